What follows belongs to an exercise in optimizing a design on an open flow for a short achievable clock period and few clock cycles; a production flow would make more cautious choices. In this exercise RTL edits were held to simulation tests only and were not proved equivalent to the original. Order is by start time. A run may have started before the one above it ended, and the first run may already hold edits. Some runs may be left out. An edit can pass the tests and still lose a function that they never use.

===== flow/run.sh =====
#!/bin/bash
# synth_recipe.tcl (not shown) runs the flow's synth.tcl, then flattens the netlist and writes it again
# the make line also repeats each setting of config.mk as NAME=value (left out here)
make -C /OpenROAD-flow-scripts/flow DESIGN_CONFIG=/design/flow/config.mk WORK_HOME=/design/flow/orfs CLKGATE_MAP_FILE= SYNTH_SCRIPT=/design/flow/synth_recipe.tcl finish

===== flow/config.mk =====
export PLATFORM = sky130hd
export DESIGN_NAME = cpuTop
export DESIGN_NICKNAME = cpuTop
export VERILOG_FILES = /design/flow/design.v
export SDC_FILE = /design/flow/constraint.sdc
export NUM_CORES = 4
export LEC_CHECK = 0
export CAP_MARGIN = 20
export CORE_MARGIN = 2
export CORE_UTILIZATION = 40
export SLEW_MARGIN = 20

===== flow/constraint.sdc =====
create_clock -name core_clock -period 9.0 [get_ports {Clk}]
set_input_delay 1.8000 -clock core_clock [delete_from_list [all_inputs] [get_ports {Clk}]]
set_output_delay 1.8000 -clock core_clock [all_outputs]
set_load 0.01 [all_outputs]

===== flow/design.v =====
package cpuPkg;
    typedef logic [32-1:0] word_t;
    typedef logic [$clog2(16)-1:0] regIdx_t;
    typedef enum logic [3:0] {
        OP_AND   = 4'd0,
        OP_EOR   = 4'd1,
        OP_SUB   = 4'd2,
        OP_RSB   = 4'd3,
        OP_ADD   = 4'd4,
        OP_ORR   = 4'd12,
        OP_MOV   = 4'd13,
        OP_PASSA = 4'd14,
        OP_INC4  = 4'd15
    } aluOp_t;
    typedef enum logic [3:0] {
        FETCH0, FETCH1, DECODE, DPREG, DPIMM, MEMADDR,
        LOADWAIT, LOADWB, STOREDATA, STOREWAIT, HALT
    } microState_t;
    typedef enum logic [1:0] {SEQ, DISPATCH, WAITACK, STOP} nextSel_t;
    typedef enum logic [1:0] {A_RN, A_RD, A_PC} aSel_t;
    typedef enum logic [1:0] {B_REG, B_IMM8, B_OFF12, B_MDR} bSel_t;
    typedef struct packed {
        logic        regWrite;
        logic        irLoad;
        logic        marLoad;
        logic        mdrLoad;
        logic        mdrFromBus;
        logic        busReq;
        logic        busWrite;
        aSel_t       aSel;
        bSel_t       bSel;
        aluOp_t      aluOpSel;
        logic        useInstrOp;
        logic        cSelPc;
        nextSel_t    nextSel;
        microState_t target;
    } microWord_t;
endpackage
`timescale 1ns/100ps
module registerFile (
    input  logic            Clk,
    input  logic            reset,
    input  cpuPkg::regIdx_t aIdx,
    input  cpuPkg::regIdx_t bIdx,
    input  cpuPkg::regIdx_t cIdx,
    input  logic            writeEn,
    input  cpuPkg::word_t   writeData,
    output cpuPkg::word_t   portA,
    output cpuPkg::word_t   portB
);
    cpuPkg::word_t regs [0:16-1];
    always_ff @(posedge Clk) begin
        if (reset) begin
            for (int i = 0; i < 16; i++) begin
                regs[i] <= '0;
            end
        end else if (writeEn) begin
            regs[cIdx] <= writeData;
        end
    end
    assign portA = regs[aIdx];  
    assign portB = regs[bIdx];
endmodule
`timescale 1ns/100ps
module alu (
    input  cpuPkg::word_t  a,
    input  cpuPkg::word_t  b,
    input  cpuPkg::aluOp_t op,
    output cpuPkg::word_t  result
);
    always_comb begin
        case (op)
            cpuPkg::OP_AND:   result = a & b;
            cpuPkg::OP_EOR:   result = a ^ b;
            cpuPkg::OP_SUB:   result = a - b;
            cpuPkg::OP_RSB:   result = b - a;    
            cpuPkg::OP_ADD:   result = a + b;
            cpuPkg::OP_ORR:   result = a | b;
            cpuPkg::OP_MOV:   result = b;
            cpuPkg::OP_PASSA: result = a;        
            cpuPkg::OP_INC4:  result = a + cpuPkg::word_t'(4);
            default:  result = '0;
        endcase
    end
endmodule
`timescale 1ns/100ps
module datapath (
    input  logic           Clk,
    input  logic           reset,
    input  logic           regWrite,
    input  logic           irLoad,
    input  logic           marLoad,
    input  logic           mdrLoad,
    input  logic           mdrFromBus,
    input  logic           busReq,
    input  logic           busWrite,
    input  cpuPkg::aSel_t  aSel,
    input  cpuPkg::bSel_t  bSel,
    input  cpuPkg::aluOp_t aluOpSel,
    input  logic           useInstrOp,
    input  logic           cSelPc,
    input  cpuPkg::word_t  DatI,
    input  logic           Ack,
    output cpuPkg::word_t  instr,
    output logic           Cyc,
    output logic           Stb,
    output logic           We,
    output cpuPkg::word_t  Adr,
    output cpuPkg::word_t  DatO
);
    cpuPkg::word_t   ir, mar, mdr;
    cpuPkg::word_t   portA, portB, aluB, aluResult;
    cpuPkg::regIdx_t rn, rd, aIdx, bIdx, cIdx;
    cpuPkg::aluOp_t  aluOp;
    logic    writeEn;
    assign rn = instr[16 +: 4];
    assign rd = instr[12 +: 4];
    always_comb begin
        case (aSel)
            cpuPkg::A_RN:    aIdx = rn;
            cpuPkg::A_RD:    aIdx = rd;
            default: aIdx = cpuPkg::regIdx_t'(15);
        endcase
    end
    assign bIdx = (mdrLoad && !mdrFromBus) ? rd : instr[3:0];
    assign cIdx = cSelPc ? cpuPkg::regIdx_t'(15) : rd;
    always_comb begin
        case (bSel)
            cpuPkg::B_REG:   aluB = portB;
            cpuPkg::B_IMM8:  aluB = cpuPkg::word_t'(instr[7:0]);
            cpuPkg::B_OFF12: aluB = cpuPkg::word_t'(instr[11:0]);
            default: aluB = mdr;
        endcase
    end
    assign aluOp = useInstrOp ? cpuPkg::aluOp_t'(instr[21 +: 4]) : aluOpSel;
    assign writeEn = regWrite && (!busReq || Ack);
    registerFile uRegFile (
        .Clk       (Clk),
        .reset     (reset),
        .aIdx      (aIdx),
        .bIdx      (bIdx),
        .cIdx      (cIdx),
        .writeEn   (writeEn),
        .writeData (aluResult),
        .portA     (portA),
        .portB     (portB)
    );
    alu uAlu (
        .a      (portA),
        .b      (aluB),
        .op     (aluOp),
        .result (aluResult)
    );
    always_ff @(posedge Clk) begin
        if (irLoad && Ack) begin
            ir <= DatI;
        end
        if (marLoad) begin
            mar <= aluResult;
        end
        if (mdrLoad && (!mdrFromBus || Ack)) begin
            mdr <= mdrFromBus ? DatI : portB;
        end
    end
    assign instr = ir;
    assign Cyc   = busReq;
    assign Stb   = busReq;
    assign We    = busWrite;
    assign Adr   = mar;
    assign DatO  = mdr;
endmodule
`timescale 1ns/100ps
module microstore (
    input  cpuPkg::microState_t state,
    output logic                regWrite,
    output logic                irLoad,
    output logic                marLoad,
    output logic                mdrLoad,
    output logic                mdrFromBus,
    output logic                busReq,
    output logic                busWrite,
    output cpuPkg::aSel_t       aSel,
    output cpuPkg::bSel_t       bSel,
    output cpuPkg::aluOp_t      aluOpSel,
    output logic                useInstrOp,
    output logic                cSelPc,
    output cpuPkg::nextSel_t    nextSel,
    output cpuPkg::microState_t target
);
    cpuPkg::microWord_t mw;
    always_comb begin
        mw = '0;
        case (state)
            cpuPkg::FETCH0: begin
                mw.aSel     = cpuPkg::A_PC;
                mw.aluOpSel = cpuPkg::OP_PASSA;
                mw.marLoad  = 1'b1;  
                mw.target   = cpuPkg::FETCH1;
            end
            cpuPkg::FETCH1: begin
                mw.busReq   = 1'b1;
                mw.irLoad   = 1'b1;
                mw.aSel     = cpuPkg::A_PC;
                mw.aluOpSel = cpuPkg::OP_INC4;
                mw.regWrite = 1'b1;
                mw.cSelPc   = 1'b1;  
                mw.nextSel  = cpuPkg::WAITACK;
                mw.target   = cpuPkg::DECODE;
            end
            cpuPkg::DECODE: begin
                mw.nextSel = cpuPkg::DISPATCH;
            end
            cpuPkg::DPREG, cpuPkg::DPIMM: begin
                mw.aSel       = cpuPkg::A_RN;
                mw.bSel       = (state == cpuPkg::DPIMM) ? cpuPkg::B_IMM8 : cpuPkg::B_REG;
                mw.useInstrOp = 1'b1;
                mw.regWrite   = 1'b1;
                mw.target     = cpuPkg::FETCH0;
            end
            cpuPkg::MEMADDR: begin
                mw.aSel     = cpuPkg::A_RN;
                mw.bSel     = cpuPkg::B_OFF12;
                mw.aluOpSel = cpuPkg::OP_ADD;
                mw.marLoad  = 1'b1;
                mw.nextSel  = cpuPkg::DISPATCH;  
            end
            cpuPkg::LOADWAIT: begin
                mw.busReq     = 1'b1;
                mw.mdrLoad    = 1'b1;
                mw.mdrFromBus = 1'b1;
                mw.nextSel    = cpuPkg::WAITACK;
                mw.target     = cpuPkg::LOADWB;
            end
            cpuPkg::LOADWB: begin
                mw.bSel     = cpuPkg::B_MDR;
                mw.aluOpSel = cpuPkg::OP_MOV;
                mw.regWrite = 1'b1;
                mw.target   = cpuPkg::FETCH0;
            end
            cpuPkg::STOREDATA: begin
                mw.mdrLoad = 1'b1;  
                mw.target  = cpuPkg::STOREWAIT;
            end
            cpuPkg::STOREWAIT: begin
                mw.busReq   = 1'b1;
                mw.busWrite = 1'b1;
                mw.nextSel  = cpuPkg::WAITACK;
                mw.target   = cpuPkg::FETCH0;
            end
            cpuPkg::HALT: begin
                mw.nextSel = cpuPkg::STOP;
                mw.target  = cpuPkg::HALT;
            end
            default: mw.target = cpuPkg::HALT;  
        endcase
    end
    assign regWrite   = mw.regWrite;
    assign irLoad     = mw.irLoad;
    assign marLoad    = mw.marLoad;
    assign mdrLoad    = mw.mdrLoad;
    assign mdrFromBus = mw.mdrFromBus;
    assign busReq     = mw.busReq;
    assign busWrite   = mw.busWrite;
    assign aSel       = mw.aSel;
    assign bSel       = mw.bSel;
    assign aluOpSel   = mw.aluOpSel;
    assign useInstrOp = mw.useInstrOp;
    assign cSelPc     = mw.cSelPc;
    assign nextSel    = mw.nextSel;
    assign target     = mw.target;
endmodule
`timescale 1ns/100ps
module microSequencer (
    input  logic                Clk,
    input  logic                reset,
    input  cpuPkg::word_t       instr,
    input  logic                Ack,
    input  cpuPkg::nextSel_t    nextSel,
    input  cpuPkg::microState_t target,
    output cpuPkg::microState_t state,
    output logic                Halted
);
    cpuPkg::microState_t dispatchState;
    cpuPkg::microState_t nextState;
    logic [3:0]  opcode;
    logic        dpOpOk;
    assign opcode = instr[21 +: 4];
    always_comb begin
        case (opcode)
            cpuPkg::OP_AND, cpuPkg::OP_EOR, cpuPkg::OP_SUB, cpuPkg::OP_RSB, cpuPkg::OP_ADD, cpuPkg::OP_ORR, cpuPkg::OP_MOV: dpOpOk = 1'b1;
            default: dpOpOk = 1'b0;
        endcase
    end
    always_comb begin
        dispatchState = cpuPkg::HALT;
        if (state == cpuPkg::MEMADDR) begin
            dispatchState = instr[20] ? cpuPkg::LOADWAIT : cpuPkg::STOREDATA;
        end else begin
            case (instr[27:25])
                3'b000: begin  
                    if (dpOpOk && !instr[20] && instr[11:4] == 8'h00) begin
                        dispatchState = cpuPkg::DPREG;
                    end
                end
                3'b001: begin  
                    if (dpOpOk && !instr[20] && instr[11:8] == 4'h0) begin
                        dispatchState = cpuPkg::DPIMM;
                    end
                end
                3'b010: begin
                    if (instr[24:21] == 4'b1100) begin
                        dispatchState = cpuPkg::MEMADDR;
                    end
                end
                default: dispatchState = cpuPkg::HALT;
            endcase
        end
    end
    always_comb begin
        case (nextSel)
            cpuPkg::SEQ:      nextState = target;
            cpuPkg::DISPATCH: nextState = dispatchState;
            cpuPkg::WAITACK:  nextState = Ack ? target : state;  
            default:  nextState = state;
        endcase
    end
    always_ff @(posedge Clk) begin
        if (reset) begin
            state <= cpuPkg::FETCH0;
        end else begin
            state <= nextState;
        end
    end
    assign Halted = (state == cpuPkg::HALT);
endmodule
`timescale 1ns/100ps
module cpuTop (
    input  logic          Clk,
    input  logic          reset,
    output logic          Cyc,
    output logic          Stb,
    output logic          We,
    output cpuPkg::word_t Adr,
    output cpuPkg::word_t DatO,
    input  cpuPkg::word_t DatI,
    input  logic          Ack,
    output logic          Halted
);
    cpuPkg::microState_t state, target;
    cpuPkg::nextSel_t    nextSel;
    cpuPkg::aSel_t       aSel;
    cpuPkg::bSel_t       bSel;
    cpuPkg::aluOp_t      aluOpSel;
    cpuPkg::word_t       instr;
    logic        regWrite, irLoad, marLoad, mdrLoad, mdrFromBus;
    logic        busReq, busWrite, useInstrOp, cSelPc;
    microSequencer uSeq (
        .Clk     (Clk),
        .reset   (reset),
        .instr   (instr),
        .Ack     (Ack),
        .nextSel (nextSel),
        .target  (target),
        .state   (state),
        .Halted  (Halted)
    );
    microstore uStore (
        .state      (state),
        .regWrite   (regWrite),
        .irLoad     (irLoad),
        .marLoad    (marLoad),
        .mdrLoad    (mdrLoad),
        .mdrFromBus (mdrFromBus),
        .busReq     (busReq),
        .busWrite   (busWrite),
        .aSel       (aSel),
        .bSel       (bSel),
        .aluOpSel   (aluOpSel),
        .useInstrOp (useInstrOp),
        .cSelPc     (cSelPc),
        .nextSel    (nextSel),
        .target     (target)
    );
    datapath uDatapath (
        .Clk        (Clk),
        .reset      (reset),
        .regWrite   (regWrite),
        .irLoad     (irLoad),
        .marLoad    (marLoad),
        .mdrLoad    (mdrLoad),
        .mdrFromBus (mdrFromBus),
        .busReq     (busReq),
        .busWrite   (busWrite),
        .aSel       (aSel),
        .bSel       (bSel),
        .aluOpSel   (aluOpSel),
        .useInstrOp (useInstrOp),
        .cSelPc     (cSelPc),
        .DatI       (DatI),
        .Ack        (Ack),
        .instr      (instr),
        .Cyc        (Cyc),
        .Stb        (Stb),
        .We         (We),
        .Adr        (Adr),
        .DatO       (DatO)
    );
endmodule

==> out/summary.txt, run 1 <==
final wirelength - 175 mm
Final #Nets - 4188
setup ws final - 0.477 ns
HP Class - reg2reg
CTS buffer count - 70
Slew HR - 23.2%
synth warn - 5
Net Count, Synth - 4141
reg-to-reg endpoint - uDatapath.uRegFile.regs[10][31]
main combinational cell family by area after synthesis - simple AND/OR/NAND/NOR gates
# IOs - 103
Crit. Startpoint - uSeq.state[0]
TritonCTS clock tree - done
vias per cell - 6.62
Yosys reg bits - 608
# H-tree levels - 3
XOR/XNOR Fraction of Synth Area - 2.40%
asr flop ratio synth - 0%
multiplexer area fraction after synthesis - 7.94%
GRT Util Overall - 34.2%
CP required - 9.32 ns
multi-input logic area - 0.0190 mm2
crit share post-route - 94.7%
first-pass GRT wire length - 243 mm
FILL cells - 9068
Syn Inst Count - 3978
GPL Wtd Cong - 1.02
Max-Cap Viols - 0
syn_area_per_cell - 9.74 um2
R2R cell count - 21
share of post-route cells with drive strength above 1 - 11.4%
clock sinks - 608
Setup-failing EPs final - 0
Top Usage Layer GRT - met2
highest clock rate - 117 MHz
crit-path max FO - 21
worst r2r src - uSeq.state[0]
post-DP HPWL - 115 mm
top cell type's share of synthesized area - 46.8%
crit path time final - 8.52 ns
prevailing post-synth register cell - edfxtp_1
synth top area cells - edfxtp_1, nor2_1, mux2i_1, nand2_1, ha_1
status - no timing/DRC/antenna violations
largest net degree at the start of global routing - 81
simple-gate share of the synthesized area - 17.6%
router iterations before antenna repair - 8
number of cell rows - 114
Slew @ Worst Pin - 1.15 ns
RSZ-0062 raised after global routing - no
CP endpoint kind - flop
Slew Viols, Final - 0
skew final - 0.0369 ns
M1 GR Usage - 45.9%
core footprint - 0.0963 mm2
Final Util - 45.8%
cts hold-fix bufs - 0
drt wl/cell - 32.6 um
die area - 0.0994 mm2
Placement Setup Slack - 0.656 ns
die height - 315 um
Clock Path Buffers - 3
mapped cell area - 0.0387 mm2
endpoints failing hold - 0
area grow syn2layout - 13.8%
Routed Antenna Nets - 0
post-synthesis compound-gate area fraction - 16.0%
vias in the first global route - 32900
CP Data Arrival Time - 8.85 ns
clk slew on worst S/H paths - 0.06 ns
Worst Setup EP - uDatapath.uRegFile.regs[10][31]
antenna violations before repair - 8
routing usage on met3 - 9.95%
Initial Utilization - 40.2%
Vias - 35500
Worst-Skew Late Latency - 0.64 ns
FF-to-FF setup slack - 0.48 ns
total grt overflow - 0
Sum Neg Setup Slack - 0 ns
kind of critical path - reg2reg
Yosys top cell by area - edfxtp_1
residual DRC count - 0
Seq/Total Area, Yosys - 47.0%
EDFF count, synth - 604
Register Area - 0.0182 mm2
Hold WS - 0.840 ns
DR iter-0 viols - 6426
IO buf count - 102
Netlist cell types - 94
die width - 315 um
met2 Use GR - 49.5%
clk root buf - clkbuf_16
CP Launch Type - flop
Adder-Cell Fraction of Synth Area - 4.17%
[cells by family after synthesis]
group,count (synthesis)
DFF,608
muxes,261
buffers and inverters,442
and+or+nand+nor,1551
xor gates and xnor gates,106
adders and majority gates,128
AOI/OAI and AO/OA,882
[Yosys cell counts, types with 85 or more instances]
master	number
a21oi_1	153
edfxtp_1	604
mux2i_1	202
nand2_1	456
nor2_1	641
inv_1	131
clkbuf_1	185
ha_1	126
o21ai_0	171
nand3_1	159
xnor2_1	89
nor2b_1	85
[area by class of cell]
cell class | instances | area share, %
Multi-Input combinational cell | 2928 | 43.2
Sequential cell | 608 | 41.3
Timing Repair Buffer | 284 | 5.52
Clock buffer | 86 | 4.35
Tap cell | 1276 | 3.62
Inverter | 133 | 1.13
Clock inverter | 42 | 0.899
Antenna cell | 3 | 0.0170
[critical path, stage by stage, from the launching register on]
cell and delay (ns):
dfxtp_1 0.33, nor4b_4 0.29, buf_4 0.29, mux2_4 0.49, nor2_4 0.55, a32oi_1 0.30
a32oi_1 0.64, nand2_2 0.29, or4b_4 0.59, or3_4 0.36, nor2b_1 0.33, a21oi_1 0.15
xnor2_1 0.18, ha_1 0.38, a2111o_1 0.45, o21ai_0 0.45, o31ai_1 0.21, a221oi_1 0.89
a211oi_1 0.17, nor3_4 0.35, buf_4 0.33, a31oi_2 0.12
[through the flow]
step / std cells / instance area [um2]
4_1_cts: 5356 / 44100
3_3_place_gp: 5228 / 41800
6_report: 5360 / 44100
2_1_floorplan: 3978 / 38700
3_5_place_dp: 5228 / 41800
5_1_grt: 5357 / 44100
[state kept, by name, summed over array words and instances, names as in the netlist]
signal,flops
uSeq.state,4
uDatapath.uRegFile.regs,512
uDatapath.ir,28
uDatapath.mdr,32
uDatapath.mar,32
[how the worst min path moves through the flow]
stage,endpoint,cells after the start,startpoint
after detailed placement,uSeq.state[3],4,uSeq.state[0]
after CTS,uSeq.state[0],5,uDatapath.ir[7]
after global placement,uSeq.state[3],3,uSeq.state[3]
after floorplan,uSeq.state[0],3,uDatapath.ir[27]
final,uSeq.state[3],4,uSeq.state[0]
after global routing,uSeq.state[3],4,uSeq.state[0]
[timing repair]
item | in CTS | in global routing
endpoints found under the setup margin | 0 | 1
setup buffers | 0 | 0
gates resized for setup | 0 | 1
[layer usage]
layer  part of all wire, %  routed length [um]
met5                 0.030                  53
met4                   6.3               11000
met3                    14               25200
met2                    42               72700
met1                    38               65700
[layout by cell type (no fill, tap or decap), types with 29 or more instances in the layout]
master           instances
a2111oi_0               29
a211oi_1                66
a21oi_1                147
a221oi_1                47
a311oi_1                36
a31oi_1                 46
a32oi_1                 75
buf_4                  177
clkbuf_16               75
clkdlybuf4s50_1        102
edfxtp_1               604
ha_1                   126
inv_1                  131
mux2i_1                201
mux4_2                  34
nand2_1                438
nand3_1                159
nor2_1                 631
nor2b_1                 85
nor3_1                  38
o21ai_0                170
o221ai_1                29
xnor2_1                 89
Testbench counts, summed over its fixed seeds: cycles 95,722.
Power of run 1 is not shown: the default activity estimate is doubtful for this run.
==> inputs of run 2 (changes only) <==
==> flow/design.v (replaced) <==
package cpuPkg;
    typedef logic [32-1:0] word_t;
    typedef logic [$clog2(16)-1:0] regIdx_t;
    typedef enum logic [3:0] {
        OP_AND   = 4'd0,
        OP_EOR   = 4'd1,
        OP_SUB   = 4'd2,
        OP_RSB   = 4'd3,
        OP_ADD   = 4'd4,
        OP_ORR   = 4'd12,
        OP_MOV   = 4'd13,
        OP_PASSA = 4'd14,
        OP_INC4  = 4'd15
    } aluOp_t;
    typedef enum logic [3:0] {
        FETCH0, FETCH1, DECODE, DPREG, DPIMM, MEMADDR,
        LOADWAIT, LOADWB, STOREDATA, STOREWAIT, HALT
    } microState_t;
    typedef enum logic [1:0] {SEQ, DISPATCH, WAITACK, STOP} nextSel_t;
    typedef enum logic [1:0] {A_RN, A_RD, A_PC} aSel_t;
    typedef enum logic [1:0] {B_REG, B_IMM8, B_OFF12, B_MDR} bSel_t;
    typedef struct packed {
        logic        regWrite;
        logic        irLoad;
        logic        marLoad;
        logic        mdrLoad;
        logic        mdrFromBus;
        logic        busReq;
        logic        busWrite;
        aSel_t       aSel;
        bSel_t       bSel;
        aluOp_t      aluOpSel;
        logic        useInstrOp;
        logic        cSelPc;
        nextSel_t    nextSel;
        microState_t target;
    } microWord_t;
endpackage
`timescale 1ns/100ps
module ksAdd #(parameter int W = 32) (
    input  logic [W-1:0] a,
    input  logic [W-1:0] b,
    input  logic         cin,
    output logic [W-1:0] s
);
    localparam int L = $clog2(W);
    logic [W-1:0] g [0:L];
    logic [W-1:0] p [0:L];
    logic [W-1:0] c;
    always_comb begin
        g[0] = a & b;
        p[0] = a ^ b;
        g[0][0] = (a[0] & b[0]) | ((a[0] ^ b[0]) & cin);
        for (int k = 0; k < L; k++) begin
            for (int i = 0; i < W; i++) begin
                if (i >= (1 << k)) begin
                    g[k+1][i] = g[k][i] | (p[k][i] & g[k][i - (1 << k)]);
                    p[k+1][i] = p[k][i] & p[k][i - (1 << k)];
                end else begin
                    g[k+1][i] = g[k][i];
                    p[k+1][i] = p[k][i];
                end
            end
        end
        c = {g[L][W-2:0], cin};
        s = (a ^ b) ^ c;
    end
endmodule
`timescale 1ns/100ps
module cpuTop (
    input  logic        Clk,
    input  logic        reset,
    output logic        Cyc,
    output logic        Stb,
    output logic        We,
    output logic [31:0] Adr,
    output logic [31:0] DatO,
    input  logic [31:0] DatI,
    input  logic        Ack,
    output logic        Halted
);
    logic clr;     
    logic fw;      
    logic fs;      
    logic lsa;     
    logic lw;      
    logic rdv;     
    logic exv;     
    logic stbQ, weQ, haltQ;
    logic [31:0] ir, pc, adrQ, datoQ;
    logic [31:0] regs [0:14];
    logic [15:0] selN, selM, selD;    
    logic [31:0] opA, opB, res2;
    logic        exArith, exCin, exPc, ldPc;
    logic [14:0] exWen;
    logic [3:0] dOp;
    logic       dOpOk, dDp, dLs, dPcw, dCont, dHalt;
    assign dOp   = DatI[24:21];
    assign dOpOk = (dOp == 4'd0) || (dOp == 4'd1) || (dOp == 4'd2) || (dOp == 4'd3) ||
                   (dOp == 4'd4) || (dOp == 4'd12) || (dOp == 4'd13);
    assign dDp   = !DatI[20] && dOpOk &&
                   ((DatI[27:25] == 3'b000 && DatI[11:4] == 8'h00) ||
                    (DatI[27:25] == 3'b001 && DatI[11:8] == 4'h0));
    assign dLs   = (DatI[27:25] == 3'b010) && (DatI[24:21] == 4'b1100);
    assign dPcw  = (DatI[15:12] == 4'hf);
    assign dCont = dDp && !dPcw;
    assign dHalt = !dDp && !dLs;
    logic [3:0]  op;
    logic [31:0] va, vm, vd, vb;
    logic [19:0] vaHiInc;
    logic [31:0] rf [0:15];
    logic [19:0] rfHiInc [0:15];
    assign op = ir[24:21];
    always_comb begin
        for (int i = 0; i < 15; i++) rf[i] = regs[i];
        rf[15] = pc;    
        for (int i = 0; i < 16; i++) rfHiInc[i] = rf[i][31:12] + 20'd1;
    end
    always_comb begin
        va = '0;
        vm = '0;
        vd = '0;
        vaHiInc = '0;
        for (int i = 0; i < 16; i++) begin
            va      = va      | (rf[i] & {32{selN[i]}});
            vm      = vm      | (rf[i] & {32{selM[i]}});
            vd      = vd      | (rf[i] & {32{selD[i]}});
            vaHiInc = vaHiInc | (rfHiInc[i] & {20{selN[i]}});
        end
    end
    assign vb = ir[25] ? {24'h0, ir[7:0]} : vm;
    logic [12:0] adrLo;
    logic [31:0] lsAdr;
    assign adrLo = {1'b0, va[11:0]} + {1'b0, ir[11:0]};
    assign lsAdr = {adrLo[12] ? vaHiInc : va[31:12], adrLo[11:0]};
    logic [31:0] sum, wdata, pc4;
    logic        jmp;
    ksAdd #(.W(32)) uSum (.a(opA), .b(opB), .cin(exCin), .s(sum));
    assign wdata = exArith ? sum : res2;
    assign jmp   = exv && exPc;
    assign pc4   = pc + 32'd4;
    logic ackNext;    
    assign ackNext = fw ? dCont : !ldPc;
    always_ff @(posedge Clk) begin
        clr <= reset;
        if (reset) begin
            fw    <= 1'b0;
            fs    <= 1'b0;
            lsa   <= 1'b0;
            lw    <= 1'b0;
            rdv   <= 1'b0;
            exv   <= 1'b0;
            stbQ  <= 1'b0;
            haltQ <= 1'b0;
        end else begin
            stbQ  <= Ack ? ackNext : (stbQ || clr || lsa || jmp);
            fw    <= Ack ? ackNext : (fw || clr || jmp);
            fs    <= Ack ? ackNext : (clr || jmp);
            lw    <= Ack ? 1'b0 : (lw || lsa);
            lsa   <= Ack && fw && dLs;
            rdv   <= Ack && fw && dDp;
            haltQ <= haltQ || (Ack && fw && dHalt);
            exv   <= rdv || (Ack && lw && !weQ);
        end
    end
    logic [31:0] adrNoAck, pcNext;
    always_comb begin
        if (clr)      adrNoAck = '0;
        else if (lsa) adrNoAck = lsAdr;
        else if (jmp) adrNoAck = wdata;
        else          adrNoAck = adrQ;
        if (clr)      pcNext = '0;
        else if (jmp) pcNext = wdata;
        else if (fs)  pcNext = pc4;
        else          pcNext = pc;
    end
    always_ff @(posedge Clk) begin
        if (fw) begin
            ir <= DatI;
            for (int i = 0; i < 16; i++) begin
                selN[i] <= (DatI[19:16] == 4'(i));
                selM[i] <= (DatI[3:0] == 4'(i));
                selD[i] <= (DatI[15:12] == 4'(i));
            end
        end
        pc   <= pcNext;
        adrQ <= Ack ? pc : adrNoAck;
        weQ  <= Ack ? 1'b0 : (lsa ? !ir[20] : (weQ && !clr));
        if (lsa) begin
            datoQ   <= vd;
            exArith <= 1'b0;
            ldPc    <= ir[20] && selD[15];
        end
        if (rdv) begin
            exArith <= (op == 4'd2) || (op == 4'd3) || (op == 4'd4) || (op == 4'd13);
            exCin   <= (op == 4'd2) || (op == 4'd3);
            opA     <= (op == 4'd13) ? 32'h0 : ((op == 4'd3) ? ~va : va);
            opB     <= (op == 4'd2) ? ~vb : vb;
            case (op)
                4'd0:    res2 <= va & vb;
                4'd1:    res2 <= va ^ vb;
                default: res2 <= va | vb;
            endcase
        end
        if (rdv || lsa) begin
            exPc  <= selD[15];
            exWen <= selD[14:0];
        end
        if (lw) res2 <= DatI;
        for (int i = 0; i < 15; i++) begin
            if (clr) regs[i] <= '0;
            else if (exv && exWen[i]) regs[i] <= wdata;
        end
    end
    assign Cyc    = stbQ;
    assign Stb    = stbQ;
    assign We     = weQ;
    assign Adr    = adrQ;
    assign DatO   = datoQ;
    assign Halted = haltQ;
endmodule
--- a/flow/config.mk
+++ b/flow/config.mk
@@ -6,6 +6,9 @@
 export NUM_CORES = 4
 export LEC_CHECK = 0
+export ABC_AREA = 0
+export ABC_CLOCK_PERIOD_IN_PS = 2500
 export CAP_MARGIN = 20
 export CORE_MARGIN = 2
 export CORE_UTILIZATION = 40
+export SETUP_SLACK_MARGIN = 5
 export SLEW_MARGIN = 20
==> run 2 against run 1 <==
Against the previous run: register-to-register slack improved by 4.2 ns; still clean; setup slack gained 4.2 ns; final cell count rose by 31%; critical path depth down 11.
==> out/summary.txt, run 2 <==
status - no timing/DRC/antenna violations
Netlist cell types - 82 (-13%)
area grow syn2layout - 13.8% (about the same)
top cell type's share of synthesized area - 21.9% (-25 points)
Vias - 52100 (+47%)
crit-path max FO - 8 (-62%)
asr flop ratio synth - 0% (unchanged)
residual DRC count - 0 (unchanged)
EDFF count, synth - 245 (-59%)
kind of critical path - reg2reg
R2R cell count - 10 (-52%)
RSZ-0062 raised after global routing - yes
Worst-Skew Late Latency - 0.75 ns (+0.11 ns)
Largest Register - regs
Worst Hold Launch - haltQ
skew final - 0.0699 ns (+0.0330 ns)
total grt overflow - 0 (unchanged)
Slew Viols, Final - 0 (unchanged)
Slew HR - 12.9% (-10 points)
cts hold-fix bufs - 0 (unchanged)
Routed Antenna Nets - 0 (unchanged)
Yosys reg bits - 767 (+26%)
most common cell in the netlist - nor2_1
FF-to-FF setup slack - 4.70 ns (+4.23 ns)
CP endpoint kind - flop
Worst Hold Depth - 2 (-2)
Final Util - 46.0% (+0.21 points)
crit path time final - 4.30 ns (-4.23 ns)
Initial Utilization - 40.4% (+0.18 points)
DR iter-0 viols - 10400 (+61%)
prevailing post-synth register cell - dfxtp_1
die width - 350 um (+11%)
Net Count, Synth - 5750 (+39%)
clk slew on worst S/H paths - 0.06 ns (about the same)
IO buf count - 102 (unchanged)
drt wl/cell - 39.7 um (+22%)
share of post-route cells with drive strength above 1 - 10.8% (-0.65 points)
flip-flop count of the largest register after layout - 480 (-6.3%)
post-DP HPWL - 183 mm (+59%)
Final #Nets - 5565 (+33%)
vias per cell - 7.41 (+12%)
synth warn - 7 (+2)
core footprint - 0.118 mm2 (+23%)
clock sinks - 767 (+26%)
largest net degree at the start of global routing - 201 (+150%)
TritonCTS clock tree - done
Synth top cells by count - nor2_1, clkbuf_1, dfxtp_1
Max-Cap Viols - 0 (unchanged)
Seq/Total Area, Yosys - 37.3% (-9.8 points)
syn_area_per_cell - 8.55 um2 (-12%)
Syn Inst Count - 5588 (+40%)
HP Class - reg2reg
GRT Util Overall - 44.3% (+10 points)
Slew @ Worst Pin - 1.31 ns (+0.155 ns)
reg-to-reg endpoint - adrQ[24]
synth top area cells - dfxtp_1, edfxtp_1, a211oi_1, nor2_1, a221oi_1
crit share post-route - 47.7% (-47 points)
CP required - 9.44 ns (+0.12 ns)
endpoints failing hold - 0 (unchanged)
first-pass GRT wire length - 382 mm (+58%)
commonest cells after routing, fill and taps aside - nor2_1, dfxtp_1, a211oi_1
Clock Path Buffers - 3 (unchanged)
# H-tree levels - 3 (unchanged)
commonest non-fill, non-tap cell in the layout - nor2_1
final wirelength - 279 mm (+60%)
Setup-failing EPs final - 0 (unchanged)
Placement Setup Slack - 3.84 ns (+3.19 ns)
number of cell rows - 126 (+11%)
CP Launch Type - flop
CP Data Arrival Time - 4.74 ns (-4.11 ns)
die height - 350 um (+11%)
# IOs - 103 (unchanged)
Sum Neg Setup Slack - 0 ns (unchanged)
die area - 0.122 mm2 (+23%)
FILL cells - 11300 (+25%)
Min-Delay Endpoint - haltQ
vias in the first global route - 46800 (+42%)
CTS buffer count - 88 (+26%)
highest clock rate - 233 MHz (+98%)
worst r2r src - regs[8][12]
mapped cell area - 0.0478 mm2 (+23%)
setup ws final - 4.70 ns (+4.23 ns)
clk root buf - clkbuf_16
antenna violations before repair - 15 (+7)
router iterations before antenna repair - 13 (+5)
GPL Wtd Cong - 1.16 (+14%)
Yosys top cell by area - dfxtp_1
==> run 2: cell count changes after synthesis, moves of 262 or more <==
cell      previous run  this run
a211oi_1            68       420
edfxtp_1           604       245
a22o_1               2       264
a22oi_1              9       330
dfxtp_1              4       522
clkbuf_1           185       559
==> run 2: kinds of logic after synthesis <==
family	share of synthesized area (%)
simple gates	16.6
compound gates	27.6
fa+ha+maj	3.37
buf+inv	6.17
flops	37.3
mux	1.55
xor+xnor	7.40
==> run 2: worst max-delay path, stage by stage, from the launching register on <==
cell and delay, ns:
dfxtp_1 0.60, ha_1 0.29, and4_1 0.67, nand3_1 0.20, xnor2_1 0.18, a222oi_1 0.49, o221ai_1 0.20, nor4_1 0.48
nand4_1 0.50, o21ai_1 0.27, o211ai_1 0.12
==> run 2: layer usage <==
| layer | up-vias | GRT usage [%] | wire length (um) |
|---|---|---|---|
| met5 | - | 0.706 | 21 |
| met4 | 2 | 37.6 | 31200 |
| met3 | 1728 | 16.5 | 37600 |
| met2 | 4901 | 62.2 | 111000 |
| met1 | 24800 | 53.3 | 99100 |
| li1 | 20700 | - | - |
==> run 2: cell type report <==
class | instances | area (um2) | area share [%]
multi-input cells | 4058 | 27700 | 50.9
repair buffers | 363 | 3370 | 6.20
clock buffers | 122 | 2590 | 4.76
flip-flops and latches | 767 | 17800 | 32.8
well taps | 1536 | 1920 | 3.53
clock inverters | 42 | 477 | 0.876
inverters | 125 | 473 | 0.869
diodes | 22 | 55.1 | 0.101
==> run 2: repair_timing <==
item | in CTS | in global routing
gates cloned | 10 | 1
setup buffers | 31 | 25
gates resized for setup | 75 | 62
endpoints found under the setup margin | 29 | 82
pin swaps | 28 | 40
==> run 2: worst max-delay path by stage <==
stage               slack [ns]  cells after the start   startpoint        to
global placement          3.90                     15      selN[3]  adrQ[14]
CTS                       5.00                     16      selN[7]  adrQ[28]
global route              4.71                     20      selN[7]  adrQ[30]
detailed placement        3.84                     15      selN[3]  adrQ[14]
floorplan                 5.01                     18      selN[4]  adrQ[21]
finish                    4.70                     10  regs[8][12]  adrQ[24]
==> run 2: stage by stage <==
step / std cells / hold WS [ns] / cell area, um2
final: 7035 / 0.478 / 54400
after floorplan: 5588 / 0.461 / 47800
after global placement: 6780 / 0.461 / 49900
after detailed placement: 6780 / 0.468 / 49900
after global routing: 7013 / 0.525 / 54300
after CTS: 6985 / 0.482 / 53800
Testbench counts for the RTL of run 2, summed over its fixed seeds: cycles 60,435.
Power of run 2 is not shown: the default activity estimate is doubtful for this run.
==> inputs of run 3 (changes only) <==
--- a/flow/design.v
+++ b/flow/design.v
@@ -83,4 +83,5 @@
     logic fw;      
     logic fs;      
+    logic lsr;     
     logic lsa;     
     logic lw;      
@@ -108,12 +109,9 @@
     logic [3:0]  op;
     logic [31:0] va, vm, vd, vb;
-    logic [19:0] vaHiInc;
     logic [31:0] rf [0:15];
-    logic [19:0] rfHiInc [0:15];
     assign op = ir[24:21];
     always_comb begin
         for (int i = 0; i < 15; i++) rf[i] = regs[i];
         rf[15] = pc;    
-        for (int i = 0; i < 16; i++) rfHiInc[i] = rf[i][31:12] + 20'd1;
     end
     always_comb begin
@@ -121,17 +119,14 @@
         vm = '0;
         vd = '0;
-        vaHiInc = '0;
         for (int i = 0; i < 16; i++) begin
             va      = va      | (rf[i] & {32{selN[i]}});
             vm      = vm      | (rf[i] & {32{selM[i]}});
             vd      = vd      | (rf[i] & {32{selD[i]}});
-            vaHiInc = vaHiInc | (rfHiInc[i] & {20{selN[i]}});
         end
     end
     assign vb = ir[25] ? {24'h0, ir[7:0]} : vm;
-    logic [12:0] adrLo;
-    logic [31:0] lsAdr;
-    assign adrLo = {1'b0, va[11:0]} + {1'b0, ir[11:0]};
-    assign lsAdr = {adrLo[12] ? vaHiInc : va[31:12], adrLo[11:0]};
+    logic [31:0] baseQ, lsAdr;
+    logic [11:0] offQ;
+    ksAdd #(.W(32)) uAdr (.a(baseQ), .b({20'h0, offQ}), .cin(1'b0), .s(lsAdr));
     logic [31:0] sum, wdata, pc4;
     logic        jmp;
@@ -147,4 +142,5 @@
             fw    <= 1'b0;
             fs    <= 1'b0;
+            lsr   <= 1'b0;
             lsa   <= 1'b0;
             lw    <= 1'b0;
@@ -158,5 +154,6 @@
             fs    <= Ack ? ackNext : (clr || jmp);
             lw    <= Ack ? 1'b0 : (lw || lsa);
-            lsa   <= Ack && fw && dLs;
+            lsr   <= Ack && fw && dLs;
+            lsa   <= lsr;
             rdv   <= Ack && fw && dDp;
             haltQ <= haltQ || (Ack && fw && dHalt);
@@ -186,9 +183,13 @@
         pc   <= pcNext;
         adrQ <= Ack ? pc : adrNoAck;
-        weQ  <= Ack ? 1'b0 : (lsa ? !ir[20] : (weQ && !clr));
-        if (lsa) begin
+        weQ  <= Ack ? 1'b0 : (lsr ? !ir[20] : (weQ && !clr));
+        if (lsr) begin
+            baseQ   <= va;
+            offQ    <= ir[11:0];
             datoQ   <= vd;
             exArith <= 1'b0;
             ldPc    <= ir[20] && selD[15];
+            exPc    <= selD[15];
+            exWen   <= selD[14:0];
         end
         if (rdv) begin
@@ -203,5 +204,5 @@
             endcase
         end
-        if (rdv || lsa) begin
+        if (rdv) begin
             exPc  <= selD[15];
             exWen <= selD[14:0];
==> flow/flow/run.sh (new file) <==
#!/bin/bash
set -euo pipefail
bash standard.sh SETUP_SLACK_MARGIN=6.5 finish > orfs_make.log 2>&1
==> flow/standard.sh (new file) <==
#!/bin/bash
# synth_recipe.tcl (not shown) runs the flow's synth.tcl, then flattens the netlist and writes it again
# the make line also repeats each setting of config.mk as NAME=value (left out here)
make -C /OpenROAD-flow-scripts/flow DESIGN_CONFIG=/design/flow/config.mk WORK_HOME=/design/flow/orfs CLKGATE_MAP_FILE= SYNTH_SCRIPT=/design/flow/synth_recipe.tcl "${@:-finish}"
--- a/flow/config.mk
+++ b/flow/config.mk
@@ -6,6 +6,4 @@
 export NUM_CORES = 4
 export LEC_CHECK = 0
-export ABC_AREA = 0
-export ABC_CLOCK_PERIOD_IN_PS = 2500
 export CAP_MARGIN = 20
 export CORE_MARGIN = 2
removed: flow/run.sh
==> run 3 against run 2 <==
Against the previous run: flip-flop and latch count rose by 45; routed wire length fell by 20%; cell area rose by 4.0%; via count fell by 13%; utilization rose by 7.9 points; critical endpoint is now adrQ[22]; register-to-register slack improved by 1.0 ns.
==> out/summary.txt, run 3 <==
Sum Neg Setup Slack - 0 ns (unchanged)
Syn Inst Count - 4513 (-19%)
Seq/Total Area, Yosys - 45.4% (+8.2 points)
IO buf count - 102 (unchanged)
WP buf/inv - 5 (+5)
Yosys top cell by area - dfxtp_1
Max-Cap Viols - 0 (unchanged)
router iterations before antenna repair - 19 (+6)
crit share post-route - 36.4% (-11 points)
endpoints failing hold - 0 (unchanged)
area grow syn2layout - 34.2%
die height - 329 um (-6.0%)
Netlist cell types - 73 (-11%)
GPL Wtd Cong - 0.958 (-17%)
Largest Register - regs
commonest cells after routing, fill and taps aside - nor2_1, dfxtp_1, edfxtp_1
non-filler cells in the finished layout - 6206 (-12%)
placed insts - 5674 (-16%)
crit-path max FO - 5 (-3)
Slew Viols, Final - 0 (unchanged)
vias per cell - 7.26 (-1.9%)
top cell type's share of synthesized area - 24.8% (+3.0 points)
most used cell, CP - buf_6
die area - 0.108 mm2 (-12%)
Vias - 45100 (-13%)
Hold WS - 0.420 ns (-0.0580 ns)
R2R cell count - 15 (+5)
Register Area - 0.0192 mm2 (+7.6%)
Worst-Skew Late Latency - 0.70 ns (-0.05 ns)
first-pass GRT wire length - 304 mm (-20%)
Min-Delay Endpoint - offQ[10]
Clock Path Buffers - 3 (unchanged)
Synth top cells by count - nor2_1, dfxtp_1, a211oi_1
Yosys reg bits - 812 (+5.9%)
CP Data Arrival Time - 3.80 ns (-0.94 ns)
clk slew on worst S/H paths - 0.06 ns (about the same)
multi-input logic area - 0.0256 mm2 (-7.4%)
CP endpoint kind - flop
Worst path top cell family by delay - compound AO/OA/AOI/OAI gates
slowest cell delay on critical path - 0.36 ns (-0.31 ns)
# H-tree levels - 3 (unchanged)
residual DRC count - 0 (unchanged)
Final Util - 53.9% (+7.9 points)
DR iter-0 viols - 9277 (-10%)
TritonCTS clock tree - done
number of cell rows - 119 (-5.6%)
EDFF count, synth - 289 (+18%)
FILL cells - 9009 (-21%)
reg-to-reg endpoint - adrQ[22]
Worst Hold Launch - ir[10]
CP Launch Type - flop
Worst path slowest cell - edfxtp_1
RSZ-0062 raised after global routing - yes
asr flop ratio synth - 0% (unchanged)
die width - 329 um (-6.0%)
vias in the first global route - 41000 (-12%)
crit path time final - 3.27 ns (-1.02 ns)
Routed Antenna Nets - 0 (unchanged)
commonest non-fill, non-tap cell in the layout - nor2_1
prevailing post-synth register cell - dfxtp_1
CP required - 9.52 ns (+0.08 ns)
mapped cell area - 0.0422 mm2 (-12%)
antenna violations before repair - 16 (+1)
CTS buffer count - 88 (unchanged)
skew final - 0.0319 ns (-0.0380 ns)
largest net degree at the start of global routing - 184 (-8.5%)
Slew HR - 14.7% (+1.8 points)
drt wl/cell - 36.2 um (-8.9%)
Worst Hold Depth - 0 (-2)
kind of critical path - reg2reg
core footprint - 0.105 mm2 (-11%)
worst r2r src - opA[0]
Slew @ Worst Pin - 1.28 ns (-0.0271 ns)
highest clock rate - 306 MHz (+31%)
Net Count, Synth - 4658 (-19%)
clock sinks - 812 (+5.9%)
GRT Util Overall - 39.1% (-5.2 points)
Setup-failing EPs final - 0 (unchanged)
HP Class - reg2reg
total grt overflow - 0 (unchanged)
most common cell in the netlist - nor2_1
FF-to-FF setup slack - 5.73 ns (+1.02 ns)
Initial Utilization - 40.2% (-0.26 points)
synth top area cells - dfxtp_1, edfxtp_1, a211oi_1, a22o_1, a221oi_1
flip-flop count of the largest register after layout - 480 (unchanged)
# IOs - 103 (unchanged)
status - no timing/DRC/antenna violations
post-DP HPWL - 112 mm (-39%)
Final #Nets - 4876 (-12%)
clk root buf - clkbuf_16
syn_area_per_cell - 9.34 um2 (+9.2%)
final wirelength - 225 mm (-20%)
share of post-route cells with drive strength above 1 - 30.9% (+20 points)
sequence of cells on the critical path - fa_2, inv_2, fa_2, nor2b_4, o21ai_4, buf_6, a21oi_4, a211oi_4, buf_6, buf_12, nor3b_4, buf_6, mux2_4, a221oi_2, a22o_1
synth warn - 6 (-1)
==> run 3: changes by cell type in the layout (fill, tap and decap cells not counted), moves of 102 or more <==
cell	delta
nand2_1	-137
xnor2_1	-180
xor2_1	-105
a211oi_1	-248
nor2_1	-123
a221oi_1	-107
nand3_1	-102
a211oi_2	+258
==> run 3: what timing repair did <==
action	in CTS	in global routing
setup endpoints to repair	739	646
cloned	26	15
gates resized for setup	984	484
pin swaps	161	197
setup buffers	214	103
hold buffers	0	0
==> run 3: final cells by class <==
type / instances / share of cell area, %
Multi-Input combinational cell: 3166 / 45.3
Sequential cell: 812 / 33.9
Timing Repair Buffer: 570 / 12.0
Clock buffer: 137 / 4.66
Tap cell: 1391 / 3.08
Inverter: 93 / 0.633
Clock inverter: 27 / 0.394
Antenna cell: 10 / 0.0442
==> run 3: through the flow <==
| step | setup WS [ns] | instance area [um2] |
|---|---|---|
| floorplan | 5.85 | 43200 |
| global placement | 4.85 | 45000 |
| detailed placement | 4.85 | 45000 |
| CTS | 5.81 | 53200 |
| global route | 5.62 | 56500 |
| finish | 5.73 | 56600 |
==> run 3: cells by family (layout without fill, tap and decap cells) <==
family,Yosys count,count (layout),share of synthesized area (%)
AO/OA/AOI/OAI,1625,1625,29.1
other,0,10,0
flip-flops,812,812,45.4
AND/OR/NAND/NOR,1235,1237,13.0
multiplexers,64,64,1.63
XOR/XNOR,130,130,2.70
adder cells (fa/ha/maj),110,110,3.32
buffers and inverters,537,827,4.82
==> run 3: how the worst max path moves through the flow <==
stage / startpoint / to / depth (start not counted)
3_5_place_dp: DatI[27] / stbQ / 9
6_report: opA[0] / adrQ[22] / 15
5_1_grt: opB[0] / adrQ[22] / 15
2_1_floorplan: DatI[27] / stbQ / 8
3_3_place_gp: DatI[27] / stbQ / 9
4_1_cts: opA[7] / adrQ[24] / 10
==> run 3: metal layers <==
metal	up-vias	routed length (um)	global-route usage, %
met5	-	207	0.399
met4	16	23700	30.1
met3	1568	36100	16.7
met2	4309	87100	53.3
met1	21400	77400	48.4
li1	17800	-	-
Testbench counts for the RTL of run 3, summed over its fixed seeds: cycles 64,112.
Power of run 3 is not shown: the default activity estimate is doubtful for this run.
==> inputs of run 4 (changes only) <==
--- a/flow/design.v
+++ b/flow/design.v
@@ -67,4 +67,31 @@
     end
 endmodule
+module ksAddPG #(parameter int W = 32) (
+    input  logic [W-1:0] g,
+    input  logic [W-1:0] p,
+    input  logic         cin,
+    output logic [W-1:0] s
+);
+    localparam int L = $clog2(W);
+    logic [W-1:0] gg [0:L];
+    logic [W-1:0] pp [0:L];
+    always_comb begin
+        gg[0] = g;
+        pp[0] = p;
+        gg[0][0] = g[0] | (p[0] & cin);
+        for (int k = 0; k < L; k++) begin
+            for (int i = 0; i < W; i++) begin
+                if (i >= (1 << k)) begin
+                    gg[k+1][i] = gg[k][i] | (pp[k][i] & gg[k][i - (1 << k)]);
+                    pp[k+1][i] = pp[k][i] & pp[k][i - (1 << k)];
+                end else begin
+                    gg[k+1][i] = gg[k][i];
+                    pp[k+1][i] = pp[k][i];
+                end
+            end
+        end
+        s = p ^ {gg[L][W-2:0], cin};
+    end
+endmodule
 `timescale 1ns/100ps
 module cpuTop (
@@ -82,5 +109,4 @@
     logic clr;     
     logic fw;      
-    logic fs;      
     logic lsr;     
     logic lsa;     
@@ -88,13 +114,15 @@
     logic rdv;     
     logic exv;     
+    logic jf;      
     logic stbQ, weQ, haltQ;
     logic [31:0] ir, pc, adrQ, datoQ;
     logic [31:0] regs [0:14];
-    logic [15:0] selN, selM, selD;    
-    logic [31:0] opA, opB, res2;
-    logic        exArith, exCin, exPc, ldPc;
+    logic [15:0] selD;                
+    logic [15:0] selN, selM, selNn, selMn;
+    logic [31:0] exG, exP;    
+    logic        exCin, exPc, ldPc;
     logic [14:0] exWen;
     logic [3:0] dOp;
-    logic       dOpOk, dDp, dLs, dPcw, dCont, dHalt;
+    logic       dOpOk, dDp, dLs, dPcw, dCont, dHalt, dJmpImm;
     assign dOp   = DatI[24:21];
     assign dOpOk = (dOp == 4'd0) || (dOp == 4'd1) || (dOp == 4'd2) || (dOp == 4'd3) ||
@@ -107,8 +135,7 @@
     assign dCont = dDp && !dPcw;
     assign dHalt = !dDp && !dLs;
-    logic [3:0]  op;
+    assign dJmpImm = dDp && dPcw && DatI[25] && (dOp == 4'd4);
     logic [31:0] va, vm, vd, vb;
     logic [31:0] rf [0:15];
-    assign op = ir[24:21];
     always_comb begin
         for (int i = 0; i < 15; i++) rf[i] = regs[i];
@@ -120,19 +147,30 @@
         vd = '0;
         for (int i = 0; i < 16; i++) begin
-            va      = va      | (rf[i] & {32{selN[i]}});
-            vm      = vm      | (rf[i] & {32{selM[i]}});
-            vd      = vd      | (rf[i] & {32{selD[i]}});
-        end
-    end
-    assign vb = ir[25] ? {24'h0, ir[7:0]} : vm;
+            va = va | (rf[i] & {{16{~selNn[i]}}, {16{selN[i]}}});
+            vm = vm | (rf[i] & {{16{~selMn[i]}}, {16{selM[i]}}});
+            vd = vd | (rf[i] & {32{selD[i]}});
+        end
+    end
+    assign vb = vm | ({24'h0, ir[7:0]} & {32{ir[25]}});
+    logic opAnd, opSub, opRsb, opOrr, opMov, opArith;
+    logic [31:0] aIn, bIn;
+    assign aIn = opRsb ? ~va : (opMov ? 32'h0 : va);
+    assign bIn = opSub ? ~vb : vb;
     logic [31:0] baseQ, lsAdr;
-    logic [11:0] offQ;
-    ksAdd #(.W(32)) uAdr (.a(baseQ), .b({20'h0, offQ}), .cin(1'b0), .s(lsAdr));
-    logic [31:0] sum, wdata, pc4;
+    ksAdd #(.W(32)) uAdr (.a(baseQ), .b({20'h0, ir[11:0]}), .cin(1'b0), .s(lsAdr));
+    logic [15:0] dSelN;
+    logic [31:0] vaEarly;
+    logic        baseHaz;    
+    always_comb begin
+        for (int i = 0; i < 16; i++) dSelN[i] = (DatI[19:16] == 4'(i));
+        vaEarly = pc4 & {32{dSelN[15]}};
+        for (int i = 0; i < 15; i++) vaEarly = vaEarly | (regs[i] & {32{dSelN[i]}});
+    end
+    assign baseHaz = exv && ((exWen & dSelN[14:0]) != 15'h0);
+    logic [31:0] sum, pc4;
     logic        jmp;
-    ksAdd #(.W(32)) uSum (.a(opA), .b(opB), .cin(exCin), .s(sum));
-    assign wdata = exArith ? sum : res2;
-    assign jmp   = exv && exPc;
-    assign pc4   = pc + 32'd4;
+    ksAddPG #(.W(32)) uSum (.g(exG), .p(exP), .cin(exCin), .s(sum));
+    assign jmp = exv && exPc;
+    assign pc4 = pc + 32'd4;
     logic ackNext;    
     assign ackNext = fw ? dCont : !ldPc;
@@ -141,66 +179,70 @@
         if (reset) begin
             fw    <= 1'b0;
-            fs    <= 1'b0;
             lsr   <= 1'b0;
             lsa   <= 1'b0;
             lw    <= 1'b0;
             rdv   <= 1'b0;
+            jf    <= 1'b0;
             exv   <= 1'b0;
             stbQ  <= 1'b0;
             haltQ <= 1'b0;
         end else begin
-            stbQ  <= Ack ? ackNext : (stbQ || clr || lsa || jmp);
-            fw    <= Ack ? ackNext : (fw || clr || jmp);
-            fs    <= Ack ? ackNext : (clr || jmp);
+            stbQ  <= Ack ? ackNext : (stbQ || clr || lsa || jmp || jf);
+            fw    <= Ack ? ackNext : (fw || clr || jmp || jf);
             lw    <= Ack ? 1'b0 : (lw || lsa);
-            lsr   <= Ack && fw && dLs;
-            lsa   <= lsr;
-            rdv   <= Ack && fw && dDp;
+            lsr   <= Ack && fw && dLs && baseHaz;
+            lsa   <= lsr || (Ack && fw && dLs && !baseHaz);
+            rdv   <= Ack && fw && dDp && !(dJmpImm && !exv);
+            jf    <= Ack && fw && dJmpImm && !exv;
             haltQ <= haltQ || (Ack && fw && dHalt);
             exv   <= rdv || (Ack && lw && !weQ);
         end
     end
-    logic [31:0] adrNoAck, pcNext;
-    always_comb begin
-        if (clr)      adrNoAck = '0;
-        else if (lsa) adrNoAck = lsAdr;
-        else if (jmp) adrNoAck = wdata;
-        else          adrNoAck = adrQ;
-        if (clr)      pcNext = '0;
-        else if (jmp) pcNext = wdata;
-        else if (fs)  pcNext = pc4;
-        else          pcNext = pc;
+    logic [31:0] adrNoAck, pcNoAck;
+    always_comb begin
+        if (clr)             adrNoAck = '0;
+        else if (jmp)        adrNoAck = sum;
+        else if (lsa || lw || jf) adrNoAck = lsAdr;
+        else                 adrNoAck = pc;
+        if (clr)      pcNoAck = '0;
+        else if (jmp) pcNoAck = sum;
+        else if (jf)  pcNoAck = lsAdr;
+        else          pcNoAck = pc;
     end
     always_ff @(posedge Clk) begin
         if (fw) begin
             ir <= DatI;
-            for (int i = 0; i < 16; i++) begin
-                selN[i] <= (DatI[19:16] == 4'(i));
-                selM[i] <= (DatI[3:0] == 4'(i));
-                selD[i] <= (DatI[15:12] == 4'(i));
-            end
-        end
-        pc   <= pcNext;
-        adrQ <= Ack ? pc : adrNoAck;
-        weQ  <= Ack ? 1'b0 : (lsr ? !ir[20] : (weQ && !clr));
-        if (lsr) begin
-            baseQ   <= va;
-            offQ    <= ir[11:0];
-            datoQ   <= vd;
-            exArith <= 1'b0;
-            ldPc    <= ir[20] && selD[15];
-            exPc    <= selD[15];
-            exWen   <= selD[14:0];
-        end
-        if (rdv) begin
-            exArith <= (op == 4'd2) || (op == 4'd3) || (op == 4'd4) || (op == 4'd13);
-            exCin   <= (op == 4'd2) || (op == 4'd3);
-            opA     <= (op == 4'd13) ? 32'h0 : ((op == 4'd3) ? ~va : va);
-            opB     <= (op == 4'd2) ? ~vb : vb;
-            case (op)
-                4'd0:    res2 <= va & vb;
-                4'd1:    res2 <= va ^ vb;
-                default: res2 <= va | vb;
-            endcase
+            for (int i = 0; i < 16; i++) selD[i] <= (DatI[15:12] == 4'(i));
+        end
+        for (int i = 0; i < 16; i++) begin
+            selN[i]  <= (DatI[19:16] == 4'(i));
+            selNn[i] <= !(DatI[19:16] == 4'(i));
+            selM[i]  <= !DatI[25] && (DatI[3:0] == 4'(i));
+            selMn[i] <= !(!DatI[25] && (DatI[3:0] == 4'(i)));
+        end
+        opAnd <= (DatI[24:21] == 4'd0);
+        opSub <= (DatI[24:21] == 4'd2);
+        opRsb <= (DatI[24:21] == 4'd3);
+        opOrr <= (DatI[24:21] == 4'd12);
+        opMov <= (DatI[24:21] == 4'd13);
+        opArith <= (DatI[24:21] == 4'd2) || (DatI[24:21] == 4'd3) || (DatI[24:21] == 4'd4);
+        pc   <= (Ack && fw) ? pc4 : pcNoAck;
+        adrQ <= Ack ? (fw ? pc4 : pc) : adrNoAck;
+        datoQ <= vd;
+        weQ   <= !ir[20] && (lsa || (lw && !Ack));
+        if (fw || lsr) baseQ <= lsr ? va : vaEarly;
+        if (lsa) begin
+            ldPc  <= ir[20] && selD[15];
+            exPc  <= selD[15];
+            exWen <= selD[14:0];
+        end
+        if (lw) begin
+            exP   <= DatI;
+            exG   <= '0;
+            exCin <= 1'b0;
+        end else begin
+            exP   <= opAnd ? (va & vb) : (opOrr ? (va | vb) : (aIn ^ bIn));
+            exG   <= opArith ? (aIn & bIn) : 32'h0;
+            exCin <= opSub || opRsb;
         end
         if (rdv) begin
@@ -208,8 +250,7 @@
             exWen <= selD[14:0];
         end
-        if (lw) res2 <= DatI;
         for (int i = 0; i < 15; i++) begin
             if (clr) regs[i] <= '0;
-            else if (exv && exWen[i]) regs[i] <= wdata;
+            else if (exv && exWen[i]) regs[i] <= sum;
         end
     end
==> run 4 against run 3 <==
Against the previous run: register-to-register slack improved by 0.14 ns; setup slack improved by 0.14 ns; global-route usage rose by 12 points; largest cell class unchanged; routed wire length rose by 34%; non-clock buffer count rose by 233.
==> out/summary.txt, run 4 <==
Slew @ Worst Pin - 1.17 ns (-0.106 ns)
CTS buffer count - 93 (+5.7%)
commonest cells after routing, fill and taps aside - nand2_1, dfxtp_1, buf_4
crit path time final - 3.13 ns (-0.142 ns)
Vias - 55800 (+24%)
asr flop ratio synth - 0% (unchanged)
area grow syn2layout - 40.6%
router iterations before antenna repair - 22 (+3)
Routed Antenna Nets - 0 (unchanged)
largest net degree at the start of global routing - 98 (-47%)
Final #Nets - 5803 (+19%)
FILL cells - 9418 (+4.5%)
synth top area cells - dfxtp_1, edfxtp_1, a22oi_1, nand2_1, a221oi_1
CP required - 9.64 ns (+0.12 ns)
GRT Util Overall - 50.7% (+12 points)
Worst-Skew Late Latency - 0.73 ns (+0.03 ns)
sequence of cells on the critical path - ha_4, or2_4, ha_4, o211ai_1, a21boi_2, a211o_4, buf_6, o21ai_4, buf_6, a31o_4, xnor2_4, buf_12, buf_16, nand2_4, a21oi_2
endpoints failing hold - 0 (unchanged)
core footprint - 0.109 mm2 (+3.4%)
Slew Viols, Final - 0 (unchanged)
die height - 334 um (+1.7%)
EDFF count, synth - 111 (-62%)
Seq/Total Area, Yosys - 39.2% (-6.2 points)
die width - 334 um (+1.7%)
RSZ-0062 raised after global routing - yes
commonest non-fill, non-tap cell in the layout - nand2_1
# H-tree levels - 3 (unchanged)
DR iter-0 viols - 12300 (+33%)
mapped cell area - 0.0437 mm2 (+3.6%)
Net Count, Synth - 5420 (+16%)
TritonCTS clock tree - done
HP Class - reg2reg
Slew HR - 21.2% (+6.5 points)
total grt overflow - 0 (unchanged)
Initial Utilization - 40.2% (+0.055 points)
Sum Neg Setup Slack - 0 ns (unchanged)
vias per cell - 7.71 (+6.1%)
crit share post-route - 34.8% (-1.6 points)
synth warn - 9 (+3)
flip-flop count of the largest register after layout - 480 (unchanged)
share of post-route cells with drive strength above 1 - 33.1% (+2.2 points)
highest clock rate - 319 MHz (+4.5%)
Yosys top cell by area - dfxtp_1
die area - 0.112 mm2 (+3.5%)
most common cell in the netlist - nand2_1
CP Launch Type - flop
cts hold-fix bufs - 0 (unchanged)
kind of critical path - reg2reg
clk slew on worst S/H paths - 0.06 ns (about the same)
Largest Register - regs
Syn Inst Count - 5338 (+18%)
residual DRC count - 0 (unchanged)
Area after DPL - 0.0466 mm2 (+3.6%)
# IOs - 103 (unchanged)
syn_area_per_cell - 8.18 um2 (-12%)
fin area - 0.0614 mm2 (+8.5%)
clock sinks - 800 (-1.5%)
slowest cell delay on critical path - 0.44 ns (+0.08 ns)
Worst path top cell family by delay - compound AO/OA/AOI/OAI gates
Hold WS - 0.476 ns (+0.0556 ns)
top cell type's share of synthesized area - 31.6% (+6.8 points)
WP buf/inv - 4 (-1)
Worst path slowest cell - a211o_4
Max-Cap Viols - 0 (unchanged)
vias in the first global route - 49200 (+20%)
post-DP HPWL - 161 mm (+44%)
drt wl/cell - 41.5 um (+15%)
antenna violations before repair - 15 (-1)
Clock Path Buffers - 3 (unchanged)
CP Data Arrival Time - 3.77 ns (-0.03 ns)
CP endpoint kind - flop
Netlist cell types - 89 (+22%)
status - no timing/DRC/antenna violations
IO buf count - 102 (unchanged)
skew final - 0.0466 ns (+0.0147 ns)
Yosys reg bits - 800 (-1.5%)
crit-path max FO - 8 (+3)
Final Util - 56.5% (+2.7 points)
first-pass GRT wire length - 398 mm (+31%)
Synth top cells by count - nand2_1, dfxtp_1, a21oi_1
clk root buf - clkbuf_16
number of cell rows - 121 (+1.7%)
prevailing post-synth register cell - dfxtp_1
Setup-failing EPs final - 0 (unchanged)
GPL Wtd Cong - 1.07 (+11%)
final wirelength - 301 mm (+34%)
## run 4: timing repair
item                       4_1_cts  5_1_grt
pin swaps                      286      321
setup endpoints to repair      697      506
setup buffers                  379       94
gates resized for setup       1229      590
hold endpoints to repair         0        0
cloned                          52        6
## run 4: routing by layer
layer | routed length [um] | global-route usage [%] | vias to the layer above
met5 | 2560 | 9.99 | -
met4 | 29100 | 35.9 | 59
met3 | 59700 | 36.1 | 2140
met2 | 108000 | 63.4 | 6316
met1 | 101000 | 58.3 | 26300
li1 | - | - | 20900
## run 4: worst paths after layout
check        slack, ns   start          end  cells past startpoint
max reg2reg       5.87  exP[0]  regs[1][18]                     15
max               5.87  exP[0]  regs[1][18]                     15
min reg2reg       0.48  ir[20]          weQ                      1
min               0.48  ir[20]          weQ                      1
## run 4: final cells by class
cell class	count	area, um2	area share (%)
Multi-Input combinational cell	3839	29000	47.2
Clock buffer	136	2840	4.63
Antenna cell	22	55.1	0.0897
Tap cell	1414	1770	2.88
Sequential cell	800	17400	28.3
Clock inverter	39	327	0.532
Inverter	184	830	1.35
Timing Repair Buffer	803	9240	15.1
## run 4: logic make-up after synthesis
family | count (synthesis) | share of synthesized area, %
buffers and inverters | 700 | 6.21
and+or+nand+nor | 1678 | 17.5
DFF | 800 | 39.2
muxes | 61 | 1.49
AOI/OAI and AO/OA | 1927 | 31.6
adders and majority gates | 47 | 1.36
xor gates and xnor gates | 125 | 2.56
## run 4: through the flow
| stage | setup WS (ns) | instances |
|---|---|---|
| after detailed placement | 3.61 | 6508 |
| final | 5.87 | 7237 |
| after floorplan | 5.81 | 5338 |
| after global routing | 5.79 | 7219 |
| after CTS | 5.98 | 7114 |
| after global placement | 3.66 | 6508 |
Testbench counts for the RTL of run 4, summed over its fixed seeds: cycles 59,977.
Power of run 4 is not shown: the default activity estimate is doubtful for this run.
==> inputs of run 5 (changes only) <==
--- a/flow/config.mk
+++ b/flow/config.mk
@@ -8,5 +8,5 @@
 export CAP_MARGIN = 20
 export CORE_MARGIN = 2
-export CORE_UTILIZATION = 40
+export CORE_UTILIZATION = 35
 export SETUP_SLACK_MARGIN = 5
 export SLEW_MARGIN = 20
==> run 5 against run 4 <==
Against the previous run: sequential share of layout area fell by 0.098 points; synthesized cell count did not move; worst hold slack got worse by 0.018 ns; clock skew rose by 0.0072 ns; synthesized area did not move; routed wire length rose by 0.19%; critical path depth fell by 4; flip-flop and latch count did not move; first-iteration DRC count rose by 5.9%; die area rose by 14%; final cell count rose by 3.2%; register-to-register slack improved by 0.07 ns.
==> out/summary.txt, run 5 <==
core footprint - 0.124 mm2 (+14%)
R2R cell count - 11 (-4)
mapped cell area - 0.0437 mm2 (unchanged)
highest clock rate - 327 MHz (+2.4%)
clock sinks - 800 (unchanged)
commonest non-fill, non-tap cell in the layout - nand2_1
Worst Hold Depth - 1 (unchanged)
residual DRC count - 0 (unchanged)
Max-Cap Viols - 0 (unchanged)
clk slew on worst S/H paths - 0.06 ns (about the same)
first-pass GRT wire length - 398 mm (-0.14%)
crit share post-route - 33.9% (-0.83 points)
CP Data Arrival Time - 3.50 ns (-0.27 ns)
Vias - 55700 (-0.075%)
post-DP HPWL - 165 mm (+2.4%)
prevailing post-synth register cell - dfxtp_1
crit-path max FO - 8 (unchanged)
post-synthesis compound-gate area fraction - 31.6% (unchanged)
Setup-failing EPs final - 0 (unchanged)
router iterations before antenna repair - 27 (+23%)
multiplexer area fraction after synthesis - 1.49% (unchanged)
EDFF count, synth - 111 (unchanged)
TritonCTS clock tree - done
reg-to-reg endpoint - pc[22]
top cell type's share of synthesized area - 31.6% (unchanged)
Slew @ Worst Pin - 1.13 ns (-0.0423 ns)
status - no timing/DRC/antenna violations
non-filler cells in the finished layout - 7469 (+3.2%)
# IOs - 103 (unchanged)
HP Class - reg2reg
FF-to-FF setup slack - 5.94 ns (+0.07 ns)
CP endpoint kind - flop
DR iter-0 viols - 13000 (+5.9%)
CP required - 9.44 ns (-0.20 ns)
Final #Nets - 5802 (-0.017%)
Worst-Skew Late Latency - 0.75 ns (+0.02 ns)
total grt overflow - 0 (unchanged)
kind of critical path - reg2reg
CP Launch Type - flop
Seq/Total Area, Yosys - 39.2% (unchanged)
RSZ-0062 raised after global routing - yes
Sum Neg Setup Slack - 0 ns (unchanged)
Clock Path Buffers - 3 (unchanged)
Slew Viols, Final - 0 (unchanged)
most common cell in the netlist - nand2_1
Yosys top cell by area - dfxtp_1
Worst path slowest cell - edfxtp_1
XOR/XNOR Fraction of Synth Area - 2.56% (unchanged)
Syn Inst Count - 5338 (unchanged)
Worst path top cell family by delay - compound AO/OA/AOI/OAI gates
largest net degree at the start of global routing - 199 (+100%)
slowest cell delay on critical path - 0.51 ns (+0.07 ns)
simple-gate share of the synthesized area - 17.5% (unchanged)
syn_area_per_cell - 8.18 um2 (unchanged)
worst r2r src - baseQ[0]
drt wl/cell - 40.3 um (-2.9%)
clk root buf - clkbuf_16
Initial Utilization - 35.3% (-5.0 points)
skew final - 0.0538 ns (+0.00716 ns)
GPL Wtd Cong - 1.06 (about the same)
Yosys reg bits - 800 (unchanged)
cts hold-fix bufs - 0 (unchanged)
Routed Antenna Nets - 0 (unchanged)
antenna violations before repair - 32 (+17)
die height - 357 um (+6.8%)
Adder-Cell Fraction of Synth Area - 1.36% (unchanged)
asr flop ratio synth - 0% (unchanged)
final wirelength - 301 mm (+0.19%)
Worst Hold Launch - ir[20]
Synth top cells by count - nand2_1, dfxtp_1, a21oi_1
area grow syn2layout - 41.3%
FILL cells - 11200 (+18%)
sequence of cells on the critical path - ha_2, fa_2, a211oi_2, o21ai_2, o31ai_4, o211a_1, a211oi_4, buf_12, nand2_2, xor2_4, o211ai_1
flip-flop count of the largest register after layout - 480 (unchanged)
synth warn - 9 (unchanged)
share of post-route cells with drive strength above 1 - 32.6% (-0.47 points)
WP buf/inv - 1 (-3)
die width - 357 um (+6.8%)
commonest cells after routing, fill and taps aside - nand2_1, dfxtp_1, buf_4
crit path time final - 3.06 ns (-0.0748 ns)
CTS buffer count - 90 (-3.2%)
main combinational cell family by area after synthesis - compound AO/OA/AOI/OAI gates
placed insts - 6726 (+3.3%)
endpoints failing hold - 0 (unchanged)
number of cell rows - 129 (+6.6%)
GRT Util Overall - 44.3% (-6.4 points)
Netlist cell types - 89 (unchanged)
synth top area cells - dfxtp_1, edfxtp_1, a22oi_1, nand2_1, a221oi_1
die area - 0.128 mm2 (+14%)
Min-Delay Endpoint - weQ
# H-tree levels - 3 (unchanged)
vias per cell - 7.46 (-3.2%)
Net Count, Synth - 5420 (unchanged)
Slew HR - 24.6% (+3.4 points)
IO buf count - 102 (unchanged)
vias in the first global route - 49600 (+0.66%)
Largest Register - regs
## run 5: cell counts after synthesis
No cell type changed its count.
## run 5: worst max-delay path by stage
stage,start,cells past startpoint,slack [ns],end
after global routing,baseQ[0],12,5.92,adrQ[16]
after CTS,stbQ,1,5.97,Stb
final,baseQ[0],11,5.94,pc[22]
after floorplan,DatI[19],8,5.81,baseQ[7]
after global placement,DatI[17],9,3.92,baseQ[1]
after detailed placement,DatI[17],9,3.86,baseQ[1]
## run 5: layout make-up
cell class                      instances  area, um2  area share (%)
Timing Repair Buffer                  805       9210            14.9
Sequential cell                       800      17400            28.2
Clock buffer                          136       2930            4.74
Tap cell                             1637       2050            3.32
Antenna cell                           36       90.1           0.146
Multi-Input combinational cell       3839      28700            46.6
Clock inverter                         32        452           0.732
Inverter                              184        852            1.38
## run 5: per-stage QoR
stage	hold slack, ns	setup WS, ns	area (um2)	util (%)
after global routing	0.461	5.92	61600	49.8
after global placement	0.459	3.92	46800	37.8
after detailed placement	0.440	3.86	46800	37.8
after floorplan	0.403	5.81	44800	-
after CTS	0.460	5.97	57900	46.7
final	0.458	5.94	61700	49.8
## run 5: cells by family (layout without fill, tap and decap cells)
family	Yosys count	count (layout)
AO/OA/AOI/OAI	1927	1927
XOR/XNOR	125	125
adder cells (fa/ha/maj)	47	47
buffers and inverters	700	1157
flip-flops	800	800
multiplexers	61	61
other	0	36
AND/OR/NAND/NOR	1678	1679
## run 5: timing repair
action	in CTS	in global routing
pin swaps	272	259
setup endpoints to repair	641	518
setup buffers	358	124
cloned	45	12
resized for setup	1214	551
## run 5: layer usage
| metal | part of all wire (%) | GRT usage (%) |
|---|---|---|
| met1 | 34 | 51.3 |
| met5 | 0.55 | 5.48 |
| met2 | 37 | 57.3 |
| met4 | 9.8 | 32.3 |
| met3 | 19 | 28.6 |
Power of run 5 is not shown: the default activity estimate is doubtful for this run.

-- re-timing with driven ports --
No port has a modelled driver above. Below, the same layouts with a new extraction and two added sets of constraints. Step 1 sets driving cells, clkbuf_16 on the clock port and buf_2 on the other inputs (assumed; they add their load-dependent delay and slew). Step 2 moves the port delays by t, midway between the first and last clock arrival at a register: inputs arrive t later, outputs are due t later. That takes back most of the time a late clock gives input paths. Slacks: ideal / step 1 / step 2; pairs: ideal / step 1.
run | t (ns) | slack for setup (ns) | worst register clock-pin slew, ns
run 1 | 0.677 | 0.477 / 0.477 / 0.477 | 0.07 / 0.07
run 2 | 0.791 | 4.705 / 4.705 / 4.705 | 0.08 / 0.08
run 3 | 0.755 | 5.728 / 5.728 / 5.469 | 0.07 / 0.07
run 4 | 0.772 | 5.870 / 5.870 / 5.297 | 0.07 / 0.07
run 5 | 0.796 | 5.945 / 5.910 / 5.162 | 0.07 / 0.07
After both steps every run listed still meets setup and hold. The setup slack of run 5, which loses most, moves by -0.035 ns with the drivers and by -0.783 ns with both steps.
